Context: an optimization exercise on an open-source flow, tuned for small area, a short achievable clock period and few clock cycles per item. The choices shown serve that exercise and are no tape-out recipe. In this exercise RTL edits were held to simulation tests only and were not proved equivalent to the original. The runs stand in the order in which they began. Some may have run side by side, so a run need not build on the results above it, and the first need not be the original design. Not every run is shown, and edits may drop behaviour that the tests do not exercise.

--- flow/design.v ---
`timescale 1ns/1ps
package router_pkg;
  localparam int NUM_PORTS = 5;
  typedef enum logic [2:0] {
    PORT_UP    = 3'd0,
    PORT_DOWN  = 3'd1,
    PORT_LEFT  = 3'd2,
    PORT_RIGHT = 3'd3,
    PORT_LOCAL = 3'd4
  } port_e;
  typedef logic [NUM_PORTS-1:0] port_mask_t;
  localparam int FLIT_W = 64;
  typedef logic [FLIT_W-1:0] flit_t;
  localparam int X_DIR_BIT = 62;
  localparam int Y_DIR_BIT = 61;
  localparam int HOP_W = 4;
  localparam int HOP_X_LSB = 52;
  localparam int HOP_Y_LSB = 48;
endpackage
`timescale 1ns/1ps
module flit_buffer (
  input  logic              clk,
  input  logic              reset,
  input  logic              in_valid,
  input  router_pkg::flit_t in_data,
  output logic              in_ready,
  output logic              out_valid,
  output router_pkg::flit_t out_data,
  input  logic              out_ready
);
  logic  full;
  router_pkg::flit_t data_q;
  assign in_ready  = !full || out_ready;
  assign out_valid = full;
  assign out_data  = data_q;
  always_ff @(posedge clk or posedge reset) begin
    if (reset) begin
      full   <= 1'b0;
      data_q <= '0;
    end else if (in_valid && in_ready) begin
      full   <= 1'b1;
      data_q <= in_data;
    end else if (out_ready) begin
      full <= 1'b0;
    end
  end
endmodule
`timescale 1ns/1ps
module input_port #(
  parameter router_pkg::port_e THIS_PORT = router_pkg::PORT_LOCAL
) (
  input  logic                   clk,
  input  logic                   reset,
  input  logic                   in_valid,
  input  router_pkg::flit_t      in_flit,
  output logic                   in_ready,
  output router_pkg::port_mask_t route_req,
  output router_pkg::flit_t      route_flit,
  input  logic                   take
);
  logic             buf_valid;
  router_pkg::flit_t            buf_flit;
  logic [router_pkg::HOP_W-1:0] hop_x;
  logic [router_pkg::HOP_W-1:0] hop_y;
  flit_buffer u_buf (
    .clk       (clk),
    .reset     (reset),
    .in_valid  (in_valid),
    .in_data   (in_flit),
    .in_ready  (in_ready),
    .out_valid (buf_valid),
    .out_data  (buf_flit),
    .out_ready (take)
  );
  assign hop_x = buf_flit[router_pkg::HOP_X_LSB +: router_pkg::HOP_W];
  assign hop_y = buf_flit[router_pkg::HOP_Y_LSB +: router_pkg::HOP_W];
  always_comb begin
    route_req  = '0;
    route_flit = buf_flit;
    if (buf_valid) begin
      if (hop_x != '0) begin
        if (buf_flit[router_pkg::X_DIR_BIT]) begin
          route_req[router_pkg::PORT_LEFT] = 1'b1;
        end else begin
          route_req[router_pkg::PORT_RIGHT] = 1'b1;
        end
        route_flit[router_pkg::HOP_X_LSB +: router_pkg::HOP_W] = hop_x - 1'b1;
      end else if (hop_y != '0) begin
        if (buf_flit[router_pkg::Y_DIR_BIT]) begin
          route_req[router_pkg::PORT_DOWN] = 1'b1;
        end else begin
          route_req[router_pkg::PORT_UP] = 1'b1;
        end
        route_flit[router_pkg::HOP_Y_LSB +: router_pkg::HOP_W] = hop_y - 1'b1;
      end else begin
        route_req[router_pkg::PORT_LOCAL] = 1'b1;
      end
    end
  end
endmodule
`timescale 1ns/1ps
module rr_arbiter #(
  parameter int NUM_REQ = 5
) (
  input  logic               clk,
  input  logic               reset,
  input  logic [NUM_REQ-1:0] request,
  input  logic               advance,
  output logic [NUM_REQ-1:0] grant
);
  logic [NUM_REQ-1:0] ptr;
  logic [NUM_REQ-1:0] ptr_next;
  always_comb begin
    int  idx;
    logic found;
    grant = '0;
    found = 1'b0;
    idx   = 0;
    for (int s = 0; s < NUM_REQ; s++) begin
      if (ptr[s]) begin
        for (int k = 0; k < NUM_REQ; k++) begin
          idx = (s + k) % NUM_REQ;
          if (!found && request[idx]) begin
            grant[idx] = 1'b1;
            found      = 1'b1;
          end
        end
      end
    end
  end
  always_comb begin
    ptr_next = '0;
    for (int i = 0; i < NUM_REQ; i++) begin
      ptr_next[(i + 1) % NUM_REQ] = grant[i];
    end
  end
  always_ff @(posedge clk or posedge reset) begin
    if (reset) begin
      ptr <= NUM_REQ'(1);
    end else if (advance) begin
      ptr <= ptr_next;
    end
  end
endmodule
`timescale 1ns/1ps
module output_port #(
  parameter int NUM_REQ = 5
) (
  input  logic                   clk,
  input  logic                   reset,
  input  router_pkg::port_mask_t req,
  input  logic [NUM_REQ*router_pkg::FLIT_W-1:0] flits,
  output router_pkg::port_mask_t grant,
  output logic                   out_valid,
  output router_pkg::flit_t      out_flit,
  input  logic                   out_ready
);
  logic [NUM_REQ-1:0] arb_grant;
  logic               buf_ready;
  logic               push;
  router_pkg::flit_t              sel_flit;
  rr_arbiter #(
    .NUM_REQ (NUM_REQ)
  ) u_arb (
    .clk     (clk),
    .reset   (reset),
    .request (req),
    .advance (push),
    .grant   (arb_grant)
  );
  assign push = buf_ready & (|arb_grant);
  assign grant = buf_ready ? arb_grant : '0;
  always_comb begin
    sel_flit = '0;
    for (int i = 0; i < NUM_REQ; i++) begin
      if (arb_grant[i]) begin
        sel_flit = sel_flit | flits[i*router_pkg::FLIT_W +: router_pkg::FLIT_W];
      end
    end
  end
  flit_buffer u_buf (
    .clk       (clk),
    .reset     (reset),
    .in_valid  (push),
    .in_data   (sel_flit),
    .in_ready  (buf_ready),
    .out_valid (out_valid),
    .out_data  (out_flit),
    .out_ready (out_ready)
  );
endmodule
`timescale 1ns/1ps
module mesh_router (
  input  logic                   clk,
  input  logic                   reset,
  input  router_pkg::port_mask_t in_valid,
  input  logic [router_pkg::NUM_PORTS*router_pkg::FLIT_W-1:0] in_flit,
  output router_pkg::port_mask_t in_ready,
  output router_pkg::port_mask_t out_valid,
  output logic [router_pkg::NUM_PORTS*router_pkg::FLIT_W-1:0] out_flit,
  input  router_pkg::port_mask_t out_ready
);
  router_pkg::port_mask_t route_req [router_pkg::NUM_PORTS];
  logic [router_pkg::NUM_PORTS*router_pkg::FLIT_W-1:0] route_flit;
  router_pkg::port_mask_t grant [router_pkg::NUM_PORTS];
  router_pkg::port_mask_t out_req [router_pkg::NUM_PORTS];
  router_pkg::port_mask_t take;
  for (genvar i = 0; i < router_pkg::NUM_PORTS; i++) begin : g_in
    input_port #(
      .THIS_PORT (router_pkg::port_e'(i))
    ) u_in (
      .clk        (clk),
      .reset      (reset),
      .in_valid   (in_valid[i]),
      .in_flit    (in_flit[i*router_pkg::FLIT_W +: router_pkg::FLIT_W]),
      .in_ready   (in_ready[i]),
      .route_req  (route_req[i]),
      .route_flit (route_flit[i*router_pkg::FLIT_W +: router_pkg::FLIT_W]),
      .take       (take[i])
    );
  end
  always_comb begin
    take = '0;
    for (int i = 0; i < router_pkg::NUM_PORTS; i++) begin
      for (int j = 0; j < router_pkg::NUM_PORTS; j++) begin
        out_req[j][i] = route_req[i][j];
        take[i]       = take[i] | grant[j][i];
      end
    end
  end
  for (genvar j = 0; j < router_pkg::NUM_PORTS; j++) begin : g_out
    output_port #(
      .NUM_REQ (router_pkg::NUM_PORTS)
    ) u_out (
      .clk       (clk),
      .reset     (reset),
      .req       (out_req[j]),
      .flits     (route_flit),
      .grant     (grant[j]),
      .out_valid (out_valid[j]),
      .out_flit  (out_flit[j*router_pkg::FLIT_W +: router_pkg::FLIT_W]),
      .out_ready (out_ready[j])
    );
  end
endmodule
--- flow/config.mk ---
export PLATFORM = sky130hd
export DESIGN_NAME = mesh_router
export DESIGN_NICKNAME = mesh_router
export VERILOG_FILES = /design/flow/design.v
export SDC_FILE = /design/flow/constraint.sdc
export NUM_CORES = 4
export LEC_CHECK = 0
export CAP_MARGIN = 20
export CORE_MARGIN = 2
export CORE_UTILIZATION = 25
export SLEW_MARGIN = 20
--- flow/constraint.sdc ---
create_clock -name core_clock -period 5.0 [get_ports {clk}]
set_input_delay 1.0000 -clock core_clock [delete_from_list [all_inputs] [get_ports {clk}]]
set_output_delay 1.0000 -clock core_clock [all_outputs]
set_load 0.01 [all_outputs]
--- flow/run.sh ---
#!/bin/bash
# synth_recipe.tcl (not shown) runs the flow's synth.tcl, then flattens the netlist and writes it again
# the make line also repeats each setting of config.mk as NAME=value (left out here)
make -C /OpenROAD-flow-scripts/flow DESIGN_CONFIG=/design/flow/config.mk WORK_HOME=/design/flow/orfs CLKGATE_MAP_FILE= SYNTH_SCRIPT=/design/flow/synth_recipe.tcl finish
==> summary.json, run 1 <==
{
  "run_status": "complete, no violations",
  "grt_start_max_net_pins": 87,
  "critical_path_class": "flip-flop to output pin",
  "report.final.slew_viol_count": 0,
  "totalNegativeSetupSlack_ns": 0,
  "placed_area_mm2": 0.04678,
  "global_route_wire_length_before_repair_mm": 297.6,
  "report.final.setup_viol": 0,
  "crit_arrival_ns": 3.89,
  "cts.root.buffer_cell": "sky130_fd_sc_hd__clkbuf_16",
  "min_period_over_period": 0.9784,
  "timing.critical_path.required_ns": 4.00,
  "drt_first_iter_violations": 6803,
  "std_cell_rows": 141,
  "timing.critical_path.from_type": "flip-flop",
  "rsz0062_at_grt": "true",
  "utilization_after_layout": 0.3385,
  "overflow": 0,
  "remaining_drc_errors": 0,
  "antenna_violating_nets_post_route": 0,
  "grt_use_total": 0.2721,
  "dr_total_vias": 39350,
  "cts_max_path_buffers": 3,
  "syn-cell-area_mm2": 0.03743,
  "path_clk_slew_ns": 0.06,
  "finalWeightedCongestion": 1.015,
  "primary_flip_flop_cell_chosen_by_synthesis_mapping": "sky130_fd_sc_hd__dfrtp_1",
  "final-hold-violation-count": 0,
  "initial_utilization": 0.2526,
  "worst_slack_on_hold_paths_ns": 0.4739,
  "synth.avg_cell_area_um2": 9.721,
  "synth-async-reset-ratio": 1.000,
  "number_of_antenna_violations_at_the_first_check_in_global_routing": 35,
  "synth-edff-count": 0,
  "width_of_the_chip_um": 390.9,
  "layout.nets": 4722,
  "vias_in_the_first_global_route": 37910,
  "fillers": 15040,
  "synthToLayoutAreaGrowth_pct": 34.05,
  "floorplan.io_pins": 662,
  "totalWireLength_mm": 216.0,
  "synthesis.instances": 3850,
  "chipHeight_um": 390.9,
  "timing.critical_path.fanout_max": 7,
  "cts_tree": "done",
  "ys_seq_area_frac": 0.4515,
  "drt_pre_antenna_iters": 11,
  "cap_viol_max_count": 0,
  "cts-buffers-inserted": 85,
  "synth.ff_latch_count": 675,
  "fp.dieArea_mm2": 0.1528,
  "clock-sinks": 675,
  "h-tree-depth": 3,
  "finish.instance_area_mm2": 0.05017,
  "worstMarginPinSlew_ns": 1.120,
  "synthesis.yosys.warnings": 13,
  "finalClockSkew_ns": 0.03176,
  "hpwlAfterDp_mm": 142.9,
  "fp.coreArea_mm2": 0.1482,
  "numPortBuffers": 661,
  "final_critical_delay_including_setup_and_external_delays_ns": 4.892,
  "yosysUniqueCellTypes": 91,
  "worst_skew_late_latency_ns": 0.72,
  "fraction_of_final_layout_cells_with_drive_strength_greater_than_1": 0.1430,
  "cts_hold_buffers": 0,
  "post_drt_via_cell_ratio": 6.162,
  "hold_path.class": "flip-flop to flip-flop",
  "worst_relative_slew_slack": 0.2487,
  "endpoint_kind": "output pin",
  "fmaxAchievable_mhz": 204.4,
  "routedWlPerCell_um": 33.83
}
[repair_timing]
action / CTS / global route
setup endpoints to repair: 5 / 5
setup buffers: 6 / 5
gates resized for setup: 48 / 13
pin swaps: 8 / 4
[registers in the layout (all words and copies together) (netlist names)]
name	cells
g_out.u_out.u_arb.ptr	25
g_in.u_in.u_buf.data_q	320
g_in.u_in.u_buf.full	5
g_out.u_out.u_buf.full	5
g_out.u_out.u_buf.data_q	320
[path summary, 6_finish.rpt]
| kind | slack, ns | to | start | cells past startpoint |
|---|---|---|---|---|
| setup / recovery | 0.11 | in_ready[2] | g_in[3].u_in.u_buf.data_q[52]$_DFFE_PP0P_ | 11 |
| hold reg to reg | 0.47 | g_out[1].u_out.u_buf.data_q[58]$_DFFE_PP0P_ | g_out[1].u_out.u_buf.data_q[58]$_DFFE_PP0P_ | 1 |
| hold / removal | 0.47 | g_out[1].u_out.u_buf.data_q[58]$_DFFE_PP0P_ | g_out[1].u_out.u_buf.data_q[58]$_DFFE_PP0P_ | 1 |
| setup reg to reg | 0.24 | g_out[1].u_out.u_buf.data_q[48]$_DFFE_PP0P_ | g_in[2].u_in.u_buf.data_q[48]$_DFFE_PP0P_ | 13 |
| max in group asynchronous | 3.00 | g_in[1].u_in.u_buf.data_q[10]$_DFFE_PP0P_ | reset | 4 |
| min in group asynchronous | 0.82 | g_in[4].u_in.u_buf.data_q[62]$_DFFE_PP0P_ | reset | 2 |
[metal layers]
layer  vias up  track usage  part of all wire
met4        46       0.1405             0.058
met5         -     0.003509            0.0018
met1     19350       0.3450              0.38
li1      15900            -                 -
met3       758       0.1063              0.14
met2      3299       0.3976              0.42
[cell usage after synthesis (8+ instances only)]
master	n	area, um2
sky130_fd_sc_hd__o22ai_1	77	481.7
sky130_fd_sc_hd__o2111ai_1	9	78.83
sky130_fd_sc_hd__xnor2_1	11	96.34
sky130_fd_sc_hd__nand2_1	570	2140
sky130_fd_sc_hd__clkbuf_1	241	904.6
sky130_fd_sc_hd__a222oi_1	184	1842
sky130_fd_sc_hd__o21a_1	13	97.59
sky130_fd_sc_hd__or4_1	9	67.56
sky130_fd_sc_hd__a221o_1	30	300.3
sky130_fd_sc_hd__mux2_1	86	968.4
sky130_fd_sc_hd__buf_4	19	142.6
sky130_fd_sc_hd__o21ai_0	159	795.8
sky130_fd_sc_hd__buf_1	61	229.0
sky130_fd_sc_hd__nor4_1	8	50.05
sky130_fd_sc_hd__a22oi_1	212	1592
sky130_fd_sc_hd__a211oi_1	58	435.4
sky130_fd_sc_hd__and3_1	10	62.56
sky130_fd_sc_hd__and2_1	17	106.4
sky130_fd_sc_hd__nor2b_1	20	125.1
sky130_fd_sc_hd__a22o_1	63	551.8
sky130_fd_sc_hd__o31ai_1	8	60.06
sky130_fd_sc_hd__nor3b_1	16	120.1
sky130_fd_sc_hd__nand3_1	21	105.1
sky130_fd_sc_hd__a21oi_1	169	845.8
sky130_fd_sc_hd__nand4_1	10	62.56
sky130_fd_sc_hd__buf_6	13	146.4
sky130_fd_sc_hd__mux2_2	184	2072
sky130_fd_sc_hd__nand2b_1	27	168.9
sky130_fd_sc_hd__a31oi_1	92	575.6
sky130_fd_sc_hd__inv_1	98	367.9
sky130_fd_sc_hd__a221oi_1	113	989.7
sky130_fd_sc_hd__a21o_1	120	900.9
sky130_fd_sc_hd__nor2_1	106	397.9
sky130_fd_sc_hd__buf_2	66	330.3
sky130_fd_sc_hd__nor3_1	27	135.1
sky130_fd_sc_hd__o211ai_1	119	893.4
sky130_fd_sc_hd__dfrtp_1	670	16770
sky130_fd_sc_hd__ha_1	11	137.6
[cell type report]
type	count	area (um2)	area share
Timing Repair Buffer	843	8468	0.1688
Sequential cell	675	16900	0.3368
Tap cell	1930	2415	0.04813
Multi-Input combinational cell	2675	18940	0.3776
Clock inverter	48	701.9	0.01399
Clock buffer	107	2341	0.04666
Inverter	99	380.4	0.007582
Antenna cell	8	20.02	0.0003990
[worst max-delay path: stages, from the launching register on]
cell and delay [ns]:
sky130_fd_sc_hd__dfrtp_1 0.39, sky130_fd_sc_hd__inv_1 0.14, sky130_fd_sc_hd__ha_2 0.27, sky130_fd_sc_hd__and4bb_4 0.34
sky130_fd_sc_hd__buf_4 0.22, sky130_fd_sc_hd__nand4_1 0.17, sky130_fd_sc_hd__a311oi_2 0.34, sky130_fd_sc_hd__o41ai_2 0.12
sky130_fd_sc_hd__nor3_1 0.22, sky130_fd_sc_hd__and3_4 0.25, sky130_fd_sc_hd__clkinvlp_4 0.17, sky130_fd_sc_hd__clkdlybuf4s50_1 0.53
[cells by family (layout without fill, tap and decap cells)]
group | after synthesis | count (layout) | synth area share
AOI/OAI and AO/OA | 1497 | 1497 | 0.2983
muxes | 273 | 273 | 0.08204
DFF | 675 | 675 | 0.4515
and+or+nand+nor | 883 | 883 | 0.1050
xor gates and xnor gates | 11 | 11 | 0.002574
other | 0 | 8 | 0
adders and majority gates | 11 | 11 | 0.003677
buffers and inverters | 500 | 1097 | 0.05690
[cell usage in the layout, fill, tap and decap left out, types with 15 or more instances in the layout]
master / instances
sky130_fd_sc_hd__nand2_1: 566
sky130_fd_sc_hd__a211oi_1: 57
sky130_fd_sc_hd__a22oi_1: 210
sky130_fd_sc_hd__nor2b_1: 20
sky130_fd_sc_hd__inv_1: 94
sky130_fd_sc_hd__buf_12: 39
sky130_fd_sc_hd__mux2_2: 184
sky130_fd_sc_hd__bufinv_16: 15
sky130_fd_sc_hd__nand3_1: 19
sky130_fd_sc_hd__clkdlybuf4s50_1: 656
sky130_fd_sc_hd__a221oi_1: 110
sky130_fd_sc_hd__clkbuf_16: 86
sky130_fd_sc_hd__o22ai_1: 77
sky130_fd_sc_hd__o211ai_1: 119
sky130_fd_sc_hd__a22o_1: 63
sky130_fd_sc_hd__a222oi_1: 184
sky130_fd_sc_hd__a31oi_1: 91
sky130_fd_sc_hd__o21ai_0: 156
sky130_fd_sc_hd__dfrtp_1: 669
sky130_fd_sc_hd__buf_4: 144
sky130_fd_sc_hd__nor2_1: 100
sky130_fd_sc_hd__nand2b_1: 26
sky130_fd_sc_hd__clkinv_2: 15
sky130_fd_sc_hd__nor3_1: 26
sky130_fd_sc_hd__a21o_1: 120
sky130_fd_sc_hd__mux2_1: 86
sky130_fd_sc_hd__a221o_1: 30
sky130_fd_sc_hd__a21oi_1: 167
[per-stage QoR]
step	std cells	worst slack, ns
6_report	6385	0.1082
5_1_grt	6383	-0.03311
4_1_cts	6372	0.003254
3_5_place_dp	6211	0.05841
3_3_place_gp	6211	0.1682
2_1_floorplan	3850	-5.228
Testbench counts, summed over its fixed seeds: cycles 2,957, flits 8,000.
Power of run 1 is not shown: the default activity estimate is doubtful for this run.
==> run 2: changes to the inputs <==
==> flow/design.v (replaced) <==
`timescale 1ns/1ps
package router_pkg;
  localparam int NUM_PORTS = 5;
  typedef enum logic [2:0] {
    PORT_UP    = 3'd0,
    PORT_DOWN  = 3'd1,
    PORT_LEFT  = 3'd2,
    PORT_RIGHT = 3'd3,
    PORT_LOCAL = 3'd4
  } port_e;
  typedef logic [NUM_PORTS-1:0] port_mask_t;
  localparam int FLIT_W = 64;
  typedef logic [FLIT_W-1:0] flit_t;
  localparam int X_DIR_BIT = 62;
  localparam int Y_DIR_BIT = 61;
  localparam int HOP_W = 4;
  localparam int HOP_X_LSB = 52;
  localparam int HOP_Y_LSB = 48;
endpackage
`timescale 1ns/1ps
module flit_buffer #(
  parameter router_pkg::flit_t CONST_MASK = '0,
  parameter router_pkg::flit_t CONST_VAL  = '0
) (
  input  logic              clk,
  input  logic              reset,
  input  logic              in_valid,
  input  router_pkg::flit_t in_data,    
  output logic              in_ready,
  output logic              out_valid,
  output router_pkg::flit_t out_data,
  input  logic              out_ready
);
  logic  full;
  logic  hold;
  router_pkg::flit_t data_q;
  assign hold      = full & ~out_ready;
  assign in_ready  = ~hold;
  assign out_valid = full;
  always_ff @(posedge clk or posedge reset) begin
    if (reset) begin
      full <= 1'b0;
    end else begin
      full <= hold | in_valid;
    end
  end
  for (genvar b = 0; b < router_pkg::FLIT_W; b++) begin : g_bit
    if (CONST_MASK[b]) begin : g_const
      assign out_data[b] = CONST_VAL[b];
    end else begin : g_reg
      always_ff @(posedge clk) begin
        data_q[b] <= (hold & data_q[b]) | in_data[b];
      end
      assign out_data[b] = data_q[b];
    end
  end
endmodule
`timescale 1ns/1ps
module input_port (
  input  logic                   in_valid,
  input  router_pkg::flit_t      in_flit,
  output router_pkg::port_mask_t route_req,
  output router_pkg::flit_t      flit_x,      
  output router_pkg::flit_t      flit_y       
);
  logic [router_pkg::HOP_W-1:0] hop_x;
  logic [router_pkg::HOP_W-1:0] hop_y;
  logic                         x_left;
  logic                         y_left;
  assign hop_x  = in_flit[router_pkg::HOP_X_LSB +: router_pkg::HOP_W];
  assign hop_y  = in_flit[router_pkg::HOP_Y_LSB +: router_pkg::HOP_W];
  assign x_left = |hop_x;
  assign y_left = |hop_y;
  always_comb begin
    route_req = '0;
    route_req[router_pkg::PORT_LEFT]  = in_valid &  x_left &  in_flit[router_pkg::X_DIR_BIT];
    route_req[router_pkg::PORT_RIGHT] = in_valid &  x_left & ~in_flit[router_pkg::X_DIR_BIT];
    route_req[router_pkg::PORT_DOWN]  = in_valid & ~x_left &  y_left &  in_flit[router_pkg::Y_DIR_BIT];
    route_req[router_pkg::PORT_UP]    = in_valid & ~x_left &  y_left & ~in_flit[router_pkg::Y_DIR_BIT];
    route_req[router_pkg::PORT_LOCAL] = in_valid & ~x_left & ~y_left;
  end
  always_comb begin
    flit_x = in_flit;
    flit_y = in_flit;
    flit_x[router_pkg::HOP_X_LSB +: router_pkg::HOP_W] = hop_x - 1'b1;
    flit_y[router_pkg::HOP_Y_LSB +: router_pkg::HOP_W] = hop_y - 1'b1;
  end
endmodule
`timescale 1ns/1ps
module rr_arbiter #(
  parameter int NUM_REQ = 5
) (
  input  logic               clk,
  input  logic               reset,
  output logic [NUM_REQ*NUM_REQ-1:0] beats   
);
  logic [NUM_REQ-1:0] ptr;
  always_comb begin
    for (int k = 0; k < NUM_REQ; k++) begin
      for (int i = 0; i < NUM_REQ; i++) begin
        beats[k*NUM_REQ+i] = 1'b0;
        for (int m = 0; m < NUM_REQ; m++) begin
          if (k != i && ((k - m + NUM_REQ) % NUM_REQ) < ((i - m + NUM_REQ) % NUM_REQ)) begin
            beats[k*NUM_REQ+i] = beats[k*NUM_REQ+i] | ptr[m];
          end
        end
      end
    end
  end
  always_ff @(posedge clk or posedge reset) begin
    if (reset) begin
      ptr <= NUM_REQ'(1);
    end else begin
      ptr <= {ptr[NUM_REQ-2:0], ptr[NUM_REQ-1]};
    end
  end
endmodule
`timescale 1ns/1ps
module output_port #(
  parameter int                NUM_REQ    = 5,
  parameter router_pkg::flit_t CONST_MASK = '0,
  parameter router_pkg::flit_t CONST_VAL  = '0
) (
  input  logic                   clk,
  input  logic                   reset,
  input  router_pkg::port_mask_t req,
  input  logic [NUM_REQ*NUM_REQ-1:0] beats,    
  input  logic [NUM_REQ*router_pkg::FLIT_W-1:0] flits,
  output router_pkg::port_mask_t grant,
  output logic                   out_valid,
  output router_pkg::flit_t      out_flit,
  input  logic                   out_ready
);
  logic [NUM_REQ-1:0] arb_grant;
  logic               buf_ready;
  router_pkg::flit_t  sel_flit;
  always_comb begin
    for (int i = 0; i < NUM_REQ; i++) begin
      arb_grant[i] = req[i];
      for (int k = 0; k < NUM_REQ; k++) begin
        if (k != i) arb_grant[i] = arb_grant[i] & ~(req[k] & beats[k*NUM_REQ+i]);
      end
    end
  end
  assign grant = buf_ready ? arb_grant : '0;
  always_comb begin
    sel_flit = '0;
    for (int i = 0; i < NUM_REQ; i++) begin
      sel_flit = sel_flit | ({router_pkg::FLIT_W{grant[i]}} & flits[i*router_pkg::FLIT_W +: router_pkg::FLIT_W]);
    end
  end
  flit_buffer #(
    .CONST_MASK (CONST_MASK),
    .CONST_VAL  (CONST_VAL)
  ) u_buf (
    .clk       (clk),
    .reset     (reset),
    .in_valid  (|grant),
    .in_data   (sel_flit),
    .in_ready  (buf_ready),
    .out_valid (out_valid),
    .out_data  (out_flit),
    .out_ready (out_ready)
  );
endmodule
`timescale 1ns/1ps
module mesh_router (
  input  logic                   clk,
  input  logic                   reset,
  input  router_pkg::port_mask_t in_valid,
  input  logic [router_pkg::NUM_PORTS*router_pkg::FLIT_W-1:0] in_flit,
  output router_pkg::port_mask_t in_ready,
  output router_pkg::port_mask_t out_valid,
  output logic [router_pkg::NUM_PORTS*router_pkg::FLIT_W-1:0] out_flit,
  input  router_pkg::port_mask_t out_ready
);
  localparam int NP = router_pkg::NUM_PORTS;
  localparam int W  = router_pkg::FLIT_W;
  localparam router_pkg::flit_t HX_MASK = router_pkg::flit_t'(4'hf) << router_pkg::HOP_X_LSB;
  localparam router_pkg::flit_t HY_MASK = router_pkg::flit_t'(4'hf) << router_pkg::HOP_Y_LSB;
  localparam router_pkg::flit_t XD_BIT  = router_pkg::flit_t'(1) << router_pkg::X_DIR_BIT;
  localparam router_pkg::flit_t YD_BIT  = router_pkg::flit_t'(1) << router_pkg::Y_DIR_BIT;
  router_pkg::port_mask_t route_req [NP];
  logic [NP*W-1:0]        flit_x;
  logic [NP*W-1:0]        flit_y;
  logic [NP*W-1:0]        flit_l;
  router_pkg::port_mask_t grant [NP];
  router_pkg::port_mask_t out_req [NP];
  logic [NP*NP-1:0]       beats;
  rr_arbiter #(
    .NUM_REQ (NP)
  ) u_pri (
    .clk   (clk),
    .reset (reset),
    .beats (beats)
  );
  for (genvar i = 0; i < NP; i++) begin : g_in
    input_port u_in (
      .in_valid  (in_valid[i]),
      .in_flit   (in_flit[i*W +: W]),
      .route_req (route_req[i]),
      .flit_x    (flit_x[i*W +: W]),
      .flit_y    (flit_y[i*W +: W])
    );
  end
  assign flit_l = in_flit;
  always_comb begin
    in_ready = '0;
    for (int i = 0; i < NP; i++) begin
      for (int j = 0; j < NP; j++) begin
        out_req[j][i] = route_req[i][j];
        in_ready[i]   = in_ready[i] | grant[j][i];
      end
    end
  end
  for (genvar j = 0; j < NP; j++) begin : g_out
    localparam bit IS_X = (j == router_pkg::PORT_LEFT || j == router_pkg::PORT_RIGHT);
    localparam bit IS_Y = (j == router_pkg::PORT_UP   || j == router_pkg::PORT_DOWN);
    localparam router_pkg::flit_t C_MASK = IS_X ? XD_BIT : IS_Y ? (YD_BIT | HX_MASK) : (HX_MASK | HY_MASK);
    localparam router_pkg::flit_t C_VAL  = (j == router_pkg::PORT_LEFT) ? XD_BIT :
                                           (j == router_pkg::PORT_DOWN) ? YD_BIT : '0;
    output_port #(
      .NUM_REQ    (NP),
      .CONST_MASK (C_MASK),
      .CONST_VAL  (C_VAL)
    ) u_out (
      .clk       (clk),
      .reset     (reset),
      .req       (out_req[j]),
      .beats     (beats),
      .flits     (IS_X ? flit_x : IS_Y ? flit_y : flit_l),
      .grant     (grant[j]),
      .out_valid (out_valid[j]),
      .out_flit  (out_flit[j*W +: W]),
      .out_ready (out_ready[j])
    );
  end
endmodule
==> flow/flow/run.sh (new file) <==
#!/bin/bash
set -euo pipefail
export BUFFER_PORTS_ARGS="-buffer_cell sky130_fd_sc_hd__buf_1"
bash standard.sh synth > synth.log 2>&1
bash standard.sh finish > finish.log 2>&1
==> flow/standard.sh (new file) <==
#!/bin/bash
# synth_recipe.tcl (not shown) runs the flow's synth.tcl, then flattens the netlist and writes it again
# the make line also repeats each setting of config.mk as NAME=value (left out here)
make -C /OpenROAD-flow-scripts/flow DESIGN_CONFIG=/design/flow/config.mk WORK_HOME=/design/flow/orfs CLKGATE_MAP_FILE= SYNTH_SCRIPT=/design/flow/synth_recipe.tcl "${@:-finish}"
--- a/flow/config.mk
+++ b/flow/config.mk
@@ -9,3 +9,3 @@
 export CORE_MARGIN = 2
-export CORE_UTILIZATION = 25
+export CORE_UTILIZATION = 50
 export SLEW_MARGIN = 20
removed: flow/run.sh
==> summary.json, run 2 <==
{
  "run_status": "complete, no violations",
  "cts_max_path_buffers": {"value": 3, "change": "unchanged"},
  "grtUsageMet1": {"value": 0.6008, "change": "+0.2559"},
  "h-tree-depth": {"value": 2, "change": "-1"},
  "std_cell_rows": {"value": 69, "change": "-51%"},
  "synthesized_area_fraction_occupied_by_ao_oa_aoi_and_oai_cells": {"value": 0.4049, "change": "+0.1066"},
  "most_frequent_cells_in_the_layout": "sky130_fd_sc_hd__a22oi_1 (745), sky130_fd_sc_hd__buf_1 (641), sky130_fd_sc_hd__dfxtp_1 (300), sky130_fd_sc_hd__nand3_1 (229), sky130_fd_sc_hd__nand2_1 (117)",
  "mostFrequentLayoutCell": "sky130_fd_sc_hd__a22oi_1",
  "synth.ff_latch_count": {"value": 310, "change": "-54%"},
  "chipHeight": {"value": 194.1, "unit": "um", "change": "-50%"},
  "numPortBuffers": {"value": 641, "change": "-3.0%"},
  "dr_total_vias": {"value": 23720, "change": "-40%"},
  "clock-sinks": {"value": 310, "change": "-54%"},
  "cp.buffers_inverters": {"value": 4, "change": "unchanged"},
  "cts-buffers-inserted": {"value": 37, "change": "-56%"},
  "cap_viol_max_count": {"value": 0, "change": "unchanged"},
  "yosysUniqueCellTypes": {"value": 80, "change": "-12%"},
  "report.final.setup_viol": {"value": 0, "change": "unchanged"},
  "cts_tree": "done",
  "synth.avg_cell_area": {"value": 8.618, "unit": "um2", "change": "-11%"},
  "synth-async-reset-ratio": {"value": 0.03226, "change": "-0.9677"},
  "worst_relative_slew_slack": {"value": 0.2047, "change": "-0.04402"},
  "crit_path_cell_trace": "buf_1 -> inv_1 -> ha_1 -> nand4bb_1 -> nor3_2 -> buf_4 -> a22o_1 -> a2111oi_4 -> nor4_1 -> nand2b_1 -> buf_1",
  "drt_first_iter_violations": {"value": 3905, "change": "-43%"},
  "cts_setup_buffers": {"value": 0, "change": "-6"},
  "drt_pre_antenna_iters": {"value": 9, "change": "-2"},
  "fraction_of_final_layout_cells_with_drive_strength_greater_than_1": {"value": 0.05945, "change": "-0.08357"},
  "worst_r2r_path_depth": {"value": 7, "change": "-6"},
  "synthesis.yosys.warnings": {"value": 17, "change": "+4"},
  "cts_resized": {"value": 0, "change": "-100%"},
  "final_cells": {"value": 3103, "change": "-51%"},
  "crit_arrival": {"value": 3.45, "unit": "ns", "change": "-0.44 ns"},
  "width_of_the_chip": {"value": 194.1, "unit": "um", "change": "-50%"},
  "max_flop_register": "g_out.u_out.u_buf.data_q",
  "synth_top_cell_by_area": "sky130_fd_sc_hd__dfxtp_1",
  "cpMaxStageDelayCell": "sky130_fd_sc_hd__nor4_1",
  "layout.nets": {"value": 2939, "change": "-38%"},
  "fillers": {"value": 3293, "change": "-78%"},
  "timing.critical_path.fanout_max": {"value": 6, "change": "-1"},
  "reg2reg_from": "u_pri.ptr[3]$_DFF_PP0_",
  "primary_flip_flop_cell_chosen_by_synthesis_mapping": "sky130_fd_sc_hd__dfxtp_1",
  "finalWeightedCongestion": {"value": 1.056, "change": "+4.1%"},
  "yosys.cell_count.top_type": "sky130_fd_sc_hd__a22oi_1",
  "routedWlPerCell": {"value": 32.61, "unit": "um", "change": "-3.6%"},
  "global_route_wire_length_before_repair": {"value": 146.2, "unit": "mm", "change": "-51%"},
  "grt_start_max_net_pins": {"value": 65, "change": "-25%"},
  "initial_utilization": {"value": 0.5081, "change": "+0.2555"},
  "hold_path.class": "input pin to async pin",
  "netlist_top_cells_count": "sky130_fd_sc_hd__a22oi_1 (745), sky130_fd_sc_hd__dfxtp_1 (300), sky130_fd_sc_hd__nand3_1 (229), sky130_fd_sc_hd__clkbuf_1 (129), sky130_fd_sc_hd__nand2_1 (118)",
  "worstMarginPinSlew": {"value": 1.193, "unit": "ns", "change": "+0.07279 ns"},
  "vias_in_the_first_global_route": {"value": 22440, "change": "-41%"},
  "critical_path.top_delay_family": "simple AND/OR/NAND/NOR gates",
  "synthMuxAreaShare": {"value": 0, "change": "-0.08204"},
  "overflow": {"value": 0, "change": "unchanged"},
  "most_frequent_cell_on_the_critical_path": "sky130_fd_sc_hd__buf_1",
  "ys_seq_area_frac": {"value": 0.3462, "change": "-0.1052"},
  "final-hold-violation-count": {"value": 0, "change": "unchanged"},
  "fp.coreArea": {"value": 0.03557, "unit": "mm2", "change": "-76%"},
  "antenna_violating_nets_post_route": {"value": 0, "change": "unchanged"},
  "cts_hold_buffers": {"value": 0, "change": "unchanged"},
  "syn-cell-area": {"value": 0.01807, "unit": "mm2", "change": "-52%"},
  "fmaxAchievable": {"value": 224.6, "unit": "MHz", "change": "+9.9%"},
  "path_clk_slew": {"value": 0.06, "unit": "ns", "change": "about the same"},
  "critical_path_class": "input pin to output pin",
  "m3_gr_usage": {"value": 0.1703, "change": "+0.06402"},
  "totalWireLength": {"value": 101.2, "unit": "mm", "change": "-53%"},
  "synthToLayoutAreaGrowth_pct": 20.28,
  "placed_instances": {"value": 3019, "change": "-51%"},
  "netlist.area_leader.share": {"value": 0.3323, "change": "-0.1156"},
  "synthesis.instances": {"value": 2097, "change": "-46%"},
  "synth_comb_area_leader": "compound AO/OA/AOI/OAI gates",
  "largestRegisters": "g_out.u_out.u_buf.data_q x300, g_out.u_out.u_buf.full x5, u_pri.ptr x5",
  "regToRegSetupSlack": {"value": 1.49, "unit": "ns", "change": "+1.25 ns"},
  "report.final.slew_viol_count": {"value": 0, "change": "unchanged"},
  "remaining_drc_errors": {"value": 0, "change": "unchanged"},
  "global_route.usage.met2": {"value": 0.7406, "change": "+0.3430"},
  "synth_top_cells_by_area": "sky130_fd_sc_hd__dfxtp_1 (33%), sky130_fd_sc_hd__a22oi_1 (31%), sky130_fd_sc_hd__nand3_1 (6.3%), sky130_fd_sc_hd__a222oi_1 (3.0%), sky130_fd_sc_hd__clkbuf_1 (2.7%)",
  "cts.root.buffer_cell": "sky130_fd_sc_hd__clkbuf_16",
  "rr_endpoint": "g_out[0].u_out.u_buf.data_q[41]$_DFF_P_",
  "timing.critical_path.from_type": "input pin",
  "worst_slack_on_hold_paths": {"value": 0.3954, "unit": "ns", "change": "-0.07849 ns"},
  "timing.critical_path.required": {"value": 4.00, "unit": "ns", "change": "about the same"},
  "totalNegativeSetupSlack": {"value": 0, "unit": "ns", "change": "unchanged"},
  "endpoint_kind": "output pin",
  "post_drt_via_cell_ratio": {"value": 7.644, "change": "+24%"},
  "yosys.area_share.adder": {"value": 0.006923, "change": "+0.003246"},
  "min_period_over_period": {"value": 0.8903, "change": "-0.08807"},
  "worst_skew_late_latency": {"value": 0.56, "unit": "ns", "change": "-0.16 ns"},
  "post_synth_and_or_nand_nor_area_fraction": {"value": 0.1585, "change": "+0.05347"},
  "synth-xor-area-share": {"value": 0.009693, "change": "+0.007118"},
  "fp.dieArea": {"value": 0.03768, "unit": "mm2", "change": "-75%"},
  "crit_cells": {"value": 11, "change": "unchanged"},
  "final_critical_delay_including_setup_and_external_delays": {"value": 4.451, "unit": "ns", "change": "-0.4403 ns"},
  "grt_use_total": {"value": 0.5041, "change": "+0.2320"},
  "finalClockSkew": {"value": 0.01885, "unit": "ns", "change": "-0.01291 ns"},
  "slowest_cell_delay_on_critical_path": {"value": 0.63, "unit": "ns", "change": "+0.10 ns"},
  "globalRoute.busiestLayer": "met2",
  "floorplan.io_pins": {"value": 662, "change": "unchanged"},
  "rsz0062_at_grt": "false",
  "number_of_antenna_violations_at_the_first_check_in_global_routing": {"value": 20, "change": "-43%"},
  "largest_register_ff_count": 300,
  "synth-edff-count": {"value": 0, "change": "unchanged"},
  "hpwlAfterDp": {"value": 60.42, "unit": "mm", "change": "-58%"}
}
-- run 2: cell families after synthesis --
group                    Yosys count
other                              2
XOR/XNOR                          20
adder cells (fa/ha/maj)           10
AND/OR/NAND/NOR                  535
AO/OA/AOI/OAI                    943
flip-flops                       310
buffers and inverters            277
-- run 2: how the worst max path moves through the flow --
stage	to	start	slack, ns
after floorplan	in_ready[2]	in_flit[240]	1.04
final	in_ready[4]	in_flit[52]	0.55
after CTS	in_ready[3]	in_flit[308]	0.60
after detailed placement	in_ready[3]	in_flit[308]	0.62
after global placement	in_ready[4]	in_flit[52]	0.62
after global routing	in_ready[3]	in_flit[116]	0.45
-- run 2: area by class of cell --
type                    count  area [um2]  share of cell area
diodes                     18       45.04            0.002072
clock buffers              54        1112             0.05117
clock inverters            12       116.4            0.005353
inverters                  35       131.4            0.006044
multi-input cells        1528       10750              0.4945
flip-flops and latches    310        6257              0.2878
well taps                 461       576.8             0.02653
repair buffers            685        2749              0.1265
-- run 2: through the flow --
stage,instance area (um2),worst slack [ns],utilization
finish,21740,0.5485,0.6112
CTS,21690,0.5975,0.6099
global placement,20460,0.6194,0.5753
global route,21730,0.4521,0.6108
detailed placement,20460,0.6245,0.5753
floorplan,18140,1.045,-
-- run 2: worst register-to-register path: stages (launching register included) --
cell                      delay [ns]
sky130_fd_sc_hd__dfrtp_1        0.70
sky130_fd_sc_hd__nor2_1         0.62
sky130_fd_sc_hd__nor4_1         0.13
sky130_fd_sc_hd__or4b_1         0.63
sky130_fd_sc_hd__a21oi_4        0.16
sky130_fd_sc_hd__buf_4          0.82
sky130_fd_sc_hd__a22oi_1        0.24
sky130_fd_sc_hd__nand3_1        0.16
-- run 2: routing by layer --
layer / wire, um / vias to the layer above
li1: - / 9535
met1: 33420 / 11120
met3: 16130 / 608
met4: 9223 / 8
met5: 56 / -
met2: 42360 / 2448
Testbench counts for the RTL of run 2, summed over its fixed seeds: cycles 2,947, flits 8,000.
Power of run 2 is not shown: the default activity estimate is doubtful for this run.
==> run 3: changes to the inputs <==
--- a/flow/design.v
+++ b/flow/design.v
@@ -21,2 +21,3 @@
 module flit_buffer #(
+  parameter int                DEC_LSB    = -1,
   parameter router_pkg::flit_t CONST_MASK = '0,
@@ -36,2 +37,3 @@
   router_pkg::flit_t data_q;
+  router_pkg::flit_t data_o;
   assign hold      = full & ~out_ready;
@@ -48,3 +50,3 @@
     if (CONST_MASK[b]) begin : g_const
-      assign out_data[b] = CONST_VAL[b];
+      assign data_o[b] = CONST_VAL[b];
     end else begin : g_reg
@@ -53,3 +55,9 @@
       end
-      assign out_data[b] = data_q[b];
+      assign data_o[b] = data_q[b];
+    end
+  end
+  always_comb begin
+    out_data = data_o;
+    if (DEC_LSB >= 0) begin
+      out_data[DEC_LSB +: router_pkg::HOP_W] = data_o[DEC_LSB +: router_pkg::HOP_W] - 1'b1;
     end
@@ -61,14 +69,8 @@
   input  router_pkg::flit_t      in_flit,
-  output router_pkg::port_mask_t route_req,
-  output router_pkg::flit_t      flit_x,      
-  output router_pkg::flit_t      flit_y       
-);
-  logic [router_pkg::HOP_W-1:0] hop_x;
-  logic [router_pkg::HOP_W-1:0] hop_y;
-  logic                         x_left;
-  logic                         y_left;
-  assign hop_x  = in_flit[router_pkg::HOP_X_LSB +: router_pkg::HOP_W];
-  assign hop_y  = in_flit[router_pkg::HOP_Y_LSB +: router_pkg::HOP_W];
-  assign x_left = |hop_x;
-  assign y_left = |hop_y;
+  output router_pkg::port_mask_t route_req
+);
+  logic x_left;
+  logic y_left;
+  assign x_left = |in_flit[router_pkg::HOP_X_LSB +: router_pkg::HOP_W];
+  assign y_left = |in_flit[router_pkg::HOP_Y_LSB +: router_pkg::HOP_W];
   always_comb begin
@@ -80,8 +82,2 @@
     route_req[router_pkg::PORT_LOCAL] = in_valid & ~x_left & ~y_left;
-  end
-  always_comb begin
-    flit_x = in_flit;
-    flit_y = in_flit;
-    flit_x[router_pkg::HOP_X_LSB +: router_pkg::HOP_W] = hop_x - 1'b1;
-    flit_y[router_pkg::HOP_Y_LSB +: router_pkg::HOP_W] = hop_y - 1'b1;
   end
@@ -120,2 +116,3 @@
   parameter int                NUM_REQ    = 5,
+  parameter int                DEC_LSB    = -1,
   parameter router_pkg::flit_t CONST_MASK = '0,
@@ -152,2 +149,3 @@
   flit_buffer #(
+    .DEC_LSB    (DEC_LSB),
     .CONST_MASK (CONST_MASK),
@@ -183,5 +181,2 @@
   router_pkg::port_mask_t route_req [NP];
-  logic [NP*W-1:0]        flit_x;
-  logic [NP*W-1:0]        flit_y;
-  logic [NP*W-1:0]        flit_l;
   router_pkg::port_mask_t grant [NP];
@@ -200,8 +195,5 @@
       .in_flit   (in_flit[i*W +: W]),
-      .route_req (route_req[i]),
-      .flit_x    (flit_x[i*W +: W]),
-      .flit_y    (flit_y[i*W +: W])
+      .route_req (route_req[i])
     );
   end
-  assign flit_l = in_flit;
   always_comb begin
@@ -223,2 +215,3 @@
       .NUM_REQ    (NP),
+      .DEC_LSB    (IS_X ? router_pkg::HOP_X_LSB : IS_Y ? router_pkg::HOP_Y_LSB : -1),
       .CONST_MASK (C_MASK),
@@ -230,3 +223,3 @@
       .beats     (beats),
-      .flits     (IS_X ? flit_x : IS_Y ? flit_y : flit_l),
+      .flits     (in_flit),
       .grant     (grant[j]),
==> flow/flow/run.sh (replaced) <==
#!/bin/bash
# Layout flow: the standard synthesis script with a different ABC mapping
# script (classic load-aware "map" instead of "&nf"; registers are untouched),
# then the standard layout with plain buffers on the ports.
set -euo pipefail
W=$PWD
export MY_ABC_SCRIPT=$W/flow/abc_map.script
export BUFFER_PORTS_ARGS="-buffer_cell sky130_fd_sc_hd__buf_1"
# standard.sh's own make call, for the synth target, with this flow's script
sed -e "s#SYNTH_SCRIPT=[^ ]*#SYNTH_SCRIPT=$W/flow/synth.tcl#" \
    -e 's#"${@:-finish}"#synth#' standard.sh > own_synth.sh
bash own_synth.sh > synth.log 2>&1
bash standard.sh finish > finish.log 2>&1
==> flow/flow/abc_map.script (new file) <==
strash
dch
map -D 1000
topo
stime -c
dnsize -c -D 1000
==> flow/flow/synth.tcl (new file) <==
# synth_recipe.tcl with every abc call given this flow's mapping script
proc abc {args} {
  set i [lsearch -exact $args -script]
  if {$i >= 0} { lset args [expr {$i + 1}] $::env(MY_ABC_SCRIPT) }
  yosys abc {*}$args
}
source [file join [file dirname [file dirname [file normalize [info script]]]] synth_recipe.tcl]
--- a/flow/config.mk
+++ b/flow/config.mk
@@ -10,2 +10,4 @@
 export CORE_UTILIZATION = 50
+export CTS_BUF_LIST = sky130_fd_sc_hd__clkbuf_4 sky130_fd_sc_hd__clkbuf_8
+export SETUP_SLACK_MARGIN = 1.5
 export SLEW_MARGIN = 20
==> summary.json, run 3 <==
{
  "netlist.area_leader.share": {"value": 0.3288, "change": "-0.003551"},
  "cts-buffers-inserted": {"value": 54, "change": "+46%"},
  "synth.ff_latch_count": {"value": 310, "change": "unchanged"},
  "synth-async-reset-ratio": {"value": 0.03226, "change": "unchanged"},
  "drt_pre_antenna_iters": {"value": 10, "change": "+1"},
  "width_of_the_chip": {"value": 195.1, "unit": "um", "change": "+0.53%"},
  "setup.worst_path.start": "in_flit[246]",
  "synthesis.yosys.warnings": {"value": 17, "change": "unchanged"},
  "min_period_over_period": {"value": 0.7253, "change": "-0.1650"},
  "std_cell_rows": {"value": 70, "change": "+1.4%"},
  "cts_max_path_buffers": {"value": 3, "change": "unchanged"},
  "hpwlAfterDp": {"value": 62.12, "unit": "mm", "change": "+2.8%"},
  "synth-edff-count": {"value": 0, "change": "unchanged"},
  "worstMarginPinSlew": {"value": 1.160, "unit": "ns", "change": "-0.03289 ns"},
  "syn-cell-area": {"value": 0.01827, "unit": "mm2", "change": "+1.1%"},
  "worst_relative_slew_slack": {"value": 0.2266, "change": "+0.02193"},
  "totalWireLength": {"value": 101.4, "unit": "mm", "change": "+0.17%"},
  "finalClockSkew": {"value": 0.04097, "unit": "ns", "change": "+0.02212 ns"},
  "hold_path.class": "input pin to async pin",
  "fraction_of_final_layout_cells_with_drive_strength_greater_than_1": {"value": 0.1413, "change": "+0.08187"},
  "most_frequent_cells_in_the_layout": "sky130_fd_sc_hd__a22oi_1 (681), sky130_fd_sc_hd__buf_1 (612), sky130_fd_sc_hd__dfxtp_1 (300), sky130_fd_sc_hd__nand2_1 (189), sky130_fd_sc_hd__nand3_1 (166)",
  "critical_path.top_delay_family": "simple AND/OR/NAND/NOR gates",
  "crit_path_cell_trace": "buf_8 -> buf_6 -> nor2_4 -> nand2_2 -> nor2_4 -> nand3_4 -> buf_4 -> o22ai_4 -> nor3_4 -> nor3_2 -> nand3_1 -> buf_6",
  "register_area": {"value": 0.006261, "unit": "mm2", "change": "about the same"},
  "grt_use_total": {"value": 0.5017, "change": "-0.002362"},
  "routedWlPerCell": {"value": 31.00, "unit": "um", "change": "-4.9%"},
  "final-hold-violation-count": {"value": 0, "change": "unchanged"},
  "timing.critical_path.required": {"value": 4.00, "unit": "ns", "change": "about the same"},
  "worst_skew_late_latency": {"value": 0.68, "unit": "ns", "change": "+0.12 ns"},
  "cap_viol_max_count": {"value": 0, "change": "unchanged"},
  "dr_total_vias": {"value": 23880, "change": "+0.67%"},
  "cpMaxStageDelayCell": "sky130_fd_sc_hd__nor3_2",
  "path_clk_slew": {"value": 0.06, "unit": "ns", "change": "about the same"},
  "yosys.cell_count.top_type": "sky130_fd_sc_hd__a22oi_1",
  "timing.critical_path.fanout_max": {"value": 5, "change": "-1"},
  "report.final.setup_viol": {"value": 0, "change": "unchanged"},
  "largest_register_ff_count": {"value": 300, "change": "unchanged"},
  "netlist_top_cells_count": "sky130_fd_sc_hd__a22oi_1 (683), sky130_fd_sc_hd__dfxtp_1 (300), sky130_fd_sc_hd__buf_4 (253), sky130_fd_sc_hd__nand2_1 (204), sky130_fd_sc_hd__nand3_1 (184)",
  "fillers": {"value": 3417, "change": "+3.8%"},
  "totalNegativeSetupSlack": {"value": 0, "unit": "ns", "change": "unchanged"},
  "chipHeight": {"value": 195.1, "unit": "um", "change": "+0.53%"},
  "grt_start_max_net_pins": {"value": 64, "change": "-1.5%"},
  "number_of_antenna_violations_at_the_first_check_in_global_routing": {"value": 4, "change": "-80%"},
  "rsz0062_at_grt": "true",
  "remaining_drc_errors": {"value": 0, "change": "unchanged"},
  "primary_flip_flop_cell_chosen_by_synthesis_mapping": "sky130_fd_sc_hd__dfxtp_1",
  "synthToLayoutAreaGrowth_pct": 23.74,
  "max_flop_register": "g_out.u_out.u_buf.data_q",
  "layout.nets": {"value": 3093, "change": "+5.2%"},
  "largestRegisters": "g_out.u_out.u_buf.data_q x300, g_out.u_out.u_buf.full x5, u_pri.ptr x5",
  "run_status": "complete, no violations",
  "synthesis.instances": {"value": 2180, "change": "+4.0%"},
  "timing.critical_path.from_type": "input pin",
  "final_critical_delay_including_setup_and_external_delays": {"value": 3.627, "unit": "ns", "change": "-0.8248 ns"},
  "ys_seq_area_frac": {"value": 0.3425, "change": "-0.003699"},
  "slowest_cell_delay_on_critical_path": {"value": 0.24, "unit": "ns", "change": "-0.39 ns"},
  "reg2reg_from": "u_pri.ptr[1]$_DFF_PP0_",
  "cts_tree": "done",
  "vias_in_the_first_global_route": {"value": 22640, "change": "+0.88%"},
  "h-tree-depth": {"value": 2, "change": "unchanged"},
  "report.final.slew_viol_count": {"value": 0, "change": "unchanged"},
  "cp.buffers_inverters": {"value": 4, "change": "unchanged"},
  "floorplan.io_pins": {"value": 662, "change": "unchanged"},
  "fp.dieArea": {"value": 0.03808, "unit": "mm2", "change": "+1.1%"},
  "finalWeightedCongestion": {"value": 0.9682, "change": "-8.3%"},
  "antenna_violating_nets_post_route": {"value": 0, "change": "unchanged"},
  "overflow": {"value": 0, "change": "unchanged"},
  "fmaxAchievable": {"value": 275.7, "unit": "MHz", "change": "+23%"},
  "crit_arrival": {"value": 2.63, "unit": "ns", "change": "-0.82 ns"},
  "fp.coreArea": {"value": 0.03626, "unit": "mm2", "change": "+1.9%"},
  "drt_first_iter_violations": {"value": 3478, "change": "-11%"},
  "cts.root.buffer_cell": "sky130_fd_sc_hd__clkbuf_8",
  "clock-sinks": {"value": 310, "change": "unchanged"},
  "endpoint_kind": "output pin",
  "synth_top_cell_by_area": "sky130_fd_sc_hd__dfxtp_1",
  "critical_path_class": "input pin to output pin",
  "post_drt_via_cell_ratio": {"value": 7.302, "change": "-4.5%"},
  "yosysUniqueCellTypes": {"value": 31, "change": "-61%"},
  "synth.avg_cell_area": {"value": 8.380, "unit": "um2", "change": "-2.8%"},
  "multi_input_area": {"value": 0.01060, "unit": "mm2", "change": "-1.4%"},
  "initial_utilization": {"value": 0.5038, "change": "-0.004295"},
  "synth_top_cells_by_area": "sky130_fd_sc_hd__dfxtp_1 (33%), sky130_fd_sc_hd__a22oi_1 (28%), sky130_fd_sc_hd__buf_4 (10%), sky130_fd_sc_hd__o2111ai_1 (5.8%), sky130_fd_sc_hd__nand3_1 (5.0%)",
  "mostFrequentLayoutCell": "sky130_fd_sc_hd__a22oi_1",
  "global_route_wire_length_before_repair": {"value": 145.3, "unit": "mm", "change": "-0.65%"},
  "numPortBuffers": {"value": 641, "change": "unchanged"}
}
## run 3: cell count changes in the layout (fill, tap and decap cells not counted), moves of 37 or more
| cell | delta |
|---|---|
| sky130_fd_sc_hd__a22oi_1 | -64 |
| sky130_fd_sc_hd__buf_4 | +59 |
| sky130_fd_sc_hd__nand2_1 | +72 |
| sky130_fd_sc_hd__clkinv_1 | +98 |
| sky130_fd_sc_hd__nand3_1 | -63 |
| sky130_fd_sc_hd__o211ai_1 | -46 |
| sky130_fd_sc_hd__a222oi_1 | -55 |
| sky130_fd_sc_hd__clkbuf_16 | -39 |
| sky130_fd_sc_hd__o2111ai_1 | +116 |
| sky130_fd_sc_hd__a32oi_1 | +37 |
| sky130_fd_sc_hd__clkbuf_8 | +55 |
## run 3: cell type report
| type | count | area share |
|---|---|---|
| timing repair buffer | 755 | 0.1535 |
| clock inverter | 7 | 0.004594 |
| antenna | 7 | 0.0007749 |
| tap | 468 | 0.02591 |
| clock buffer | 87 | 0.04633 |
| inverter | 127 | 0.02303 |
| multi-input combinational | 1509 | 0.4689 |
| sequential | 310 | 0.2770 |
## run 3: worst reg2reg max path: stages, from the launching register on
cell and delay, ns:
sky130_fd_sc_hd__dfrtp_2 0.47, sky130_fd_sc_hd__nor2_4 0.16, sky130_fd_sc_hd__clkinv_1 0.07, sky130_fd_sc_hd__buf_4 0.19, sky130_fd_sc_hd__nor2_4 0.15, sky130_fd_sc_hd__clkinv_4 0.10, sky130_fd_sc_hd__a22oi_2 0.24, sky130_fd_sc_hd__nand2_1 0.14
sky130_fd_sc_hd__nor2_4 0.51, sky130_fd_sc_hd__buf_4 0.65, sky130_fd_sc_hd__a22oi_1 0.18, sky130_fd_sc_hd__o2111ai_1 0.12
## run 3: metrics by stage
step	instances	utilization	setup slack (ns)	hold WS, ns	area [um2]
finish	3270	0.6234	1.373	0.2599	22600
global route	3267	0.6232	1.311	0.2801	22600
CTS	3244	0.6156	1.422	0.2411	22320
detailed placement	3106	0.5554	0.8275	0.4453	20140
global placement	3106	0.5554	0.8116	0.4484	20140
floorplan	2198	-	-4.770	0.4187	18550
## run 3: what timing repair did
action                                  CTS  global route
gates cloned                              2             0
setup buffers                            42            19
hold buffers                              0             0
hold endpoints to repair                  0             0
resized for setup                       176            43
pin swaps                                34            26
endpoints found under the setup margin    5             5
## run 3: worst paths after layout
kind	endpoint	slack (ns)	cells past startpoint
max	in_ready[1]	1.37	12
min	u_pri.ptr[4]$_DFF_PP0_	0.26	2
max reg2reg	g_out[4].u_out.u_buf.data_q[5]$_DFF_P_	1.90	11
min reg2reg	g_out[0].u_out.u_buf.data_q[28]$_DFF_P_	0.48	2
max in group asynchronous	u_pri.ptr[0]$_DFF_PP1_	4.45	2
min in group core_clock	g_out[0].u_out.u_buf.data_q[28]$_DFF_P_	0.48	2
## run 3: metal layers
| metal | routed length [um] | vias to the layer above | part of all wire | global-route usage |
|---|---|---|---|---|
| met5 | 0 | - | 0 | 0 |
| met4 | 9466 | 0 | 0.093 | 0.3919 |
| met3 | 15590 | 676 | 0.15 | 0.1522 |
| met2 | 42380 | 2408 | 0.42 | 0.7448 |
| met1 | 33930 | 11090 | 0.33 | 0.6068 |
| li1 | - | 9704 | - | - |
## run 3: cells by family after synthesis
kind of cell,synth area share
and+or+nand+nor,0.1260
adders and majority gates,0.002740
buffers and inverters,0.1301
AOI/OAI and AO/OA,0.3944
xor gates and xnor gates,0.003836
DFF,0.3425
other,0.0004111
Testbench counts for the RTL of run 3, summed over its fixed seeds: cycles 2,947, flits 8,000.
Power of run 3 is not shown: the default activity estimate is doubtful for this run.
==> run 4: changes to the inputs <==
--- a/flow/design.v
+++ b/flow/design.v
@@ -20,46 +20,31 @@
 `timescale 1ns/1ps
-module flit_buffer #(
-  parameter int                DEC_LSB    = -1,
-  parameter router_pkg::flit_t CONST_MASK = '0,
-  parameter router_pkg::flit_t CONST_VAL  = '0
-) (
-  input  logic              clk,
-  input  logic              reset,
-  input  logic              in_valid,
-  input  router_pkg::flit_t in_data,    
-  output logic              in_ready,
-  output logic              out_valid,
-  output router_pkg::flit_t out_data,
-  input  logic              out_ready
-);
-  logic  full;
-  logic  hold;
-  router_pkg::flit_t data_q;
-  router_pkg::flit_t data_o;
-  assign hold      = full & ~out_ready;
-  assign in_ready  = ~hold;
-  assign out_valid = full;
-  always_ff @(posedge clk or posedge reset) begin
-    if (reset) begin
-      full <= 1'b0;
-    end else begin
-      full <= hold | in_valid;
-    end
-  end
-  for (genvar b = 0; b < router_pkg::FLIT_W; b++) begin : g_bit
-    if (CONST_MASK[b]) begin : g_const
-      assign data_o[b] = CONST_VAL[b];
-    end else begin : g_reg
-      always_ff @(posedge clk) begin
-        data_q[b] <= (hold & data_q[b]) | in_data[b];
-      end
-      assign data_o[b] = data_q[b];
-    end
-  end
-  always_comb begin
-    out_data = data_o;
-    if (DEC_LSB >= 0) begin
-      out_data[DEC_LSB +: router_pkg::HOP_W] = data_o[DEC_LSB +: router_pkg::HOP_W] - 1'b1;
-    end
-  end
+module flit_buffer (
+  input  logic                   clk,
+  input  router_pkg::port_mask_t sel,
+  input  router_pkg::port_mask_t d,
+  input  logic                   hold,
+  output logic                   q
+);
+  logic lo_n;
+  logic hi_n;
+  flit_aoi u_lo (
+    .a ({sel[2:0]}),
+    .b ({d[2:0]}),
+    .y (lo_n)
+  );
+  flit_aoi u_hi (
+    .a ({hold, sel[4:3]}),
+    .b ({q,    d[4:3]}),
+    .y (hi_n)
+  );
+  always_ff @(posedge clk) begin
+    q <= ~(lo_n & hi_n);
+  end
+endmodule
+module flit_aoi (
+  input  logic [2:0] a,
+  input  logic [2:0] b,
+  output logic       y
+);
+  assign y = ~|(a & b);
 endmodule
@@ -130,5 +115,7 @@
 );
+  localparam int W = router_pkg::FLIT_W;
   logic [NUM_REQ-1:0] arb_grant;
-  logic               buf_ready;
-  router_pkg::flit_t  sel_flit;
+  logic               full;
+  logic               hold;
+  router_pkg::flit_t  data_o;
   always_comb begin
@@ -141,23 +128,35 @@
   end
-  assign grant = buf_ready ? arb_grant : '0;
-  always_comb begin
-    sel_flit = '0;
-    for (int i = 0; i < NUM_REQ; i++) begin
-      sel_flit = sel_flit | ({router_pkg::FLIT_W{grant[i]}} & flits[i*router_pkg::FLIT_W +: router_pkg::FLIT_W]);
-    end
-  end
-  flit_buffer #(
-    .DEC_LSB    (DEC_LSB),
-    .CONST_MASK (CONST_MASK),
-    .CONST_VAL  (CONST_VAL)
-  ) u_buf (
-    .clk       (clk),
-    .reset     (reset),
-    .in_valid  (|grant),
-    .in_data   (sel_flit),
-    .in_ready  (buf_ready),
-    .out_valid (out_valid),
-    .out_data  (out_flit),
-    .out_ready (out_ready)
-  );
+  assign hold      = full & ~out_ready;
+  assign grant     = hold ? '0 : arb_grant;
+  assign out_valid = full;
+  always_ff @(posedge clk or posedge reset) begin
+    if (reset) begin
+      full <= 1'b0;
+    end else begin
+      full <= hold | (|grant);
+    end
+  end
+  for (genvar b = 0; b < W; b++) begin : g_bit
+    if (CONST_MASK[b]) begin : g_const
+      assign data_o[b] = CONST_VAL[b];
+    end else begin : g_reg
+      router_pkg::port_mask_t d;
+      for (genvar i = 0; i < NUM_REQ; i++) begin : g_d
+        assign d[i] = flits[i*W + b];
+      end
+      flit_buffer u_bit (
+        .clk  (clk),
+        .sel  (grant),
+        .d    (d),
+        .hold (hold),
+        .q    (data_o[b])
+      );
+    end
+  end
+  always_comb begin
+    out_flit = data_o;
+    if (DEC_LSB >= 0) begin
+      out_flit[DEC_LSB +: router_pkg::HOP_W] = data_o[DEC_LSB +: router_pkg::HOP_W] - 1'b1;
+    end
+  end
 endmodule
--- a/flow/flow/run.sh
+++ b/flow/flow/run.sh
@@ -1,7 +1,12 @@
 #!/bin/bash
-# Layout flow: the standard synthesis script with a different ABC mapping
-# script (classic load-aware "map" instead of "&nf"; registers are untouched),
-# then the standard layout with plain buffers on the ports.
+# Layout flow: the standard synthesis script with two changes to the
+# technology mapping only (registers are untouched):
+#  - the output-register bit cells (flit_buffer, flit_aoi) are kept as modules
+#    through ABC and mapped on their own, then flattened as usual;
+#  - the rest is mapped with ABC's classic load-aware "map" instead of "&nf".
+# Then the standard layout, with plain buffers on the ports.
 set -euo pipefail
 W=$PWD
+export SYNTH_KEEP_MODULES="flit_buffer flit_aoi"
+export DP_ABC_SCRIPT=$W/flow/abc_bit.script
 export MY_ABC_SCRIPT=$W/flow/abc_map.script
==> flow/flow/abc_bit.script (new file) <==
&get -n
&st
&dch
&nf
&st
&syn2
&if -g -K 6
&synch2
&nf
&st
&syn2
&if -g -K 6
&synch2
&nf
&st
&syn2
&if -g -K 6
&synch2
&nf
&st
&syn2
&if -g -K 6
&synch2
&nf
&st
&syn2
&if -g -K 6
&synch2
&nf
&put
buffer -c
topo
stime -c
upsize -c
dnsize -c
==> flow/flow/synth.tcl (replaced) <==
# synth_recipe.tcl, with the abc call split: the kept bit-cell modules get
# their own mapping script, the rest gets this flow's mapping script
proc abc {args} {
  set i [lsearch -exact $args -script]
  set a_bit $args
  set a_top $args
  lset a_bit [expr {$i + 1}] $::env(DP_ABC_SCRIPT)
  lset a_top [expr {$i + 1}] $::env(MY_ABC_SCRIPT)
  yosys abc {*}$a_bit flit_buffer flit_aoi
  yosys abc {*}$a_top mesh_router
}
source [file join [file dirname [file dirname [file normalize [info script]]]] synth_recipe.tcl]
--- a/flow/config.mk
+++ b/flow/config.mk
@@ -10,3 +10,5 @@
 export CORE_UTILIZATION = 50
-export CTS_BUF_LIST = sky130_fd_sc_hd__clkbuf_4 sky130_fd_sc_hd__clkbuf_8
+export CTS_BUF_LIST = sky130_fd_sc_hd__clkbuf_8 sky130_fd_sc_hd__clkbuf_16
+export CTS_CLUSTER_DIAMETER = 100
+export CTS_CLUSTER_SIZE = 30
 export SETUP_SLACK_MARGIN = 1.5
==> summary.json, run 4 <==
{
  "multi_input_area": {"value": 0.009319, "unit": "mm2", "change": "-12%"},
  "worst_relative_slew_slack": {"value": 0.2178, "change": "-0.008827"},
  "totalWireLength": {"value": 92.89, "unit": "mm", "change": "-8.4%"},
  "dr_total_vias": {"value": 21500, "change": "-10%"},
  "largest_register_ff_count": {"value": 300, "change": "unchanged"},
  "synthesis.yosys.warnings": {"value": 13, "change": "-4"},
  "critical_path.top_delay_family": "simple AND/OR/NAND/NOR gates",
  "drt_first_iter_violations": {"value": 6857, "change": "+97%"},
  "cts_max_path_buffers": {"value": 3, "change": "unchanged"},
  "fp.dieArea": {"value": 0.03505, "unit": "mm2", "change": "-7.9%"},
  "grt_start_max_net_pins": {"value": 65, "change": "+1.6%"},
  "yosysUniqueCellTypes": {"value": 26, "change": "-16%"},
  "fraction_of_final_layout_cells_with_drive_strength_greater_than_1": {"value": 0.1102, "change": "-0.03109"},
  "antenna_violating_nets_post_route": {"value": 0, "change": "unchanged"},
  "worstMarginPinSlew": {"value": 1.173, "unit": "ns", "change": "+0.01324 ns"},
  "clock-sinks": {"value": 310, "change": "unchanged"},
  "finalClockSkew": {"value": 0.02668, "unit": "ns", "change": "-0.01429 ns"},
  "timing.final.ws_setup": {"value": 1.370, "unit": "ns", "change": "-0.003770 ns"},
  "most_frequent_cells_in_the_layout": "sky130_fd_sc_hd__buf_1 (614), sky130_fd_sc_hd__a222oi_1 (600), sky130_fd_sc_hd__nand2_1 (332), sky130_fd_sc_hd__dfxtp_1 (300), sky130_fd_sc_hd__buf_4 (70)",
  "overflow": {"value": 0, "change": "unchanged"},
  "syn-cell-area": {"value": 0.01679, "unit": "mm2", "change": "-8.1%"},
  "synthesis.instances": {"value": 1773, "change": "-19%"},
  "yosys.cell_count.top_type": "sky130_fd_sc_hd__a222oi_1",
  "report.final.setup_viol": {"value": 0, "change": "unchanged"},
  "synth-async-reset-ratio": {"value": 0.03226, "change": "unchanged"},
  "regToRegSetupSlack": {"value": 1.83, "unit": "ns", "change": "-0.07 ns"},
  "initial_utilization": {"value": 0.5044, "change": "+0.0005841"},
  "netlist.area_leader.share": {"value": 0.3578, "change": "+0.02901"},
  "slowest_cell_delay_on_critical_path": {"value": 0.23, "unit": "ns", "change": "about the same"},
  "placed_instances": {"value": 2668, "change": "-14%"},
  "reg2reg_from": "u_pri.ptr[1]$_DFF_PP0_",
  "rr_endpoint": "g_out[3].u_out.g_bit[52].g_reg.u_bit.q$_DFF_P_",
  "timing.critical_path.required": {"value": 4.00, "unit": "ns", "change": "about the same"},
  "fmaxAchievable": {"value": 275.4, "unit": "MHz", "change": "-0.10%"},
  "width_of_the_chip": {"value": 187.2, "unit": "um", "change": "-4.1%"},
  "remaining_drc_errors": {"value": 0, "change": "unchanged"},
  "hpwlAfterDp": {"value": 55.96, "unit": "mm", "change": "-9.9%"},
  "number_of_antenna_violations_at_the_first_check_in_global_routing": {"value": 6, "change": "+2"},
  "worst_skew_late_latency": {"value": 0.53, "unit": "ns", "change": "-0.15 ns"},
  "floorplan.io_pins": {"value": 662, "change": "unchanged"},
  "final_critical_delay_including_setup_and_external_delays": {"value": 3.630, "unit": "ns", "change": "+0.003770 ns"},
  "layout.nets": {"value": 2608, "change": "-16%"},
  "max_flop_register": "g_out.u_out.g_bit.g_reg.u_bit.q",
  "min_period_over_period": {"value": 0.7261, "change": "+0.0007540"},
  "h-tree-depth": {"value": 1, "change": "-1"},
  "path_clk_slew": {"value": 0.11, "unit": "ns", "change": "+0.05 ns"},
  "cp.buffers_inverters": {"value": 4, "change": "unchanged"},
  "synth_top_cell_by_area": "sky130_fd_sc_hd__a222oi_1",
  "run_status": "complete, no violations",
  "grt_use_total": {"value": 0.4921, "change": "-0.009655"},
  "timing.critical_path.fanout_max": {"value": 4, "change": "-1"},
  "final-hold-violation-count": {"value": 0, "change": "unchanged"},
  "final_cells": {"value": 2731, "change": "-16%"},
  "synth.avg_cell_area": {"value": 9.468, "unit": "um2", "change": "+13%"},
  "synthToLayoutAreaGrowth_pct": 19.26,
  "worst_r2r_path_depth": {"value": 8, "change": "-3"},
  "cap_viol_max_count": {"value": 0, "change": "unchanged"},
  "fp.coreArea": {"value": 0.03328, "unit": "mm2", "change": "-8.2%"},
  "fillers": {"value": 3132, "change": "-8.3%"},
  "critical_path_class": "input pin to output pin",
  "report.final.slew_viol_count": {"value": 0, "change": "unchanged"},
  "global_route_wire_length_before_repair": {"value": 132.3, "unit": "mm", "change": "-9.0%"},
  "synth_top_cells_by_area": "sky130_fd_sc_hd__a222oi_1 (36%), sky130_fd_sc_hd__dfxtp_1 (36%), sky130_fd_sc_hd__buf_4 (11%), sky130_fd_sc_hd__nand2_1 (7.7%), sky130_fd_sc_hd__nor2_1 (1.5%)",
  "rsz0062_at_grt": "true",
  "hold_path.class": "input pin to async pin",
  "endpoint_kind": "output pin",
  "drt_pre_antenna_iters": {"value": 15, "change": "+5"},
  "mostFrequentLayoutCell": "sky130_fd_sc_hd__buf_1",
  "std_cell_rows": {"value": 67, "change": "-4.3%"},
  "netlist_top_cells_count": "sky130_fd_sc_hd__a222oi_1 (600), sky130_fd_sc_hd__nand2_1 (344), sky130_fd_sc_hd__dfxtp_1 (300), sky130_fd_sc_hd__buf_4 (253), sky130_fd_sc_hd__nor2_1 (68)",
  "post_drt_via_cell_ratio": {"value": 7.871, "change": "+7.8%"},
  "finalWeightedCongestion": {"value": 1.010, "change": "+4.3%"},
  "crit_arrival": {"value": 2.63, "unit": "ns", "change": "about the same"},
  "detailedPlace.worstSlack": {"value": 0.7726, "unit": "ns", "change": "-0.05488 ns"},
  "ys_seq_area_frac": {"value": 0.3728, "change": "+0.03023"},
  "numPortBuffers": {"value": 641, "change": "unchanged"},
  "largestRegisters": "g_out.u_out.g_bit.g_reg.u_bit.q x300, g_out.u_out.full x5, u_pri.ptr x5",
  "synth-edff-count": {"value": 0, "change": "unchanged"},
  "cpMaxStageDelayCell": "sky130_fd_sc_hd__nor4_2",
  "cts-buffers-inserted": {"value": 15, "change": "-72%"},
  "crit_path_cell_trace": "buf_2 -> nor2_2 -> nand2_4 -> nor2_4 -> nand2_1 -> nor2_4 -> buf_6 -> a2111oi_4 -> buf_4 -> nor4_2 -> nand2_1 -> buf_6",
  "primary_flip_flop_cell_chosen_by_synthesis_mapping": "sky130_fd_sc_hd__dfxtp_1",
  "synth.ff_latch_count": {"value": 310, "change": "unchanged"},
  "register_area": {"value": 0.006262, "unit": "mm2", "change": "about the same"},
  "timing.critical_path.from_type": "input pin",
  "chipHeight": {"value": 187.2, "unit": "um", "change": "-4.1%"},
  "cts.root.buffer_cell": "sky130_fd_sc_hd__clkbuf_16",
  "routedWlPerCell": {"value": 34.01, "unit": "um", "change": "+9.7%"},
  "vias_in_the_first_global_route": {"value": 19300, "change": "-15%"},
  "cts_tree": "done"
}
run 4: cell types whose count changed in the layout (fill, tap and decap cells not counted), moves of 24 or more:
cell,before,now
sky130_fd_sc_hd__clkinv_1,98,53
sky130_fd_sc_hd__a222oi_1,0,600
sky130_fd_sc_hd__clkbuf_4,24,0
sky130_fd_sc_hd__a22oi_1,681,3
sky130_fd_sc_hd__buf_4,102,70
sky130_fd_sc_hd__a32oi_1,38,0
sky130_fd_sc_hd__clkbuf_8,63,0
sky130_fd_sc_hd__a21oi_1,43,9
sky130_fd_sc_hd__o2111ai_1,121,0
sky130_fd_sc_hd__nand2_1,189,332
sky130_fd_sc_hd__nand3_1,166,9
run 4: area by class of cell:
class / count / area share
inverters: 67 / 0.01356
flip-flops and latches: 310 / 0.3128
diodes: 6 / 0.0007500
clock buffers: 15 / 0.01875
clock inverters: 7 / 0.005188
multi-input cells: 1161 / 0.4655
well taps: 448 / 0.02800
repair buffers: 717 / 0.1554
run 4: worst register-to-register path: stages (launching register included):
cell	delay, ns
sky130_fd_sc_hd__dfrtp_2	0.53
sky130_fd_sc_hd__nor2_4	0.22
sky130_fd_sc_hd__nand2_2	0.14
sky130_fd_sc_hd__nor2_4	0.23
sky130_fd_sc_hd__clkinv_1	0.17
sky130_fd_sc_hd__a2111oi_4	0.41
sky130_fd_sc_hd__buf_4	0.87
sky130_fd_sc_hd__a222oi_1	0.42
sky130_fd_sc_hd__nand2_1	0.12
run 4: worst max-delay path by stage:
| stage | startpoint | to | cells past startpoint |
|---|---|---|---|
| final | in_flit[55] | in_ready[3] | 12 |
| after global placement | in_flit[318] | in_ready[3] | 9 |
| after detailed placement | in_flit[318] | in_ready[3] | 9 |
| after global routing | in_flit[55] | in_ready[3] | 12 |
| after floorplan | in_flit[305] | in_ready[1] | 7 |
| after CTS | in_flit[52] | in_ready[3] | 12 |
run 4: metal layers:
| layer | GRT usage | share of wire | vias up |
|---|---|---|---|
| li1 | - | - | 8635 |
| met3 | 0.1199 | 0.18 | 479 |
| met1 | 0.6360 | 0.32 | 9997 |
| met2 | 0.7461 | 0.42 | 2381 |
| met5 | 0 | 0.00024 | - |
| met4 | 0.2927 | 0.089 | 4 |
run 4: per-stage QoR:
stage            util  area (um2)  hold WS (ns)  setup TNS (ns)
3_3_place_gp   0.5579       18570        0.4504               0
4_1_cts        0.5896       19620        0.4032               0
6_report       0.6015       20020        0.4093               0
3_5_place_dp   0.5579       18570        0.4513               0
2_1_floorplan       -       16980        0.4097         -955.62
5_1_grt        0.6013       20010        0.4189               0
run 4: modules after synthesis (local to each module, per instance):
module	flip-flops and latches	times used	area [um2]
flit_aoi	0	600	10.01
flit_buffer	1	300	23.77
mesh_router	10	1	3648
run 4: kinds of logic after synthesis:
logic type,count (synthesis),synth area share
other,2,0.0004474
flip-flops,310,0.3728
AND/OR/NAND/NOR,468,0.1102
AO/OA/AOI/OAI,661,0.3813
XOR/XNOR,8,0.004174
buffers and inverters,320,0.1281
adder cells (fa/ha/maj),4,0.002982
run 4: what timing repair did:
| action | in CTS | in global routing |
|---|---|---|
| setup endpoints to repair | 5 | 5 |
| pin swaps | 29 | 29 |
| setup buffers | 18 | 17 |
| gates cloned | 0 | 0 |
| hold buffers | 0 | 0 |
| gates resized for setup | 137 | 61 |
Testbench counts for the RTL of run 4, summed over its fixed seeds: cycles 2,947, flits 8,000.
Power of run 4 is not shown: the default activity estimate is doubtful for this run.
==> run 5: changes to the inputs <==
--- a/flow/design.v
+++ b/flow/design.v
@@ -54,16 +54,63 @@
   input  router_pkg::flit_t      in_flit,
-  output router_pkg::port_mask_t route_req
-);
-  logic x_left;
-  logic y_left;
-  assign x_left = |in_flit[router_pkg::HOP_X_LSB +: router_pkg::HOP_W];
-  assign y_left = |in_flit[router_pkg::HOP_Y_LSB +: router_pkg::HOP_W];
-  always_comb begin
-    route_req = '0;
-    route_req[router_pkg::PORT_LEFT]  = in_valid &  x_left &  in_flit[router_pkg::X_DIR_BIT];
-    route_req[router_pkg::PORT_RIGHT] = in_valid &  x_left & ~in_flit[router_pkg::X_DIR_BIT];
-    route_req[router_pkg::PORT_DOWN]  = in_valid & ~x_left &  y_left &  in_flit[router_pkg::Y_DIR_BIT];
-    route_req[router_pkg::PORT_UP]    = in_valid & ~x_left &  y_left & ~in_flit[router_pkg::Y_DIR_BIT];
-    route_req[router_pkg::PORT_LOCAL] = in_valid & ~x_left & ~y_left;
-  end
+  output router_pkg::port_mask_t nreq
+);
+  localparam int HX = router_pkg::HOP_X_LSB;
+  localparam int HY = router_pkg::HOP_Y_LSB;
+  logic x_lo_n, x_hi_n;    
+  logic y_lo_n, y_hi_n;    
+  logic x_left;            
+  logic valid_n;
+  logic x_dir_n;
+  logic y_dir_n;
+  logic y_down;            
+  logic y_up;              
+  logic y_hi_v;            
+  rt_nor2  u_x_lo (.a (in_flit[HX+0]), .b (in_flit[HX+1]), .y (x_lo_n));
+  rt_nor2  u_x_hi (.a (in_flit[HX+2]), .b (in_flit[HX+3]), .y (x_hi_n));
+  rt_nor2  u_y_lo (.a (in_flit[HY+0]), .b (in_flit[HY+1]), .y (y_lo_n));
+  rt_nor2  u_y_hi (.a (in_flit[HY+2]), .b (in_flit[HY+3]), .y (y_hi_n));
+  rt_inv   u_v    (.a (in_valid), .y (valid_n));
+  rt_inv   u_xd   (.a (in_flit[router_pkg::X_DIR_BIT]), .y (x_dir_n));
+  rt_inv   u_yd   (.a (in_flit[router_pkg::Y_DIR_BIT]), .y (y_dir_n));
+  rt_nand2 u_x    (.a (x_lo_n), .b (x_hi_n), .y (x_left));
+  rt_a21oi u_dn   (.a1 (y_lo_n), .a2 (y_hi_n), .b1 (y_dir_n), .y (y_down));
+  rt_a21oi u_upd  (.a1 (y_lo_n), .a2 (y_hi_n), .b1 (in_flit[router_pkg::Y_DIR_BIT]), .y (y_up));
+  rt_nor3  u_yhv  (.a (valid_n), .b (in_flit[HY+2]), .c (in_flit[HY+3]), .y (y_hi_v));
+  rt_nand3 u_left  (.a (in_valid), .b (x_left), .c (in_flit[router_pkg::X_DIR_BIT]),
+                    .y (nreq[router_pkg::PORT_LEFT]));
+  rt_nand3 u_right (.a (in_valid), .b (x_left), .c (x_dir_n),
+                    .y (nreq[router_pkg::PORT_RIGHT]));
+  rt_nand4 u_down  (.a (in_valid), .b (x_lo_n), .c (x_hi_n), .d (y_down),
+                    .y (nreq[router_pkg::PORT_DOWN]));
+  rt_nand4 u_up    (.a (in_valid), .b (x_lo_n), .c (x_hi_n), .d (y_up),
+                    .y (nreq[router_pkg::PORT_UP]));
+  rt_nand4 u_local (.a (x_lo_n), .b (x_hi_n), .c (y_lo_n), .d (y_hi_v),
+                    .y (nreq[router_pkg::PORT_LOCAL]));
+endmodule
+module rt_inv (input logic a, output logic y);
+  assign y = ~a;
+endmodule
+module rt_nand2 (input logic a, input logic b, output logic y);
+  assign y = ~(a & b);
+endmodule
+module rt_nor2 (input logic a, input logic b, output logic y);
+  assign y = ~(a | b);
+endmodule
+module rt_nand3 (input logic a, input logic b, input logic c, output logic y);
+  assign y = ~(a & b & c);
+endmodule
+module rt_nor3 (input logic a, input logic b, input logic c, output logic y);
+  assign y = ~(a | b | c);
+endmodule
+module rt_nand4 (input logic a, input logic b, input logic c, input logic d, output logic y);
+  assign y = ~(a & b & c & d);
+endmodule
+module rt_a21oi (input logic a1, input logic a2, input logic b1, output logic y);
+  assign y = ~((a1 & a2) | b1);
+endmodule
+module rt_nor4 (input logic a, input logic b, input logic c, input logic d, output logic y);
+  assign y = ~(a | b | c | d);
+endmodule
+module rt_o22ai (input logic a1, input logic a2, input logic b1, input logic b2, output logic y);
+  assign y = ~((a1 | a2) & (b1 | b2));
 endmodule
@@ -73,5 +120,5 @@
 ) (
-  input  logic               clk,
-  input  logic               reset,
-  output logic [NUM_REQ*NUM_REQ-1:0] beats   
+  input  logic                       clk,
+  input  logic                       reset,
+  output logic [NUM_REQ*NUM_REQ-1:0] nbeats
 );
@@ -81,6 +128,6 @@
       for (int i = 0; i < NUM_REQ; i++) begin
-        beats[k*NUM_REQ+i] = 1'b0;
+        nbeats[k*NUM_REQ+i] = 1'b1;
         for (int m = 0; m < NUM_REQ; m++) begin
           if (k != i && ((k - m + NUM_REQ) % NUM_REQ) < ((i - m + NUM_REQ) % NUM_REQ)) begin
-            beats[k*NUM_REQ+i] = beats[k*NUM_REQ+i] | ptr[m];
+            nbeats[k*NUM_REQ+i] = nbeats[k*NUM_REQ+i] & ~ptr[m];
           end
@@ -107,4 +154,4 @@
   input  logic                   reset,
-  input  router_pkg::port_mask_t req,
-  input  logic [NUM_REQ*NUM_REQ-1:0] beats,    
+  input  router_pkg::port_mask_t nreq,      
+  input  logic [NUM_REQ*NUM_REQ-1:0] nbeats,   
   input  logic [NUM_REQ*router_pkg::FLIT_W-1:0] flits,
@@ -116,3 +163,2 @@
   localparam int W = router_pkg::FLIT_W;
-  logic [NUM_REQ-1:0] arb_grant;
   logic               full;
@@ -120,13 +166,17 @@
   router_pkg::flit_t  data_o;
-  always_comb begin
-    for (int i = 0; i < NUM_REQ; i++) begin
-      arb_grant[i] = req[i];
-      for (int k = 0; k < NUM_REQ; k++) begin
-        if (k != i) arb_grant[i] = arb_grant[i] & ~(req[k] & beats[k*NUM_REQ+i]);
-      end
-    end
-  end
   assign hold      = full & ~out_ready;
-  assign grant     = hold ? '0 : arb_grant;
   assign out_valid = full;
+  for (genvar i = 0; i < NUM_REQ; i++) begin : g_gnt
+    localparam int K0 = (i + 1) % NUM_REQ;
+    localparam int K1 = (i + 2) % NUM_REQ;
+    localparam int K2 = (i + 3) % NUM_REQ;
+    localparam int K3 = (i + 4) % NUM_REQ;
+    logic blk_a;    
+    logic blk_b;    
+    rt_o22ai u_a (.a1 (nreq[K0]), .a2 (nbeats[K0*NUM_REQ+i]),
+                  .b1 (nreq[K1]), .b2 (nbeats[K1*NUM_REQ+i]), .y (blk_a));
+    rt_o22ai u_b (.a1 (nreq[K2]), .a2 (nbeats[K2*NUM_REQ+i]),
+                  .b1 (nreq[K3]), .b2 (nbeats[K3*NUM_REQ+i]), .y (blk_b));
+    rt_nor4  u_g (.a (nreq[i]), .b (blk_a), .c (blk_b), .d (hold), .y (grant[i]));
+  end
   always_ff @(posedge clk or posedge reset) begin
@@ -179,6 +229,8 @@
   localparam router_pkg::flit_t YD_BIT  = router_pkg::flit_t'(1) << router_pkg::Y_DIR_BIT;
-  router_pkg::port_mask_t route_req [NP];
-  router_pkg::port_mask_t grant [NP];
-  router_pkg::port_mask_t out_req [NP];
-  logic [NP*NP-1:0]       beats;
+  router_pkg::port_mask_t nreq [NP];      
+  router_pkg::port_mask_t out_nreq [NP];  
+  router_pkg::port_mask_t grant [NP];     
+  logic [NP*NP-1:0]       nbeats;
+  logic [NP-1:0]          rdy_a;
+  logic [NP-1:0]          rdy_b;
   rr_arbiter #(
@@ -186,5 +238,5 @@
   ) u_pri (
-    .clk   (clk),
-    .reset (reset),
-    .beats (beats)
+    .clk    (clk),
+    .reset  (reset),
+    .nbeats (nbeats)
   );
@@ -192,13 +244,14 @@
     input_port u_in (
-      .in_valid  (in_valid[i]),
-      .in_flit   (in_flit[i*W +: W]),
-      .route_req (route_req[i])
+      .in_valid (in_valid[i]),
+      .in_flit  (in_flit[i*W +: W]),
+      .nreq     (nreq[i])
     );
+    rt_nor3  u_ra (.a (grant[0][i]), .b (grant[1][i]), .c (grant[2][i]), .y (rdy_a[i]));
+    rt_nor2  u_rb (.a (grant[3][i]), .b (grant[4][i]), .y (rdy_b[i]));
+    rt_nand2 u_rd (.a (rdy_a[i]), .b (rdy_b[i]), .y (in_ready[i]));
   end
   always_comb begin
-    in_ready = '0;
     for (int i = 0; i < NP; i++) begin
       for (int j = 0; j < NP; j++) begin
-        out_req[j][i] = route_req[i][j];
-        in_ready[i]   = in_ready[i] | grant[j][i];
+        out_nreq[j][i] = nreq[i][j];
       end
@@ -220,4 +273,4 @@
       .reset     (reset),
-      .req       (out_req[j]),
-      .beats     (beats),
+      .nreq      (out_nreq[j]),
+      .nbeats    (nbeats),
       .flits     (in_flit),
--- a/flow/flow/run.sh
+++ b/flow/flow/run.sh
@@ -3,3 +3,4 @@
 # technology mapping only (registers are untouched):
-#  - the output-register bit cells (flit_buffer, flit_aoi) are kept as modules
+#  - the output-register bit cells (flit_buffer, flit_aoi) and the single
+#    gates of the request and grant netlist (rt_*) are kept as modules
 #    through ABC and mapped on their own, then flattened as usual;
@@ -9,3 +10,3 @@
 W=$PWD
-export SYNTH_KEEP_MODULES="flit_buffer flit_aoi"
+export SYNTH_KEEP_MODULES="flit_buffer flit_aoi rt_inv rt_nand2 rt_nor2 rt_nand3 rt_nor3 rt_nand4 rt_a21oi rt_nor4 rt_o22ai"
 export DP_ABC_SCRIPT=$W/flow/abc_bit.script
==> flow/flow/abc_bit.script (replaced) <==
&get -n
&st
&nf -a
&put
--- a/flow/flow/synth.tcl
+++ b/flow/flow/synth.tcl
@@ -1,3 +1,3 @@
 # synth_recipe.tcl, with the abc call split: the kept bit-cell modules get
-# their own mapping script, the rest gets this flow's mapping script
+# their own mapping script (each maps to a single gate), the rest gets this flow's mapping script
 proc abc {args} {
@@ -8,3 +8,3 @@
   lset a_top [expr {$i + 1}] $::env(MY_ABC_SCRIPT)
-  yosys abc {*}$a_bit flit_buffer flit_aoi
+  yosys abc {*}$a_bit {*}$::env(SYNTH_KEEP_MODULES)
   yosys abc {*}$a_top mesh_router
--- a/flow/config.mk
+++ b/flow/config.mk
@@ -11,4 +11,4 @@
 export CTS_BUF_LIST = sky130_fd_sc_hd__clkbuf_8 sky130_fd_sc_hd__clkbuf_16
-export CTS_CLUSTER_DIAMETER = 100
-export CTS_CLUSTER_SIZE = 30
+export CTS_CLUSTER_DIAMETER = 80
+export CTS_CLUSTER_SIZE = 20
 export SETUP_SLACK_MARGIN = 1.5
==> summary.json, run 5 <==
{
  "run_status": "complete, no violations",
  "fp.coreArea": {"value": 0.03262, "unit": "mm2", "change": "-2.0%"},
  "worstMarginPinSlew": {"value": 1.206, "unit": "ns", "change": "+0.03259 ns"},
  "rsz0062_at_grt": "true",
  "drt_first_iter_violations": {"value": 6987, "change": "+1.9%"},
  "most_frequent_cells_in_the_layout": "sky130_fd_sc_hd__a222oi_1 (600), sky130_fd_sc_hd__buf_1 (598), sky130_fd_sc_hd__nand2_1 (309), sky130_fd_sc_hd__dfxtp_1 (300), sky130_fd_sc_hd__buf_4 (72)",
  "clock-sinks": {"value": 310, "change": "unchanged"},
  "synth_top_cells_by_area": "sky130_fd_sc_hd__a222oi_1 (36%), sky130_fd_sc_hd__dfxtp_1 (36%), sky130_fd_sc_hd__buf_4 (11%), sky130_fd_sc_hd__nand2_1 (7.1%), sky130_fd_sc_hd__o22ai_1 (1.9%)",
  "hpwlAfterDp": {"value": 55.62, "unit": "mm", "change": "-0.61%"},
  "mostFrequentLayoutCell": "sky130_fd_sc_hd__a222oi_1",
  "cts_hold_buffers": {"value": 0, "change": "unchanged"},
  "reg2reg_from": "u_pri.ptr[1]$_DFF_PP0_",
  "cts.root.buffer_cell": "sky130_fd_sc_hd__clkbuf_16",
  "cts_tree": "done",
  "cpMaxStageDelayCell": "sky130_fd_sc_hd__nor3_2",
  "layout.nets": {"value": 2551, "change": "-2.2%"},
  "finish.instance_area": {"value": 0.01995, "unit": "mm2", "change": "-0.34%"},
  "path_clk_slew": {"value": 0.09, "unit": "ns", "change": "-0.02 ns"},
  "netlist.area_leader.share": {"value": 0.3621, "change": "+0.004346"},
  "largest_register_ff_count": {"value": 300, "change": "unchanged"},
  "totalWireLength": {"value": 95.97, "unit": "mm", "change": "+3.3%"},
  "cp.buffers_inverters": {"value": 3, "change": "-1"},
  "drt_pre_antenna_iters": {"value": 17, "change": "+2"},
  "fmaxAchievable": {"value": 283.3, "unit": "MHz", "change": "+2.9%"},
  "synthesis.instances": {"value": 1711, "change": "-3.5%"},
  "overflow": {"value": 0, "change": "unchanged"},
  "synth.avg_cell_area": {"value": 9.693, "unit": "um2", "change": "+2.4%"},
  "timing.critical_path.fanout_max": {"value": 5, "change": "+1"},
  "floorplan.io_pins": {"value": 662, "change": "unchanged"},
  "cts_max_path_buffers": {"value": 3, "change": "unchanged"},
  "initial_utilization": {"value": 0.5084, "change": "+0.004059"},
  "vias_in_the_first_global_route": {"value": 19950, "change": "+3.4%"},
  "synth-edff-count": {"value": 0, "change": "unchanged"},
  "report.final.setup_viol": {"value": 0, "change": "unchanged"},
  "ys_seq_area_frac": {"value": 0.3773, "change": "+0.004528"},
  "dr_total_vias": {"value": 21960, "change": "+2.2%"},
  "fraction_of_final_layout_cells_with_drive_strength_greater_than_1": {"value": 0.1198, "change": "+0.009533"},
  "critical_path.top_delay_family": "simple AND/OR/NAND/NOR gates",
  "synth-async-reset-ratio": {"value": 0.03226, "change": "unchanged"},
  "worst_relative_slew_slack": {"value": 0.1960, "change": "-0.02173"},
  "yosysUniqueCellTypes": {"value": 17, "change": "-35%"},
  "std_cell_rows": {"value": 66, "change": "-1.5%"},
  "chipHeight": {"value": 186.1, "unit": "um", "change": "-0.59%"},
  "global_route_wire_length_before_repair": {"value": 134.1, "unit": "mm", "change": "+1.4%"},
  "fp.dieArea": {"value": 0.03464, "unit": "mm2", "change": "-1.2%"},
  "crit_path_cell_trace": "buf_4 -> clkinv_1 -> a21oi_2 -> nand4_1 -> o22ai_1 -> nor4_2 -> nor3_2 -> nand2_2 -> buf_6",
  "width_of_the_chip": {"value": 186.1, "unit": "um", "change": "-0.59%"},
  "netlist_top_cells_count": "sky130_fd_sc_hd__a222oi_1 (600), sky130_fd_sc_hd__nand2_1 (315), sky130_fd_sc_hd__dfxtp_1 (300), sky130_fd_sc_hd__buf_4 (253), sky130_fd_sc_hd__o22ai_1 (50)",
  "number_of_antenna_violations_at_the_first_check_in_global_routing": {"value": 9, "change": "+3"},
  "slowest_cell_delay_on_critical_path": {"value": 0.29, "unit": "ns", "change": "+0.06 ns"},
  "syn-cell-area": {"value": 0.01658, "unit": "mm2", "change": "-1.2%"},
  "critical_path_class": "input pin to output pin",
  "finalWeightedCongestion": {"value": 0.9562, "change": "-5.3%"},
  "detailedPlace.worstSlack": {"value": 1.055, "unit": "ns", "change": "+0.2822 ns"},
  "timing.critical_path.from_type": "input pin",
  "multi_input_area": {"value": 0.009203, "unit": "mm2", "change": "-1.2%"},
  "min_period_over_period": {"value": 0.7060, "change": "-0.02013"},
  "grt_use_total": {"value": 0.5183, "change": "+0.02627"},
  "cts-buffers-inserted": {"value": 20, "change": "+5"},
  "max_flop_register": "g_out.u_out.g_bit.g_reg.u_bit.q",
  "hold_path.class": "input pin to async pin",
  "yosys.cell_count.top_type": "sky130_fd_sc_hd__a222oi_1",
  "cap_viol_max_count": {"value": 0, "change": "unchanged"},
  "endpoint_kind": "output pin",
  "synthesis.yosys.warnings": {"value": 12, "change": "-1"},
  "numPortBuffers": {"value": 641, "change": "unchanged"},
  "final_cells": {"value": 2676, "change": "-2.0%"},
  "final-hold-violation-count": {"value": 0, "change": "unchanged"},
  "largestRegisters": "g_out.u_out.g_bit.g_reg.u_bit.q x300, g_out.u_out.full x5, u_pri.ptr x5",
  "fillers": {"value": 2990, "change": "-4.5%"},
  "register_area": {"value": 0.006266, "unit": "mm2", "change": "about the same"},
  "finalClockSkew": {"value": 0.02450, "unit": "ns", "change": "-0.002175 ns"},
  "final_critical_delay_including_setup_and_external_delays": {"value": 3.530, "unit": "ns", "change": "-0.1007 ns"},
  "remaining_drc_errors": {"value": 0, "change": "unchanged"},
  "setup.worst_path.start": "in_flit[253]",
  "report.final.slew_viol_count": {"value": 0, "change": "unchanged"},
  "h-tree-depth": {"value": 1, "change": "unchanged"},
  "grt_start_max_net_pins": {"value": 65, "change": "unchanged"},
  "placed_instances": {"value": 2595, "change": "-2.7%"},
  "timing.critical_path.required": {"value": 4.00, "unit": "ns", "change": "about the same"},
  "placed_area": {"value": 0.01839, "unit": "mm2", "change": "-0.94%"},
  "antenna_violating_nets_post_route": {"value": 0, "change": "unchanged"},
  "worst_slack_on_hold_paths": {"value": 0.3641, "unit": "ns", "change": "-0.04522 ns"},
  "crit_arrival": {"value": 2.53, "unit": "ns", "change": "-0.10 ns"},
  "synth_top_cell_by_area": "sky130_fd_sc_hd__a222oi_1",
  "synthToLayoutAreaGrowth_pct": 20.30,
  "timing.final.ws_setup": {"value": 1.470, "unit": "ns", "change": "+0.1007 ns"},
  "primary_flip_flop_cell_chosen_by_synthesis_mapping": "sky130_fd_sc_hd__dfxtp_1",
  "worst_skew_late_latency": {"value": 0.55, "unit": "ns", "change": "+0.02 ns"},
  "routedWlPerCell": {"value": 35.86, "unit": "um", "change": "+5.4%"},
  "post_drt_via_cell_ratio": {"value": 8.207, "change": "+4.3%"},
  "synth.ff_latch_count": {"value": 310, "change": "unchanged"}
}
run 5: stage by stage:
step | utilization | setup TNS [ns]
4_1_cts | 0.5918 | 0
6_report | 0.6117 | 0
2_1_floorplan | - | -449.99
3_5_place_dp | 0.5639 | 0
3_3_place_gp | 0.5639 | 0
5_1_grt | 0.6112 | 0
run 5: timing repair:
item	in CTS	in global routing
pin swaps	17	49
setup buffers	20	20
gates cloned	0	0
endpoints found under the setup margin	5	5
gates resized for setup	62	108
run 5: area by class of cell:
class,count,share of cell area
Multi-Input combinational cell,1126,0.4612
Sequential cell,310,0.3141
Timing Repair Buffer,717,0.1577
Tap cell,442,0.02772
Clock buffer,22,0.02759
Inverter,40,0.008090
Clock inverter,6,0.002007
Antenna cell,13,0.001631
run 5: worst register-to-register path, stage by stage, from the launching register on:
cell and delay, ns:
sky130_fd_sc_hd__dfrtp_2 0.47, sky130_fd_sc_hd__nor2_4 0.16, sky130_fd_sc_hd__clkinv_4 0.11, sky130_fd_sc_hd__nor3_4 0.23, sky130_fd_sc_hd__buf_6 0.15, sky130_fd_sc_hd__o22ai_2 0.07, sky130_fd_sc_hd__nor4_2 0.40, sky130_fd_sc_hd__buf_4 0.96
sky130_fd_sc_hd__a222oi_1 0.40, sky130_fd_sc_hd__nand2_1 0.11
run 5: final timing paths:
| path | slack [ns] | to | cells after the start |
|---|---|---|---|
| max | 1.47 | in_ready[2] | 9 |
| min | 0.36 | g_out[3].u_out.full$_DFF_PP0_ | 2 |
| max reg2reg | 1.88 | g_out[2].u_out.g_bit[53].g_reg.u_bit.q$_DFF_P_ | 9 |
| min reg2reg | 0.50 | g_out[2].u_out.g_bit[60].g_reg.u_bit.q$_DFF_P_ | 2 |
| max in group asynchronous | 4.36 | u_pri.ptr[0]$_DFF_PP1_ | 2 |
| min in group core_clock | 0.50 | g_out[2].u_out.g_bit[60].g_reg.u_bit.q$_DFF_P_ | 2 |
run 5: logic make-up (layout without fill, tap and decap cells):
family / after synthesis / count (layout) / synth area share
AO/OA/AOI/OAI: 660 / 660 / 0.3840
AND/OR/NAND/NOR: 434 / 434 / 0.1074
flip-flops: 310 / 310 / 0.3773
buffers and inverters: 293 / 785 / 0.1236
XOR/XNOR: 8 / 8 / 0.004225
adder cells (fa/ha/maj): 4 / 4 / 0.003018
other: 2 / 33 / 0.0004528
run 5: modules after synthesis (local to each module, per instance), a selection:
module / times used / area (um2)
rt_inv: 15 / 3.754
mesh_router: 1 / 2546
rt_nand3: 10 / 5.005
rt_nor4: 25 / 6.256
rt_a21oi: 10 / 5.005
flit_aoi: 600 / 10.01
flit_buffer: 300 / 23.77
rt_o22ai: 50 / 6.256
run 5: metal layers:
layer / vias to the layer above / share of wire / routed length, um / track usage
li1: 8543 / - / - / -
met1: 10180 / 0.31 / 29940 / 0.6191
met2: 2593 / 0.40 / 38830 / 0.7420
met3: 649 / 0.18 / 16920 / 0.1912
met4: 2 / 0.11 / 10260 / 0.4239
met5: - / 0.00015 / 14 / 0.007143
Testbench counts for the RTL of run 5, summed over its fixed seeds: cycles 2,947, flits 8,000.
Power of run 5 is not shown: the default activity estimate is doubtful for this run.
==> run 6: changes to the inputs <==
--- a/flow/design.v
+++ b/flow/design.v
@@ -54,3 +54,4 @@
   input  router_pkg::flit_t      in_flit,
-  output router_pkg::port_mask_t nreq
+  output router_pkg::port_mask_t nreq,       
+  output router_pkg::port_mask_t nroute      
 );
@@ -78,2 +79,7 @@
   rt_nor3  u_yhv  (.a (valid_n), .b (in_flit[HY+2]), .c (in_flit[HY+3]), .y (y_hi_v));
+  rt_nand2 u_rleft  (.a (x_left), .b (in_flit[router_pkg::X_DIR_BIT]), .y (nroute[router_pkg::PORT_LEFT]));
+  rt_nand2 u_rright (.a (x_left), .b (x_dir_n), .y (nroute[router_pkg::PORT_RIGHT]));
+  rt_nand3 u_rdown  (.a (x_lo_n), .b (x_hi_n), .c (y_down), .y (nroute[router_pkg::PORT_DOWN]));
+  rt_nand3 u_rup    (.a (x_lo_n), .b (x_hi_n), .c (y_up), .y (nroute[router_pkg::PORT_UP]));
+  rt_nand4 u_rlocal (.a (x_lo_n), .b (x_hi_n), .c (y_lo_n), .d (y_hi_n), .y (nroute[router_pkg::PORT_LOCAL]));
   rt_nand3 u_left  (.a (in_valid), .b (x_left), .c (in_flit[router_pkg::X_DIR_BIT]),
@@ -155,2 +161,3 @@
   input  router_pkg::port_mask_t nreq,      
+  input  router_pkg::port_mask_t nroute,    
   input  logic [NUM_REQ*NUM_REQ-1:0] nbeats,   
@@ -175,6 +182,6 @@
     logic blk_b;    
-    rt_o22ai u_a (.a1 (nreq[K0]), .a2 (nbeats[K0*NUM_REQ+i]),
-                  .b1 (nreq[K1]), .b2 (nbeats[K1*NUM_REQ+i]), .y (blk_a));
-    rt_o22ai u_b (.a1 (nreq[K2]), .a2 (nbeats[K2*NUM_REQ+i]),
-                  .b1 (nreq[K3]), .b2 (nbeats[K3*NUM_REQ+i]), .y (blk_b));
+    rt_o22ai u_a (.a1 (nroute[K0]), .a2 (nbeats[K0*NUM_REQ+i]),
+                  .b1 (nroute[K1]), .b2 (nbeats[K1*NUM_REQ+i]), .y (blk_a));
+    rt_o22ai u_b (.a1 (nroute[K2]), .a2 (nbeats[K2*NUM_REQ+i]),
+                  .b1 (nroute[K3]), .b2 (nbeats[K3*NUM_REQ+i]), .y (blk_b));
     rt_nor4  u_g (.a (nreq[i]), .b (blk_a), .c (blk_b), .d (hold), .y (grant[i]));
@@ -230,3 +237,6 @@
   router_pkg::port_mask_t nreq [NP];      
+  router_pkg::port_mask_t nroute [NP];    
   router_pkg::port_mask_t out_nreq [NP];  
+  router_pkg::port_mask_t out_nroute [NP];
+  logic [NP*NP-1:0]       nbeats_v;       
   router_pkg::port_mask_t grant [NP];     
@@ -246,3 +256,4 @@
       .in_flit  (in_flit[i*W +: W]),
-      .nreq     (nreq[i])
+      .nreq     (nreq[i]),
+      .nroute   (nroute[i])
     );
@@ -255,3 +266,13 @@
       for (int j = 0; j < NP; j++) begin
-        out_nreq[j][i] = nreq[i][j];
+        out_nreq[j][i]   = nreq[i][j];
+        out_nroute[j][i] = nroute[i][j];
+      end
+    end
+  end
+  for (genvar k = 0; k < NP; k++) begin : g_bv
+    for (genvar i = 0; i < NP; i++) begin : g_i
+      if (k == i) begin : g_same
+        assign nbeats_v[k*NP+i] = 1'b1;
+      end else begin : g_other
+        rt_nand2 u_bv (.a (~nbeats[k*NP+i]), .b (in_valid[k]), .y (nbeats_v[k*NP+i]));
       end
@@ -274,3 +295,4 @@
       .nreq      (out_nreq[j]),
-      .nbeats    (nbeats),
+      .nroute    (out_nroute[j]),
+      .nbeats    (nbeats_v),
       .flits     (in_flit),
==> summary.json, run 6 <==
{
  "slowest_cell_delay_on_critical_path": {"value": 0.27, "unit": "ns", "change": "-0.02 ns"},
  "grtUsageMet1": {"value": 0.6221, "change": "+0.002998"},
  "most_frequent_cells_in_the_layout": "sky130_fd_sc_hd__a222oi_1 (600), sky130_fd_sc_hd__buf_1 (591), sky130_fd_sc_hd__nand2_1 (328), sky130_fd_sc_hd__dfxtp_1 (300), sky130_fd_sc_hd__buf_4 (57)",
  "number_of_antenna_violations_at_the_first_check_in_global_routing": {"value": 7, "change": "-2"},
  "synth_top_cells_by_area": "sky130_fd_sc_hd__a222oi_1 (36%), sky130_fd_sc_hd__dfxtp_1 (36%), sky130_fd_sc_hd__buf_4 (11%), sky130_fd_sc_hd__nand2_1 (7.9%), sky130_fd_sc_hd__o22ai_1 (1.9%)",
  "grt_start_max_net_pins": {"value": 65, "change": "unchanged"},
  "reg2reg_from": "u_pri.ptr[3]$_DFF_PP0_",
  "drt_pre_antenna_iters": {"value": 15, "change": "-2"},
  "synthMuxAreaShare": {"value": 0, "change": "unchanged"},
  "crit_arrival": {"value": 2.55, "unit": "ns", "change": "+0.02 ns"},
  "layout.nets": {"value": 2583, "change": "+1.3%"},
  "yosysUniqueCellTypes": {"value": 17, "change": "unchanged"},
  "syn-cell-area": {"value": 0.01678, "unit": "mm2", "change": "+1.2%"},
  "cts-buffers-inserted": {"value": 20, "change": "unchanged"},
  "fillers": {"value": 3077, "change": "+2.9%"},
  "finalClockSkew": {"value": 0.01590, "unit": "ns", "change": "-0.008601 ns"},
  "global_route.usage.met2": {"value": 0.7363, "change": "-0.005662"},
  "fmaxAchievable": {"value": 281.8, "unit": "MHz", "change": "-0.53%"},
  "chipHeight": {"value": 187.2, "unit": "um", "change": "+0.56%"},
  "worst_relative_slew_slack": {"value": 0.1879, "change": "-0.008155"},
  "primary_flip_flop_cell_chosen_by_synthesis_mapping": "sky130_fd_sc_hd__dfxtp_1",
  "min_period_over_period": {"value": 0.7097, "change": "+0.003746"},
  "post_drt_via_cell_ratio": {"value": 8.156, "change": "-0.63%"},
  "report.final.slew_viol_count": {"value": 0, "change": "unchanged"},
  "timing.critical_path.from_type": "input pin",
  "antenna_violating_nets_post_route": {"value": 0, "change": "unchanged"},
  "final_critical_delay_including_setup_and_external_delays": {"value": 3.548, "unit": "ns", "change": "+0.01873 ns"},
  "floorplan.io_pins": {"value": 662, "change": "unchanged"},
  "largest_register_ff_count": {"value": 300, "change": "unchanged"},
  "netlist_top_cells_count": "sky130_fd_sc_hd__a222oi_1 (600), sky130_fd_sc_hd__nand2_1 (353), sky130_fd_sc_hd__dfxtp_1 (300), sky130_fd_sc_hd__buf_4 (253), sky130_fd_sc_hd__o22ai_1 (50)",
  "rr_endpoint": "g_out[2].u_out.g_bit[52].g_reg.u_bit.q$_DFF_P_",
  "synth_comb_area_leader": "compound AO/OA/AOI/OAI gates",
  "cts_max_path_buffers": {"value": 3, "change": "unchanged"},
  "worstMarginPinSlew": {"value": 1.218, "unit": "ns", "change": "+0.01223 ns"},
  "synth_top_cell_by_area": "sky130_fd_sc_hd__a222oi_1",
  "critical_path_class": "input pin to output pin",
  "hpwlAfterDp": {"value": 54.42, "unit": "mm", "change": "-2.2%"},
  "synth.avg_cell_area": {"value": 9.548, "unit": "um2", "change": "-1.5%"},
  "synthToLayoutAreaGrowth_pct": 19.28,
  "global_route_wire_length_before_repair": {"value": 133.9, "unit": "mm", "change": "-0.17%"},
  "synth-async-reset-ratio": {"value": 0.03226, "change": "unchanged"},
  "fp.dieArea": {"value": 0.03503, "unit": "mm2", "change": "+1.1%"},
  "fp.coreArea": {"value": 0.03328, "unit": "mm2", "change": "+2.0%"},
  "synthesis.instances": {"value": 1757, "change": "+2.7%"},
  "synth-xor-area-share": {"value": 0.004177, "change": "-0.00004821"},
  "run_status": "complete, no violations",
  "timing.critical_path.required": {"value": 4.00, "unit": "ns", "change": "about the same"},
  "cts_tree": "done",
  "m3_gr_usage": {"value": 0.1555, "change": "-0.03562"},
  "overflow": {"value": 0, "change": "unchanged"},
  "setup.worst_path.start": "in_flit[181]",
  "globalRoute.busiestLayer": "met2",
  "timing.critical_path.fanout_max": {"value": 5, "change": "unchanged"},
  "post_synth_and_or_nand_nor_area_fraction": {"value": 0.1174, "change": "+0.009961"},
  "h-tree-depth": {"value": 1, "change": "unchanged"},
  "cap_viol_max_count": {"value": 0, "change": "unchanged"},
  "ys_seq_area_frac": {"value": 0.3730, "change": "-0.004305"},
  "synth-edff-count": {"value": 0, "change": "unchanged"},
  "crit_path_cell_trace": "buf_1 -> nor2_4 -> buf_4 -> nand3_2 -> o22ai_1 -> nor4_2 -> nor3_2 -> nand2_2 -> buf_6",
  "final-hold-violation-count": {"value": 0, "change": "unchanged"},
  "cts.root.buffer_cell": "sky130_fd_sc_hd__clkbuf_16",
  "dr_total_vias": {"value": 22080, "change": "+0.52%"},
  "multi_input_area": {"value": 0.009443, "unit": "mm2", "change": "+2.6%"},
  "initial_utilization": {"value": 0.5041, "change": "-0.004360"},
  "width_of_the_chip": {"value": 187.2, "unit": "um", "change": "+0.56%"},
  "vias_in_the_first_global_route": {"value": 19780, "change": "-0.81%"},
  "largestRegisters": "g_out.u_out.g_bit.g_reg.u_bit.q x300, g_out.u_out.full x5, u_pri.ptr x5",
  "totalWireLength": {"value": 94.59, "unit": "mm", "change": "-1.4%"},
  "hold_path.class": "input pin to async pin",
  "utilization_after_layout": {"value": 0.6013, "change": "-0.01040"},
  "cpMaxStageDelayCell": "sky130_fd_sc_hd__nor3_2",
  "yosys.area_share.adder": {"value": 0.002983, "change": "-0.00003444"},
  "finalWeightedCongestion": {"value": 0.9717, "change": "+1.6%"},
  "numPortBuffers": {"value": 641, "change": "unchanged"},
  "mostFrequentLayoutCell": "sky130_fd_sc_hd__a222oi_1",
  "register_area": {"value": 0.006257, "unit": "mm2", "change": "-0.14%"},
  "synth.ff_latch_count": {"value": 310, "change": "unchanged"},
  "endpoint_kind": "output pin",
  "fraction_of_final_layout_cells_with_drive_strength_greater_than_1": {"value": 0.1186, "change": "-0.001205"},
  "clock-sinks": {"value": 310, "change": "unchanged"},
  "synthesized_area_fraction_occupied_by_ao_oa_aoi_and_oai_cells": {"value": 0.3796, "change": "-0.004382"},
  "routedWlPerCell": {"value": 34.94, "unit": "um", "change": "-2.6%"},
  "timing.critical_path.to": "in_ready[4]",
  "max_flop_register": "g_out.u_out.g_bit.g_reg.u_bit.q",
  "path_clk_slew": {"value": 0.09, "unit": "ns", "change": "about the same"},
  "report.final.setup_viol": {"value": 0, "change": "unchanged"},
  "regToRegSetupSlack": {"value": 2.06, "unit": "ns", "change": "+0.18 ns"},
  "yosys.cell_count.top_type": "sky130_fd_sc_hd__a222oi_1",
  "timing.final.ws_setup": {"value": 1.452, "unit": "ns", "change": "-0.01873 ns"},
  "netlist.area_leader.share": {"value": 0.3580, "change": "-0.004132"},
  "grt_use_total": {"value": 0.4969, "change": "-0.02141"},
  "worst_r2r_path_depth": {"value": 8, "change": "-1"},
  "worst_skew_late_latency": {"value": 0.54, "unit": "ns", "change": "about the same"},
  "synthesis.yosys.warnings": {"value": 15, "change": "+3"},
  "std_cell_rows": {"value": 67, "change": "+1.5%"},
  "rsz0062_at_grt": "true",
  "detailedPlace.worstSlack": {"value": 1.250, "unit": "ns", "change": "+0.1953 ns"},
  "remaining_drc_errors": {"value": 0, "change": "unchanged"},
  "drt_first_iter_violations": {"value": 7273, "change": "+4.1%"}
}
-- run 6: per-stage QoR --
stage                     hold slack [ns]  setup TNS (ns)  instances  area, um2
after floorplan                    0.3961         -445.71       1775      17100
after global placement             0.4173               0       2644      18600
after detailed placement           0.4182               0       2644      18600
after CTS                          0.3918               0       2684      19370
after global routing               0.4003               0       2707      20010
final                              0.3848               0       2707      20010
-- run 6: worst min-delay path by stage --
stage	slack [ns]	depth (start not counted)	to
2_1_floorplan	0.40	0	u_pri.ptr[2]$_DFF_PP0_
3_3_place_gp	0.42	0	u_pri.ptr[2]$_DFF_PP0_
3_5_place_dp	0.42	0	u_pri.ptr[0]$_DFF_PP1_
4_1_cts	0.39	2	u_pri.ptr[1]$_DFF_PP0_
5_1_grt	0.40	2	u_pri.ptr[2]$_DFF_PP0_
6_report	0.38	2	g_out[2].u_out.full$_DFF_PP0_
-- run 6: cells by family after synthesis --
family	Yosys count
and+or+nand+nor	479
other	2
buffers and inverters	294
xor gates and xnor gates	8
adders and majority gates	4
AOI/OAI and AO/OA	660
DFF	310
-- run 6: layer usage --
layer | part of all wire | vias up
li1 | - | 8652
met4 | 0.089 | 0
met3 | 0.18 | 595
met5 | 0 | -
met1 | 0.32 | 10230
met2 | 0.42 | 2597
-- run 6: Yosys stat by module (local to each module, per instance) --
module	area (um2)	flops+latches
rt_nand2	3.754	0
rt_nand4	6.256	0
rt_a21oi	5.005	0
rt_nor2	3.754	0
rt_inv	3.754	0
flit_buffer	23.77	1
flit_aoi	10.01	0
rt_nor3	5.005	0
rt_o22ai	6.256	0
rt_nand3	5.005	0
rt_nor4	6.256	0
mesh_router	2544	10
-- run 6: repair_timing --
action | 4_1_cts | 5_1_grt
hold buffers | 0 | 0
endpoints found under the setup margin | 5 | 5
gates resized for setup | 42 | 111
pin swaps | 15 | 50
setup buffers | 13 | 16
-- run 6: worst max-delay path: cells and delay by family --
kind                   cells  cell delay (ns)
AND/OR/NAND/NOR            5             0.87
buffers and inverters      3             0.44
AO/OA/AOI/OAI              1             0.23
-- run 6: layout make-up --
cell class | count | share of cell area
Multi-Input combinational cell | 1171 | 0.4719
Inverter | 41 | 0.007691
Tap cell | 448 | 0.02801
Sequential cell | 310 | 0.3127
Antenna cell | 7 | 0.0008754
Clock buffer | 21 | 0.02626
Clock inverter | 6 | 0.003439
Timing Repair Buffer | 703 | 0.1491
Testbench counts for the RTL of run 6, summed over its fixed seeds: cycles 2,947, flits 8,000.
Power of run 6 is not shown: the default activity estimate is doubtful for this run.
==> run 7: changes to the inputs <==
--- a/flow/design.v
+++ b/flow/design.v
@@ -245,2 +245,3 @@
   logic [NP-1:0]          rdy_b;
+  logic [NP-1:0]          rdy_c;
   rr_arbiter #(
@@ -259,5 +260,6 @@
     );
-    rt_nor3  u_ra (.a (grant[0][i]), .b (grant[1][i]), .c (grant[2][i]), .y (rdy_a[i]));
-    rt_nor2  u_rb (.a (grant[3][i]), .b (grant[4][i]), .y (rdy_b[i]));
-    rt_nand2 u_rd (.a (rdy_a[i]), .b (rdy_b[i]), .y (in_ready[i]));
+    rt_nor2  u_ra (.a (grant[0][i]), .b (grant[1][i]), .y (rdy_a[i]));
+    rt_nor2  u_rb (.a (grant[2][i]), .b (grant[3][i]), .y (rdy_b[i]));
+    rt_inv   u_rc (.a (grant[4][i]), .y (rdy_c[i]));
+    rt_nand3 u_rd (.a (rdy_a[i]), .b (rdy_b[i]), .c (rdy_c[i]), .y (in_ready[i]));
   end
==> summary.json, run 7 <==
{
  "worst_relative_slew_slack": {"value": 0.1940, "change": "+0.006086"},
  "timing.critical_path.required": {"value": 4.00, "unit": "ns", "change": "about the same"},
  "vias_in_the_first_global_route": {"value": 20480, "change": "+3.5%"},
  "finalClockSkew": {"value": 0.03106, "unit": "ns", "change": "+0.01516 ns"},
  "fp.coreArea": {"value": 0.03328, "unit": "mm2", "change": "unchanged"},
  "final-hold-violation-count": {"value": 0, "change": "unchanged"},
  "totalWireLength": {"value": 95.64, "unit": "mm", "change": "+1.1%"},
  "grt_use_total": {"value": 0.5038, "change": "+0.006872"},
  "synth_top_cell_by_area": "sky130_fd_sc_hd__a222oi_1",
  "report.final.setup_viol": {"value": 0, "change": "unchanged"},
  "dr_total_vias": {"value": 22320, "change": "+1.1%"},
  "crit_arrival": {"value": 2.50, "unit": "ns", "change": "-0.05 ns"},
  "finalWeightedCongestion": {"value": 0.9993, "change": "+2.8%"},
  "synth-edff-count": {"value": 0, "change": "unchanged"},
  "timing.critical_path.from_type": "input pin",
  "largest_register_ff_count": {"value": 300, "change": "unchanged"},
  "cp.buffers_inverters": {"value": 6, "change": "+3"},
  "crit_path_cell_trace": "clkbuf_2 -> nor2_4 -> buf_6 -> nand4_1 -> buf_4 -> o22ai_2 -> nor4_4 -> buf_4 -> inv_2 -> nand3_2 -> buf_6",
  "primary_flip_flop_cell_chosen_by_synthesis_mapping": "sky130_fd_sc_hd__dfxtp_1",
  "std_cell_rows": {"value": 67, "change": "unchanged"},
  "placed_area": {"value": 0.01861, "unit": "mm2", "change": "about the same"},
  "layout.nets": {"value": 2600, "change": "+0.66%"},
  "drt_pre_antenna_iters": {"value": 20, "change": "+5"},
  "worst_slack_on_hold_paths": {"value": 0.3747, "unit": "ns", "change": "-0.01007 ns"},
  "detailedPlace.worstSlack": {"value": 1.160, "unit": "ns", "change": "-0.09058 ns"},
  "initial_utilization": {"value": 0.5046, "change": "+0.0005639"},
  "number_of_antenna_violations_at_the_first_check_in_global_routing": {"value": 7, "change": "unchanged"},
  "max_flop_register": "g_out.u_out.g_bit.g_reg.u_bit.q",
  "post_drt_via_cell_ratio": {"value": 8.190, "change": "+0.42%"},
  "cpMaxStageDelayCell": "sky130_fd_sc_hd__nor2_4",
  "syn-cell-area": {"value": 0.01679, "unit": "mm2", "change": "+0.11%"},
  "largestRegisters": "g_out.u_out.g_bit.g_reg.u_bit.q x300, g_out.u_out.full x5, u_pri.ptr x5",
  "synth.ff_latch_count": {"value": 310, "change": "unchanged"},
  "h-tree-depth": {"value": 1, "change": "unchanged"},
  "fraction_of_final_layout_cells_with_drive_strength_greater_than_1": {"value": 0.1229, "change": "+0.004346"},
  "most_frequent_cells_in_the_layout": "sky130_fd_sc_hd__a222oi_1 (600), sky130_fd_sc_hd__buf_1 (586), sky130_fd_sc_hd__nand2_1 (326), sky130_fd_sc_hd__dfxtp_1 (300), sky130_fd_sc_hd__buf_4 (69)",
  "finish.instance_area": {"value": 0.02006, "unit": "mm2", "change": "+0.27%"},
  "synthToLayoutAreaGrowth_pct": 19.47,
  "min_period_over_period": {"value": 0.6993, "change": "-0.01045"},
  "fmaxAchievable": {"value": 286.0, "unit": "MHz", "change": "+1.5%"},
  "cts_max_path_buffers": {"value": 3, "change": "unchanged"},
  "critical_path.top_delay_family": "buffers and inverters",
  "numPortBuffers": {"value": 641, "change": "unchanged"},
  "synth-async-reset-ratio": {"value": 0.03226, "change": "unchanged"},
  "synth_top_cells_by_area": "sky130_fd_sc_hd__a222oi_1 (36%), sky130_fd_sc_hd__dfxtp_1 (36%), sky130_fd_sc_hd__buf_4 (11%), sky130_fd_sc_hd__nand2_1 (7.8%), sky130_fd_sc_hd__o22ai_1 (1.9%)",
  "ys_seq_area_frac": {"value": 0.3726, "change": "-0.0004168"},
  "floorplan.io_pins": {"value": 662, "change": "unchanged"},
  "rsz0062_at_grt": "true",
  "yosys.cell_count.top_type": "sky130_fd_sc_hd__a222oi_1",
  "slowest_cell_delay_on_critical_path": {"value": 0.21, "unit": "ns", "change": "-0.06 ns"},
  "placed_instances": {"value": 2648, "change": "+0.15%"},
  "final_critical_delay_including_setup_and_external_delays": {"value": 3.496, "unit": "ns", "change": "-0.05223 ns"},
  "netlist_top_cells_count": "sky130_fd_sc_hd__a222oi_1 (600), sky130_fd_sc_hd__nand2_1 (348), sky130_fd_sc_hd__dfxtp_1 (300), sky130_fd_sc_hd__buf_4 (253), sky130_fd_sc_hd__o22ai_1 (50)",
  "critical_path_class": "input pin to output pin",
  "cap_viol_max_count": {"value": 0, "change": "unchanged"},
  "chipHeight": {"value": 187.3, "unit": "um", "change": "about the same"},
  "width_of_the_chip": {"value": 187.3, "unit": "um", "change": "about the same"},
  "synth.avg_cell_area": {"value": 9.532, "unit": "um2", "change": "-0.17%"},
  "drt_first_iter_violations": {"value": 7490, "change": "+3.0%"},
  "yosysUniqueCellTypes": {"value": 17, "change": "unchanged"},
  "report.final.slew_viol_count": {"value": 0, "change": "unchanged"},
  "timing.critical_path.fanout_max": {"value": 4, "change": "-1"},
  "endpoint_kind": "output pin",
  "hold_path.class": "input pin to async pin",
  "synthesis.yosys.warnings": {"value": 15, "change": "unchanged"},
  "run_status": "complete, no violations",
  "clock-sinks": {"value": 310, "change": "unchanged"},
  "cts.root.buffer_cell": "sky130_fd_sc_hd__clkbuf_16",
  "final_cells": {"value": 2725, "change": "+0.66%"},
  "worstMarginPinSlew": {"value": 1.209, "unit": "ns", "change": "-0.009129 ns"},
  "regToRegSetupSlack": {"value": 1.91, "unit": "ns", "change": "-0.15 ns"},
  "cts_tree": "done",
  "worst_skew_late_latency": {"value": 0.55, "unit": "ns", "change": "about the same"},
  "grt_start_max_net_pins": {"value": 65, "change": "unchanged"},
  "global_route_wire_length_before_repair": {"value": 135.7, "unit": "mm", "change": "+1.4%"},
  "netlist.area_leader.share": {"value": 0.3576, "change": "-0.0004001"},
  "timing.final.ws_setup": {"value": 1.504, "unit": "ns", "change": "+0.05223 ns"},
  "overflow": {"value": 0, "change": "unchanged"},
  "routedWlPerCell": {"value": 35.10, "unit": "um", "change": "+0.44%"},
  "synthesis.instances": {"value": 1762, "change": "+0.28%"},
  "mostFrequentLayoutCell": "sky130_fd_sc_hd__a222oi_1",
  "antenna_violating_nets_post_route": {"value": 0, "change": "unchanged"},
  "cts-buffers-inserted": {"value": 21, "change": "+5.0%"},
  "remaining_drc_errors": {"value": 0, "change": "unchanged"},
  "path_clk_slew": {"value": 0.09, "unit": "ns", "change": "about the same"},
  "hpwlAfterDp": {"value": 55.79, "unit": "mm", "change": "+2.5%"},
  "fp.dieArea": {"value": 0.03507, "unit": "mm2", "change": "+0.11%"}
}
==> run 7: cell count changes after synthesis <==
| cell | change |
|---|---|
| sky130_fd_sc_hd__clkinv_1 | +5 |
| sky130_fd_sc_hd__nand2_1 | -5 |
| sky130_fd_sc_hd__nand3_1 | +5 |
| sky130_fd_sc_hd__nor2_1 | +5 |
| sky130_fd_sc_hd__nor3_1 | -5 |
==> run 7: final cells by class <==
cell class                      count  area [um2]
Fill cell                        3039       13220
Multi-Input combinational cell   1171        9384
Sequential cell                   310        6257
Timing Repair Buffer              714        3080
Tap cell                          448       560.5
Clock buffer                       21       525.5
Inverter                           46       172.7
Clock inverter                      8       66.31
Antenna cell                        7       17.52
==> run 7: final timing paths <==
check,start,to,depth (start not counted)
max reg2reg,u_pri.ptr[1]$_DFF_PP0_,g_out[2].u_out.g_bit[55].g_reg.u_bit.q$_DFF_P_,9
max in group asynchronous,reset,u_pri.ptr[0]$_DFF_PP1_,2
min reg2reg,u_pri.ptr[4]$_DFF_PP0_,u_pri.ptr[0]$_DFF_PP1_,0
min in group core_clock,u_pri.ptr[4]$_DFF_PP0_,u_pri.ptr[0]$_DFF_PP1_,0
max,in_flit[52],in_ready[2],11
min,reset,g_out[3].u_out.full$_DFF_PP0_,2
==> run 7: kinds of logic (layout without fill, tap and decap cells) <==
logic type	count (synthesis)	after routing	share of synthesized area
compound gates	660	660	0.3792
simple gates	479	479	0.1173
flops	310	310	0.3726
buf+inv	299	789	0.1234
xor+xnor	8	8	0.004172
fa+ha+maj	4	4	0.002980
other cells	2	27	0.0004472
==> run 7: metrics by stage <==
| step | utilization | TNS (ns) |
|---|---|---|
| after floorplan | - | -450.32 |
| after global placement | 0.5592 | 0 |
| after detailed placement | 0.5592 | 0 |
| after CTS | 0.5813 | 0 |
| after global routing | 0.6028 | 0 |
| final | 0.6029 | 0 |
==> run 7: modules after synthesis, one instance, submodules excluded, a selection <==
module | times used | cells | flip-flops and latches | cell area (um2)
rt_nand4 | 20 | 1 | 0 | 6.256
rt_nand3 | 25 | 1 | 0 | 5.005
rt_inv | 20 | 1 | 0 | 3.754
mesh_router | 1 | 342 | 10 | 2544
rt_a21oi | 10 | 1 | 0 | 5.005
rt_o22ai | 50 | 1 | 0 | 6.256
flit_aoi | 600 | 1 | 0 | 10.01
rt_nor3 | 5 | 1 | 0 | 5.005
==> run 7: worst register-to-register path, delay by kind of cell (launching register included) <==
| kind | cells | cell delay (ns) |
|---|---|---|
| and+or+nand+nor | 5 | 1.06 |
| DFF | 1 | 0.46 |
| buffers and inverters | 2 | 1.06 |
| AOI/OAI and AO/OA | 2 | 0.46 |
==> run 7: repair_timing <==
action / in CTS / in global routing
hold endpoints to repair: 0 / 0
setup endpoints to repair: 5 / 5
cloned: 0 / 0
resized for setup: 45 / 102
setup buffers: 5 / 36
hold buffers: 0 / 0
pin swaps: 13 / 42
==> run 7: routing by layer <==
metal	vias to the layer above	GRT usage	wire length (um)
li1	8690	-	-
met1	10180	0.6241	29740
met2	2768	0.7415	39230
met3	681	0.1630	17650
met4	0	0.3510	9019
met5	-	0	0
Testbench counts for the RTL of run 7, summed over its fixed seeds: cycles 2,947, flits 8,000.
Power of run 7 is not shown: the default activity estimate is doubtful for this run.
==> run 8: changes to the inputs <==
--- a/flow/design.v
+++ b/flow/design.v
@@ -165,2 +165,3 @@
   output router_pkg::port_mask_t grant,
+  output router_pkg::port_mask_t take,      
   output logic                   out_valid,
@@ -187,2 +188,3 @@
     rt_nor4  u_g (.a (nreq[i]), .b (blk_a), .c (blk_b), .d (hold), .y (grant[i]));
+    rt_nor4  u_t (.a (nreq[i]), .b (blk_a), .c (blk_b), .d (hold), .y (take[i]));
   end
@@ -242,2 +244,3 @@
   router_pkg::port_mask_t grant [NP];     
+  router_pkg::port_mask_t take [NP];      
   logic [NP*NP-1:0]       nbeats;
@@ -260,5 +263,5 @@
     );
-    rt_nor2  u_ra (.a (grant[0][i]), .b (grant[1][i]), .y (rdy_a[i]));
-    rt_nor2  u_rb (.a (grant[2][i]), .b (grant[3][i]), .y (rdy_b[i]));
-    rt_inv   u_rc (.a (grant[4][i]), .y (rdy_c[i]));
+    rt_nor2  u_ra (.a (take[0][i]), .b (take[1][i]), .y (rdy_a[i]));
+    rt_nor2  u_rb (.a (take[2][i]), .b (take[3][i]), .y (rdy_b[i]));
+    rt_inv   u_rc (.a (take[4][i]), .y (rdy_c[i]));
     rt_nand3 u_rd (.a (rdy_a[i]), .b (rdy_b[i]), .c (rdy_c[i]), .y (in_ready[i]));
@@ -301,2 +304,3 @@
       .grant     (grant[j]),
+      .take      (take[j]),
       .out_valid (out_valid[j]),
==> summary.json, run 8 <==
{
  "run_status": "complete, no violations",
  "netlist_top_cells_count": "sky130_fd_sc_hd__a222oi_1 (600), sky130_fd_sc_hd__nand2_1 (348), sky130_fd_sc_hd__dfxtp_1 (300), sky130_fd_sc_hd__buf_4 (253)",
  "report.final.slew_viol_count": {"value": 0, "change": "unchanged"},
  "worstMarginPinSlew": {"value": 1.181, "unit": "ns", "change": "-0.02841 ns"},
  "utilization_after_layout": {"value": 0.6260, "change": "+0.02316"},
  "regToRegSetupSlack": {"value": 1.77, "unit": "ns", "change": "-0.14 ns"},
  "yosysUniqueCellTypes": {"value": 17, "change": "unchanged"},
  "synthesis.instances": {"value": 1787, "change": "+1.4%"},
  "cts_tree": "done",
  "grt_start_max_net_pins": {"value": 65, "change": "unchanged"},
  "rsz0062_at_grt": "true",
  "synthesis.yosys.warnings": {"value": 16, "change": "+1"},
  "number_of_antenna_violations_at_the_first_check_in_global_routing": {"value": 3, "change": "-4"},
  "h-tree-depth": {"value": 1, "change": "unchanged"},
  "hpwlAfterDp": {"value": 61.15, "unit": "mm", "change": "+9.6%"},
  "timing.critical_path.from_type": "input pin",
  "netlist.area_leader.share": {"value": 0.3543, "change": "-0.003299"},
  "drt_first_iter_violations": {"value": 7301, "change": "-2.5%"},
  "reg2reg_from": "u_pri.ptr[3]$_DFF_PP0_",
  "vias_in_the_first_global_route": {"value": 20510, "change": "+0.17%"},
  "std_cell_rows": {"value": 67, "change": "unchanged"},
  "initial_utilization": {"value": 0.5068, "change": "+0.002146"},
  "post_drt_via_cell_ratio": {"value": 8.179, "change": "-0.14%"},
  "floorplan.io_pins": {"value": 662, "change": "unchanged"},
  "routedWlPerCell": {"value": 35.17, "unit": "um", "change": "+0.20%"},
  "min_period_over_period": {"value": 0.7128, "change": "+0.01358"},
  "detailedPlace.worstSlack": {"value": 0.8503, "unit": "ns", "change": "-0.3093 ns"},
  "cap_viol_max_count": {"value": 0, "change": "unchanged"},
  "finalWeightedCongestion": {"value": 1.016, "change": "+1.7%"},
  "most_frequent_cells_in_the_layout": "sky130_fd_sc_hd__a222oi_1 (600), sky130_fd_sc_hd__buf_1 (586), sky130_fd_sc_hd__nand2_1 (318), sky130_fd_sc_hd__dfxtp_1 (300), sky130_fd_sc_hd__buf_4 (79)",
  "crit_arrival": {"value": 2.56, "unit": "ns", "change": "+0.06 ns"},
  "timing.final.ws_setup": {"value": 1.436, "unit": "ns", "change": "-0.06792 ns"},
  "synth_top_cell_by_area": "sky130_fd_sc_hd__a222oi_1",
  "fmaxAchievable": {"value": 280.6, "unit": "MHz", "change": "-1.9%"},
  "synthToLayoutAreaGrowth_pct": 23.53,
  "setup.worst_path.start": "in_flit[306]",
  "fraction_of_final_layout_cells_with_drive_strength_greater_than_1": {"value": 0.1471, "change": "+0.02421"},
  "fillers": {"value": 3059, "change": "+0.66%"},
  "final_critical_delay_including_setup_and_external_delays": {"value": 3.564, "unit": "ns", "change": "+0.06792 ns"},
  "synth.ff_latch_count": {"value": 310, "change": "unchanged"},
  "syn-cell-area": {"value": 0.01695, "unit": "mm2", "change": "+0.93%"},
  "grt_use_total": {"value": 0.5050, "change": "+0.001158"},
  "final_cells": {"value": 2765, "change": "+1.5%"},
  "placed_instances": {"value": 2695, "change": "+1.8%"},
  "report.final.setup_viol": {"value": 0, "change": "unchanged"},
  "worst_relative_slew_slack": {"value": 0.2129, "change": "+0.01894"},
  "timing.critical_path.required": {"value": 4.00, "unit": "ns", "change": "about the same"},
  "layout.nets": {"value": 2641, "change": "+1.6%"},
  "synth.avg_cell_area": {"value": 9.486, "unit": "um2", "change": "-0.48%"},
  "timing.critical_path.fanout_max": {"value": 6, "change": "+2"},
  "width_of_the_chip": {"value": 188.1, "unit": "um", "change": "+0.45%"},
  "numPortBuffers": {"value": 641, "change": "unchanged"},
  "largestRegisters": "g_out.u_out.g_bit.g_reg.u_bit.q x300, g_out.u_out.full x5, u_pri.ptr x5",
  "synth_top_cells_by_area": "sky130_fd_sc_hd__a222oi_1 (35%), sky130_fd_sc_hd__dfxtp_1 (35%), sky130_fd_sc_hd__buf_4 (11%), sky130_fd_sc_hd__nand2_1 (7.7%), sky130_fd_sc_hd__nor4_1 (1.8%)",
  "finalClockSkew": {"value": 0.02666, "unit": "ns", "change": "-0.004400 ns"},
  "dr_total_vias": {"value": 22610, "change": "+1.3%"},
  "cts.root.buffer_cell": "sky130_fd_sc_hd__clkbuf_16",
  "hold_path.class": "input pin to async pin",
  "yosys.cell_count.top_type": "sky130_fd_sc_hd__a222oi_1",
  "critical_path_class": "input pin to output pin",
  "cts-buffers-inserted": {"value": 20, "change": "-4.8%"},
  "final-hold-violation-count": {"value": 0, "change": "unchanged"},
  "synth-async-reset-ratio": {"value": 0.03226, "change": "unchanged"},
  "drt_pre_antenna_iters": {"value": 17, "change": "-15%"},
  "max_flop_register": "g_out.u_out.g_bit.g_reg.u_bit.q",
  "worst_skew_late_latency": {"value": 0.55, "unit": "ns", "change": "about the same"},
  "fp.dieArea": {"value": 0.03539, "unit": "mm2", "change": "+0.91%"},
  "overflow": {"value": 0, "change": "unchanged"},
  "largest_register_ff_count": {"value": 300, "change": "unchanged"},
  "primary_flip_flop_cell_chosen_by_synthesis_mapping": "sky130_fd_sc_hd__dfxtp_1",
  "totalWireLength": {"value": 97.24, "unit": "mm", "change": "+1.7%"},
  "ys_seq_area_frac": {"value": 0.3691, "change": "-0.003437"},
  "global_route_wire_length_before_repair": {"value": 136.7, "unit": "mm", "change": "+0.71%"},
  "mostFrequentLayoutCell": "sky130_fd_sc_hd__a222oi_1",
  "chipHeight": {"value": 188.1, "unit": "um", "change": "+0.45%"},
  "antenna_violating_nets_post_route": {"value": 0, "change": "unchanged"},
  "cts_max_path_buffers": {"value": 3, "change": "unchanged"},
  "remaining_drc_errors": {"value": 0, "change": "unchanged"},
  "clock-sinks": {"value": 310, "change": "unchanged"},
  "path_clk_slew": {"value": 0.10, "unit": "ns", "change": "about the same"},
  "endpoint_kind": "output pin",
  "fp.coreArea": {"value": 0.03345, "unit": "mm2", "change": "+0.50%"},
  "synth-edff-count": {"value": 0, "change": "unchanged"}
}
## run 8: changes by cell type after synthesis, sizes merged
cell,change
nor4,+25
## run 8: kinds of logic (layout without fill, tap and decap cells)
group / count (synthesis) / after routing / share of synthesized area
AOI/OAI and AO/OA: 660 / 660 / 0.3757
other: 2 / 26 / 0.0004430
buffers and inverters: 299 / 805 / 0.1222
adders and majority gates: 4 / 4 / 0.002953
and+or+nand+nor: 504 / 504 / 0.1254
DFF: 310 / 310 / 0.3691
xor gates and xnor gates: 8 / 8 / 0.004134
## run 8: layer usage
metal,GRT usage,up-vias,part of all wire
li1,-,8863,-
met5,0,-,0.00012
met4,0.3359,2,0.090
met2,0.7575,2681,0.42
met1,0.6303,10450,0.31
met3,0.1447,622,0.18
## run 8: per-stage QoR
step                setup TNS [ns]  hold slack, ns  cell area [um2]
floorplan                  -375.80          0.3961            17360
global placement                 0          0.4326            18950
detailed placement               0          0.4224            18950
CTS                              0          0.3678            20280
global route                     0          0.3810            20930
finish                           0          0.3526            20940
## run 8: final timing paths
| check | endpoint | cells past startpoint |
|---|---|---|
| max in group asynchronous | u_pri.ptr[0]$_DFF_PP1_ | 2 |
| worst max register to register | g_out[1].u_out.g_bit[14].g_reg.u_bit.q$_DFF_P_ | 8 |
| worst min-delay path | g_out[3].u_out.full$_DFF_PP0_ | 2 |
| min in group core_clock | u_pri.ptr[1]$_DFF_PP0_ | 0 |
| worst max-delay path | in_ready[4] | 9 |
| worst min register to register | u_pri.ptr[1]$_DFF_PP0_ | 0 |
## run 8: critical path, cell delays in order
cell and delay [ns]:
sky130_fd_sc_hd__clkbuf_4 0.17, sky130_fd_sc_hd__nor2_4 0.07, sky130_fd_sc_hd__a21oi_4 0.19, sky130_fd_sc_hd__buf_4 0.14, sky130_fd_sc_hd__nand4_1 0.21, sky130_fd_sc_hd__nor4_1 0.37
sky130_fd_sc_hd__nor2_1 0.15, sky130_fd_sc_hd__nand3_2 0.14, sky130_fd_sc_hd__buf_6 0.12
## run 8: what timing repair did
| item | 4_1_cts | 5_1_grt |
|---|---|---|
| setup endpoints to repair | 5 | 5 |
| resized for setup | 123 | 110 |
| pin swaps | 23 | 38 |
| setup buffers | 19 | 16 |
| hold buffers | 0 | 0 |
## run 8: modules after synthesis (local to each module, per instance), excerpt
module       flip-flops and latches  cells  times used
mesh_router                      10    342           1
rt_nand3                          0      1          25
rt_nor3                           0      1           5
rt_nand2                          0      1          35
rt_nor2                           0      1          30
rt_a21oi                          0      1          10
rt_inv                            0      1          20
flit_aoi                          0      1         600
rt_nor4                           0      1          50
rt_nand4                          0      1          20
## run 8: cell type report
type / count / area [um2] / share of cell area
repair buffers: 731 / 3366 / 0.1607
inverters: 46 / 173.9 / 0.008305
clock buffers: 22 / 539.3 / 0.02575
well taps: 448 / 560.5 / 0.02677
clock inverters: 6 / 93.84 / 0.004481
diodes: 6 / 15.01 / 0.0007170
multi-input cells: 1196 / 9935 / 0.4744
flip-flops and latches: 310 / 6257 / 0.2988
Testbench counts for the RTL of run 8, summed over its fixed seeds: cycles 2,947, flits 8,000.
Power of run 8 is not shown: the default activity estimate is doubtful for this run.

port drivers added, routing unchanged:
How much do the figures lean on ideal ports? The routed layouts below were timed once more, with nothing changed but the port constraints.
Step 1 (the two cells are an assumption about what drives the block):
set clk [get_ports {clk}]
set_driving_cell -lib_cell sky130_fd_sc_hd__clkbuf_16 $clk
set_driving_cell -lib_cell sky130_fd_sc_hd__buf_2 [delete_from_list [all_inputs] $clk]
Step 2 also shifts input and output timing later by t, the mid clock arrival at the registers, as if the neighbouring blocks saw the same clock.
a / b / c = ideal / step 1 / step 2; a / b = the first two.
| run | shift t [ns] | setup slack, ns | slew at the worst register clock pin (ns) | pins driven straight from the clock port |
|---|---|---|---|---|
| run 1 | 0.772 | 0.108 / 0.037 / 0.236 | 0.07 / 0.07 | 1 |
| run 2 | 0.613 | 0.549 / 0.528 / 0.528 | 0.06 / 0.06 | 1 |
| run 3 | 0.716 | 1.373 / 1.330 / 1.180 | 0.07 / 0.07 | 1 |
| run 4 | 0.579 | 1.370 / 1.317 / 1.188 | 0.12 / 0.12 | 1 |
| run 5 | 0.597 | 1.470 / 1.421 / 1.320 | 0.09 / 0.09 | 1 |
| run 6 | 0.590 | 1.451 / 1.424 / 1.424 | 0.09 / 0.09 | 1 |
| run 7 | 0.597 | 1.504 / 1.475 / 1.265 | 0.10 / 0.10 | 1 |
| run 8 | 0.597 | 1.436 / 1.401 / 1.014 | 0.10 / 0.10 | 1 |
After both steps setup and hold are still met in every run listed. The setup slack of run 8, which loses most, moves by -0.035 ns with the drivers and by -0.422 ns with both steps.
